From an optimization exercise on the open Yosys and OpenROAD flow, aimed at small area and a short achievable clock period; shortcuts taken in it are not production practice.
Function was checked by simulation only, so behaviour that the tests miss may differ from the original.
Runs are listed by start time; runs that overlapped did not see each other's results, and the first one shown may already differ from the original design.
Not every run is shown, and edits may drop behaviour that the tests do not exercise.

===== flow/config.mk =====
export PLATFORM = sky130hd
export DESIGN_NAME = ethTxTop
export DESIGN_NICKNAME = ethTxTop
export VERILOG_FILES = /design/flow/design.v
export SDC_FILE = /design/flow/constraint.sdc
export NUM_CORES = 4
export LEC_CHECK = 0
export CAP_MARGIN = 20
export CORE_MARGIN = 2
export CORE_UTILIZATION = 40
export SLEW_MARGIN = 20

===== flow/constraint.sdc =====
create_clock -name core_clock -period 4.5 [get_ports {clkTx}]
set_input_delay 0.9000 -clock core_clock [delete_from_list [all_inputs] [get_ports {clkTx}]]
set_output_delay 0.9000 -clock core_clock [all_outputs]
set_load 0.01 [all_outputs]

===== flow/design.v =====
package ethTxPkg;
  typedef logic [7:0] byteT;
  typedef logic [8:0] bufAddrT;
  typedef logic [9:0] wbAddrT;
  typedef logic [9:0] frameLenT;
  typedef logic [31:0] crcT;
  localparam int BufDepth = 512;
  localparam wbAddrT RegLength   = 10'h200;
  localparam wbAddrT RegLengthHi = 10'h201;
  localparam wbAddrT RegControl  = 10'h202;
  localparam byteT PreambleByte = 8'h55;
  localparam byteT SfdByte      = 8'hD5;
  localparam frameLenT PreambleBytes = 10'd8;
  localparam frameLenT FcsBytes      = 10'd4;
  localparam crcT CrcPoly = 32'h04C11DB7;
  localparam crcT CrcInit = 32'hFFFFFFFF;
  localparam logic [2:0] IdleHighCycles = 3'd6;
  localparam int unsigned LinkPulsePeriod = 1 << 17;
  typedef struct packed {
    logic     start;
    frameLenT length;
  } txCmdT;
  typedef struct packed {
    logic active;
    logic dataBit;
    logic secondHalf;
  } lineSlotT;
  typedef enum logic [1:0] {
    sIdle,
    sPreamble,
    sPayload,
    sFcs
  } seqStateT;
endpackage
`timescale 1ns/100ps
module busDecode (
  input  logic    clkTx,
  input  logic    rst,
  input  logic    wbCyc,
  input  logic    wbStb,
  input  logic    wbWe,
  input  ethTxPkg::wbAddrT  wbAdr,
  input  ethTxPkg::byteT    wbDatW,
  input  logic    busy,
  output ethTxPkg::byteT    wbDatR,
  output logic    wbAck,
  output logic    bufWrEn,
  output ethTxPkg::bufAddrT bufWrAddr,
  output ethTxPkg::byteT    bufWrData,
  output ethTxPkg::txCmdT   txCmd
);
  logic access;
  logic wrAccess;
  logic bufSel;
  logic ctrlSel;
  assign access   = wbCyc & wbStb & ~wbAck;
  assign wrAccess = access & wbWe;
  assign bufSel  = ~wbAdr[9];
  assign ctrlSel = (wbAdr == ethTxPkg::RegControl);
  always_ff @(posedge clkTx)
  begin
    if (rst)
    begin
      wbAck <= 1'b0;
    end
    else
    begin
      wbAck <= access;
    end
  end
  always_ff @(posedge clkTx)
  begin
    if (access)
    begin
      wbDatR <= ctrlSel ? {7'b0, busy} : '0;
    end
  end
  assign bufWrEn   = wrAccess & bufSel & ~busy;
  assign bufWrAddr = wbAdr[8:0];
  assign bufWrData = wbDatW;
  always_ff @(posedge clkTx)
  begin
    if (rst)
    begin
      txCmd.start  <= 1'b0;
      txCmd.length <= '0;
    end
    else
    begin
      txCmd.start <= wrAccess & ctrlSel & wbDatW[0] & ~busy;
      if (wrAccess && wbAdr == ethTxPkg::RegLength)
      begin
        txCmd.length[7:0] <= wbDatW;
      end
      if (wrAccess && wbAdr == ethTxPkg::RegLengthHi)
      begin
        txCmd.length[9:8] <= wbDatW[1:0];
      end
    end
  end
endmodule
`timescale 1ns/100ps
module frameRam (
  input  logic    clkTx,
  input  logic    bufWrEn,
  input  ethTxPkg::bufAddrT bufWrAddr,
  input  ethTxPkg::byteT    bufWrData,
  input  ethTxPkg::bufAddrT bufRdAddr,
  output ethTxPkg::byteT    bufRdData
);
  ethTxPkg::byteT mem [ethTxPkg::BufDepth];
  always_ff @(posedge clkTx)
  begin
    if (bufWrEn)
    begin
      mem[bufWrAddr] <= bufWrData;
    end
  end
  always_ff @(posedge clkTx)
  begin
    bufRdData <= mem[bufRdAddr];
  end
endmodule
`timescale 1ns/100ps
module crc32Serial (
  input  logic clkTx,
  input  logic crcInit,
  input  logic crcShift,
  input  logic crcBit,
  input  logic crcOut,
  output logic crcMsb
);
  ethTxPkg::crcT crcReg;
  logic feedback;
  assign feedback = crcBit ^ crcReg[31];
  always_ff @(posedge clkTx)
  begin
    if (crcInit)
    begin
      crcReg <= ethTxPkg::CrcInit;
    end
    else if (crcShift)
    begin
      crcReg <= {crcReg[30:0], 1'b0} ^ ({32{feedback}} & ethTxPkg::CrcPoly);
    end
    else if (crcOut)
    begin
      crcReg <= {crcReg[30:0], 1'b0};
    end
  end
  assign crcMsb = crcReg[31];
endmodule
`timescale 1ns/100ps
module frameSequencer (
  input  logic     clkTx,
  input  logic     rst,
  input  ethTxPkg::txCmdT    txCmd,
  input  ethTxPkg::byteT     bufRdData,
  output logic     busy,
  output ethTxPkg::bufAddrT  bufRdAddr,
  output ethTxPkg::lineSlotT slot
);
  ethTxPkg::seqStateT state;
  ethTxPkg::seqStateT nextState;
  logic [3:0] halfCnt;
  ethTxPkg::frameLenT byteCnt;
  ethTxPkg::frameLenT frameLen;
  ethTxPkg::byteT     shiftReg;
  ethTxPkg::byteT     nextByte;
  logic     byteEnd;
  logic     lastByte;
  logic     loadFromBuf;
  logic crcInit;
  logic crcShift;
  logic crcBit;
  logic crcOut;
  logic crcMsb;
  assign busy    = (state != ethTxPkg::sIdle);
  assign byteEnd = &halfCnt;
  always_comb
  begin
    lastByte  = 1'b0;
    nextState = state;
    case (state)
      ethTxPkg::sPreamble:
      begin
        lastByte  = (byteCnt == ethTxPkg::PreambleBytes - 1'b1);
        nextState = ethTxPkg::sPayload;
      end
      ethTxPkg::sPayload:
      begin
        lastByte  = (byteCnt == frameLen - 1'b1);
        nextState = ethTxPkg::sFcs;
      end
      ethTxPkg::sFcs:
      begin
        lastByte  = (byteCnt == ethTxPkg::FcsBytes - 1'b1);
        nextState = ethTxPkg::sIdle;
      end
      default:
      begin
        lastByte  = 1'b0;
        nextState = ethTxPkg::sIdle;
      end
    endcase
  end
  always_ff @(posedge clkTx)
  begin
    if (rst)
    begin
      state   <= ethTxPkg::sIdle;
      halfCnt <= '0;
      byteCnt <= '0;
    end
    else if (state == ethTxPkg::sIdle)
    begin
      if (txCmd.start)
      begin
        state   <= ethTxPkg::sPreamble;
        halfCnt <= '0;
        byteCnt <= '0;
      end
    end
    else
    begin
      halfCnt <= halfCnt + 1'b1;
      if (byteEnd)
      begin
        if (lastByte)
        begin
          state   <= nextState;
          byteCnt <= '0;
        end
        else
        begin
          byteCnt <= byteCnt + 1'b1;
        end
      end
    end
  end
  assign loadFromBuf = ((state == ethTxPkg::sPreamble) & lastByte) |
                       ((state == ethTxPkg::sPayload) & ~lastByte);
  always_comb
  begin
    if (loadFromBuf)
      nextByte = bufRdData;
    else if (state == ethTxPkg::sPreamble && byteCnt == ethTxPkg::PreambleBytes - 2'd2)
      nextByte = ethTxPkg::SfdByte;
    else
      nextByte = ethTxPkg::PreambleByte;
  end
  always_ff @(posedge clkTx)
  begin
    if (state == ethTxPkg::sIdle)
    begin
      shiftReg  <= ethTxPkg::PreambleByte;
      bufRdAddr <= '0;
      if (txCmd.start)
      begin
        frameLen <= txCmd.length;
      end
    end
    else if (byteEnd)
    begin
      shiftReg <= nextByte;
      if (loadFromBuf)
      begin
        bufRdAddr <= bufRdAddr + 1'b1;
      end
    end
    else if (halfCnt[0])
    begin
      shiftReg <= {1'b0, shiftReg[7:1]};
    end
  end
  assign crcInit  = (state == ethTxPkg::sPreamble) & (byteCnt == ethTxPkg::PreambleBytes - 1'b1);
  assign crcShift = (state == ethTxPkg::sPayload) & halfCnt[0];
  assign crcBit   = shiftReg[0];
  assign crcOut   = (state == ethTxPkg::sFcs) & halfCnt[0];
  crc32Serial i_crc32Serial (
    .clkTx    (clkTx),
    .crcInit  (crcInit),
    .crcShift (crcShift),
    .crcBit   (crcBit),
    .crcOut   (crcOut),
    .crcMsb   (crcMsb)
  );
  assign slot.active     = busy;
  assign slot.dataBit    = (state == ethTxPkg::sFcs) ? ~crcMsb : shiftReg[0];
  assign slot.secondHalf = halfCnt[0];
endmodule
`timescale 1ns/100ps
module lineEncoder (
  input  logic     clkTx,
  input  logic     rst,
  input  ethTxPkg::lineSlotT slot,
  output logic     tdP,
  output logic     tdM
);
  logic [2:0] idleCnt;
  logic [$clog2(ethTxPkg::LinkPulsePeriod)-1:0] linkCnt;
  logic linkPulse;
  logic tpIdle;
  logic manchester;
  assign manchester = ~(slot.dataBit ^ slot.secondHalf);
  assign tpIdle    = (idleCnt < ethTxPkg::IdleHighCycles);
  assign linkPulse = &linkCnt;
  always_ff @(posedge clkTx)
  begin
    if (rst)
    begin
      idleCnt <= ethTxPkg::IdleHighCycles;
      linkCnt <= '0;
    end
    else if (slot.active)
    begin
      idleCnt <= '0;
      linkCnt <= '0;
    end
    else
    begin
      if (tpIdle)
      begin
        idleCnt <= idleCnt + 1'b1;
      end
      linkCnt <= linkCnt + 1'b1;
    end
  end
  always_ff @(posedge clkTx)
  begin
    if (rst)
    begin
      tdP <= 1'b0;
      tdM <= 1'b0;
    end
    else if (slot.active)
    begin
      tdP <= manchester;
      tdM <= ~manchester;
    end
    else if (tpIdle || linkPulse)
    begin
      tdP <= 1'b1;
      tdM <= 1'b0;
    end
    else
    begin
      tdP <= 1'b0;
      tdM <= 1'b0;
    end
  end
endmodule
`timescale 1ns/100ps
module ethTxTop (
  input  logic   clkTx,
  input  logic   rst,
  input  logic   wbCyc,
  input  logic   wbStb,
  input  logic   wbWe,
  input  ethTxPkg::wbAddrT wbAdr,
  input  ethTxPkg::byteT   wbDatW,
  output ethTxPkg::byteT   wbDatR,
  output logic   wbAck,
  output logic   tdP,
  output logic   tdM
);
  logic     bufWrEn;
  ethTxPkg::bufAddrT  bufWrAddr;
  ethTxPkg::byteT     bufWrData;
  ethTxPkg::bufAddrT  bufRdAddr;
  ethTxPkg::byteT     bufRdData;
  ethTxPkg::txCmdT    txCmd;
  logic     busy;
  ethTxPkg::lineSlotT slot;
  busDecode i_busDecode (
    .clkTx     (clkTx),
    .rst       (rst),
    .wbCyc     (wbCyc),
    .wbStb     (wbStb),
    .wbWe      (wbWe),
    .wbAdr     (wbAdr),
    .wbDatW    (wbDatW),
    .busy      (busy),
    .wbDatR    (wbDatR),
    .wbAck     (wbAck),
    .bufWrEn   (bufWrEn),
    .bufWrAddr (bufWrAddr),
    .bufWrData (bufWrData),
    .txCmd     (txCmd)
  );
  frameRam i_frameRam (
    .clkTx     (clkTx),
    .bufWrEn   (bufWrEn),
    .bufWrAddr (bufWrAddr),
    .bufWrData (bufWrData),
    .bufRdAddr (bufRdAddr),
    .bufRdData (bufRdData)
  );
  frameSequencer i_frameSequencer (
    .clkTx     (clkTx),
    .rst       (rst),
    .txCmd     (txCmd),
    .bufRdData (bufRdData),
    .busy      (busy),
    .bufRdAddr (bufRdAddr),
    .slot      (slot)
  );
  lineEncoder i_lineEncoder (
    .clkTx (clkTx),
    .rst   (rst),
    .slot  (slot),
    .tdP   (tdP),
    .tdM   (tdM)
  );
endmodule

===== flow/run.sh =====
#!/bin/bash
# synth_recipe.tcl (not shown) runs the flow's synth.tcl, then flattens the netlist and writes it again
# the make line also repeats each setting of config.mk as NAME=value (left out here)
make -C /OpenROAD-flow-scripts/flow DESIGN_CONFIG=/design/flow/config.mk WORK_HOME=/design/flow/orfs CLKGATE_MAP_FILE= SYNTH_SCRIPT=/design/flow/synth_recipe.tcl finish

==> results of run 1 <==
how the worst max path moves through the flow:
stage                               endpoint  slack, ns  cells past startpoint
6_report             i_frameRam.bufRdData[7]       0.27                     11
5_1_grt              i_frameRam.bufRdData[7]       0.28                     11
4_1_cts              i_frameRam.bufRdData[7]       0.08                     11
3_5_place_dp          i_frameRam.mem[315][1]       0.06                     11
3_3_place_gp          i_frameRam.mem[316][0]      -0.13                     11
2_1_floorplan  i_frameSequencer.bufRdAddr[6]       1.18                     13
cell type report:
class / count / area (µm²)
Fill cell: 33338 / 216500
Multi-Input combinational cell: 2914 / 36040
Timing Repair Buffer: 893 / 8010
Clock inverter: 266 / 2315
Inverter: 15 / 73.82
Sequential cell: 4214 / 125500
Clock buffer: 513 / 11090
Tap cell: 5428 / 6792
Antenna cell: 16 / 40.04
synthesized netlist by cell type, types with 15 or more instances:
| master | instances |
|---|---|
| nor2_1 | 624 |
| buf_2 | 110 |
| nand3_1 | 39 |
| edfxtp_1 | 4107 |
| a221oi_1 | 17 |
| nand4_1 | 22 |
| buf_1 | 74 |
| nor3_1 | 31 |
| nor2b_1 | 22 |
| and3_1 | 16 |
| a2111oi_0 | 15 |
| o221ai_1 | 34 |
| a21oi_1 | 96 |
| dfxtp_1 | 107 |
| o21ai_0 | 83 |
| a22oi_1 | 29 |
| mux2i_1 | 270 |
| a211oi_1 | 29 |
| xnor2_1 | 22 |
| o211ai_1 | 29 |
| xor2_1 | 21 |
| nand2_1 | 189 |
| clkbuf_1 | 270 |
| o22ai_1 | 43 |
| mux4_2 | 1119 |
per-stage QoR:
step	setup TNS, ns	worst slack, ns	std cells	hold WS [ns]	utilization (%)
global route	0	0.2781	14248	0.3025	46.71
finish	0	0.2725	14259	0.3227	46.72
global placement	-2.413	-0.1271	13464	0.4182	43.40
detailed placement	0	0.05568	13464	0.4151	43.41
floorplan	0	1.184	7612	0.4076	-
CTS	0	0.07675	14243	0.2841	46.71
worst reg2reg max path, delay by kind of cell (launching register included):
kind            cells  cell delay (ns)
compound gates      2             0.78
buf+inv             4             1.06
simple gates        2             0.20
mux                 3             1.49
flops               1             0.55
cells by family after synthesis:
kind of cell / Yosys count / synth area share (%)
adders and majority gates: 12 / 0.09198
xor gates and xnor gates: 43 / 0.2307
DFF: 4214 / 76.86
other: 1 / 0.002297
muxes: 1396 / 17.14
AOI/OAI and AO/OA: 438 / 1.794
and+or+nand+nor: 1018 / 2.640
buffers and inverters: 484 / 1.234
sequential cells by signal (all words and copies together) (netlist names), 2 cells and up:
signal                                 cells
i_frameSequencer.frameLen                 10
i_frameSequencer.i_crc32Serial.crcReg     32
i_frameSequencer.byteCnt                  10
i_lineEncoder.linkCnt                     17
i_frameSequencer.bufRdAddr                 9
i_lineEncoder.idleCnt                      3
i_frameSequencer.shiftReg                  8
i_busDecode.txCmd                         11
i_frameSequencer.state                     2
i_frameRam.bufRdData                       8
i_frameSequencer.halfCnt                   4
i_frameRam.mem                          4096
layer usage:
layer  track usage (%)  wire [µm]  up-vias
met5                 0        125        -
met4             6.128      14380       18
met3             4.639      45070      727
met2             35.11     218700     4546
met1             30.65     182200    44107
li1                  -          -    33474
layout by cell type, fill, tap and decap left out, types with 13 or more instances in the layout:
cell type,netlist,layout
a211oi_1,29,29
a21oi_1,96,96
a221oi_1,17,17
a22oi_1,29,29
and3_1,16,16
buf_12,0,96
buf_4,14,771
bufinv_16,0,31
clkbuf_1,270,82
clkbuf_16,0,431
clkdlybuf4s50_1,0,18
clkinv_1,0,103
clkinv_2,0,87
clkinvlp_4,0,17
dfxtp_1,107,100
diode_2,0,16
edfxtp_1,4107,4107
mux2i_1,270,269
mux4_2,1119,1119
nand2_1,189,174
nand3_1,39,33
nand4_1,22,22
nor2_1,624,617
nor2b_1,22,20
nor3_1,31,30
o211ai_1,29,29
o21ai_0,83,82
o221ai_1,34,34
o22ai_1,43,43
or4_1,13,13
xnor2_1,22,22
xor2_1,21,21
==> impl_metrics.py, run 1 <==
metrics = {
    "run_status": {
        "outcome": "no timing/DRC/antenna violations",
    },
    "route": {
        "detail_route.wl_per_cell_um": 32.30,
        "drt_iter0_markers": 11626,
        "antenna_left": 0,
        "viasPerCell": 5.812,
        "vias": 82872,
        "routed_wl_um": 460500,
        "drc": 0,
        "dr.pass1.iters": 8,
    },
    "cts": {
        "cts_resized": 0,
        "ctsHoldBuffers": 0,
        "cts_setup_buffers": 0,
        "ctsRootBufferMaster": "clkbuf_16",
        "clkSinkCount": 4214,
        "clk_latency_ns": 0.98,
        "cts_tree": "done",
        "cts_buffers": 425,
        "clk_pin_slew_ns": 0.06,
        "ctsHtreeMaxLevel": 5,
        "clockBufferDepth": 4,
    },
    "logic_synthesis": {
        "ys.flop_type": "edfxtp_1",
        "synth_top_area_share_pct": 75.55,
        "synthArstFlopShare_pct": 0,
        "yosysSeqAreaShare_pct": 76.86,
        "synth.area.top_cells": "edfxtp_1, mux4_2, mux2i_1, nor2_1, dfxtp_1",
        "synth_cell_types": 72,
        "syn_avg_cell_area_um2": 21.46,
        "syn-cell-area_mm2": 0.1632,
        "yosys_register_bits": 4214,
        "synth_edf_count": 4107,
        "yosys.area.top_type": "edfxtp_1",
        "ys_warn_count": 5,
        "netlist_instances": 7606,
    },
    "sta": {
        "tightest_slew_ns": 1.176,
        "fin_crit_ns": 4.228,
        "drv_slew": 0,
        "rsz0062_at_grt": "false",
        "final-hold-violation-count": 0,
        "finalSetupViolCount": 0,
        "skew_ns": 0.05278,
        "max_slew_margin_pct": 21.24,
        "timing.fmax_mhz": 236.5,
        "min_period_over_period_pct": 93.94,
    },
    "setup_path": {
        "path_buf_inv": 4,
        "cp.arrival_ns": 5.06,
        "rrSetupSlack_ns": 0.27,
        "critPathKind": "register to register",
        "crit_path_max_fanout": 31,
        "r2r-end": "i_frameRam.bufRdData[7]",
        "r2r_cells": 11,
        "startpoint": "i_frameSequencer.bufRdAddr[0]",
        "cp_slowest_stage_delay_ns": 0.64,
        "worst_ep_required_time_ns": 5.33,
        "crit_path_cell_trace": "buf_12 > buf_12 > mux4_2 > mux4_2 > mux2i_1 > nor2_1 > a2111oi_2 > buf_4 > a311o_1 > buf_4 > nor4_1",
        "timing.rr.start": "i_frameSequencer.bufRdAddr[0]",
        "crit_family": "multiplexers",
        "end_kind": "register",
        "startpoint_type": "register",
        "critPathSlowestCell": "a2111oi_2",
    },
    "worst_hold_path": {
        "worstHoldEndpoint": "i_frameRam.mem[428][3]",
        "hold_path.startpoint": "wbDatW[3]",
        "hp-class": "input pin to register",
        "worstHoldPathCells": 1,
    },
    "placed_design": {
        "placed_cell_area_mm2": 0.1764,
        "dp_hpwl_um": 293200,
        "place_congestion": 0.8701,
        "io_buffers": 26,
    },
    "cells_and_area": {
        "fin_nets": 8498,
        "syn_to_final_growth_pct": 16.31,
        "layout-drive-gt1-share_pct": 30.04,
        "fin_area_mm2": 0.1899,
    },
    "floorplan": {
        "die_h_um": 642.8,
        "initial_core_util_pct": 40.17,
        "num_rows": 234,
        "die_w_um": 642.8,
        "core_mm2": 0.4064,
        "io_pins": 34,
        "die_area_mm2": 0.4132,
    },
    "grt": {
        "grt_pass1_wl_um": 648400,
        "grt_util_all_layers_pct": 21.97,
        "overflow": 0,
        "antenna_found_initial": 38,
        "grt_start_max_net_pins": 137,
        "grt_pass1_vias": 82986,
    },
    "job": {
        "maxCapViolCount": 0,
    },
}
Power of run 1 is not shown: the default activity estimate is doubtful for this run.
==> run 2: changes to the inputs <==
--- a/flow/design.v
+++ b/flow/design.v
@@ -52,10 +52,9 @@
   logic access;
   logic wrAccess;
-  logic bufSel;
   logic ctrlSel;
+  logic busyRd;
   assign access   = wbCyc & wbStb & ~wbAck;
   assign wrAccess = access & wbWe;
-  assign bufSel  = ~wbAdr[9];
-  assign ctrlSel = (wbAdr == ethTxPkg::RegControl);
+  assign ctrlSel  = (wbAdr == ethTxPkg::RegControl);
   always_ff @(posedge clkTx)
   begin
@@ -71,12 +70,13 @@
   always_ff @(posedge clkTx)
   begin
-    if (access)
-    begin
-      wbDatR <= ctrlSel ? {7'b0, busy} : '0;
-    end
+    busyRd <= ctrlSel & busy;
+  end
+  assign wbDatR = {7'b0, busyRd};
+  always_ff @(posedge clkTx)
+  begin
+    bufWrEn   <= wrAccess & ~wbAdr[9] & ~busy;
+    bufWrAddr <= wbAdr[8:0];
+    bufWrData <= wbDatW;
   end
-  assign bufWrEn   = wrAccess & bufSel & ~busy;
-  assign bufWrAddr = wbAdr[8:0];
-  assign bufWrData = wbDatW;
   always_ff @(posedge clkTx)
   begin
@@ -106,18 +106,83 @@
   input  ethTxPkg::bufAddrT bufWrAddr,
   input  ethTxPkg::byteT    bufWrData,
-  input  ethTxPkg::bufAddrT bufRdAddr,
+  input  logic    rdRestart,
+  input  logic    rdAdvance,
   output ethTxPkg::byteT    bufRdData
 );
-  ethTxPkg::byteT mem [ethTxPkg::BufDepth];
+  localparam int Stages = ethTxPkg::BufDepth;
+  logic [8:0] t;
+  logic [8:0] tNext;
+  assign tNext = t + 1'b1;
+  always_ff @(posedge clkTx)
+  begin
+    t <= tNext;
+  end
+  logic [8:0] wPos;
+  logic [7:0] wStage;
+  logic       wWait;
+  logic       wValid;
+  ethTxPkg::byteT wData;
+  logic       wGo;
+  assign wPos = bufWrAddr + t + 9'd3;
   always_ff @(posedge clkTx)
   begin
     if (bufWrEn)
     begin
-      mem[bufWrAddr] <= bufWrData;
+      wValid <= 1'b1;
+      wWait  <= ~wPos[0];
+      wStage <= wPos[8:1];
+      wData  <= bufWrData ^ {8{wPos[1]}};
+    end
+    else if (wValid && wWait)
+    begin
+      wWait <= 1'b0;
+    end
+    else
+    begin
+      wValid <= 1'b0;
+    end
+  end
+  assign wGo = wValid & ~wWait;
+  ethTxPkg::byteT ring [Stages];
+  genvar gi;
+  generate
+    for (gi = 0; gi < Stages; gi = gi + 2)
+    begin : gPair
+      logic sel;
+      logic selN;
+      assign sel  = wGo & (wStage == gi / 2);
+      assign selN = ~sel;
+      always_ff @(posedge clkTx)
+      begin
+        ring[gi]     <= ~((ring[(gi + Stages - 1) % Stages] | {8{sel}}) & (wData | {8{selN}}));
+        ring[gi + 1] <= ring[gi];
+      end
+    end
+  endgenerate
+  logic [8:0] rPos;
+  ethTxPkg::byteT tap [Stages / 16];
+  generate
+    for (gi = 0; gi < Stages / 16; gi = gi + 1)
+    begin : gTap
+      assign tap[gi] = ring[16 * gi + 3];
+    end
+  endgenerate
+  always_ff @(posedge clkTx)
+  begin
+    if (rdRestart)
+    begin
+      rPos <= tNext;
+    end
+    else
+    begin
+      rPos <= rPos + {rdAdvance, ~rdAdvance};
     end
   end
   always_ff @(posedge clkTx)
   begin
-    bufRdData <= mem[bufRdAddr];
+    if (rPos[3:0] == 4'd3)
+    begin
+      bufRdData <= tap[rPos[8:4]];
+    end
   end
 endmodule
@@ -158,50 +223,25 @@
   input  ethTxPkg::byteT     bufRdData,
   output logic     busy,
-  output ethTxPkg::bufAddrT  bufRdAddr,
+  output logic     rdRestart,
+  output logic     rdAdvance,
   output ethTxPkg::lineSlotT slot
 );
   ethTxPkg::seqStateT state;
-  ethTxPkg::seqStateT nextState;
   logic [3:0] halfCnt;
-  ethTxPkg::frameLenT byteCnt;
-  ethTxPkg::frameLenT frameLen;
+  ethTxPkg::frameLenT byteRem;
+  ethTxPkg::frameLenT lenM1;
   ethTxPkg::byteT     shiftReg;
   ethTxPkg::byteT     nextByte;
   logic     byteEnd;
   logic     lastByte;
+  logic     sfdNext;
   logic     loadFromBuf;
-  logic crcInit;
-  logic crcShift;
-  logic crcBit;
-  logic crcOut;
   logic crcMsb;
   assign busy    = (state != ethTxPkg::sIdle);
   assign byteEnd = &halfCnt;
-  always_comb
+  always_ff @(posedge clkTx)
   begin
-    lastByte  = 1'b0;
-    nextState = state;
-    case (state)
-      ethTxPkg::sPreamble:
-      begin
-        lastByte  = (byteCnt == ethTxPkg::PreambleBytes - 1'b1);
-        nextState = ethTxPkg::sPayload;
-      end
-      ethTxPkg::sPayload:
-      begin
-        lastByte  = (byteCnt == frameLen - 1'b1);
-        nextState = ethTxPkg::sFcs;
-      end
-      ethTxPkg::sFcs:
-      begin
-        lastByte  = (byteCnt == ethTxPkg::FcsBytes - 1'b1);
-        nextState = ethTxPkg::sIdle;
-      end
-      default:
-      begin
-        lastByte  = 1'b0;
-        nextState = ethTxPkg::sIdle;
-      end
-    endcase
+    lastByte <= (byteRem == 10'd0);
+    sfdNext  <= (byteRem == 10'd1);
   end
   always_ff @(posedge clkTx)
@@ -211,13 +251,13 @@
       state   <= ethTxPkg::sIdle;
       halfCnt <= '0;
-      byteCnt <= '0;
     end
     else if (state == ethTxPkg::sIdle)
     begin
+      halfCnt <= '0;
+      byteRem <= ethTxPkg::PreambleBytes - 1'b1;
       if (txCmd.start)
       begin
-        state   <= ethTxPkg::sPreamble;
-        halfCnt <= '0;
-        byteCnt <= '0;
+        state <= ethTxPkg::sPreamble;
+        lenM1 <= txCmd.length - 1'b1;
       end
     end
@@ -229,10 +269,24 @@
         if (lastByte)
         begin
-          state   <= nextState;
-          byteCnt <= '0;
+          case (state)
+            ethTxPkg::sPreamble:
+            begin
+              state   <= ethTxPkg::sPayload;
+              byteRem <= lenM1;
+            end
+            ethTxPkg::sPayload:
+            begin
+              state   <= ethTxPkg::sFcs;
+              byteRem <= ethTxPkg::FcsBytes - 1'b1;
+            end
+            default:
+            begin
+              state   <= ethTxPkg::sIdle;
+            end
+          endcase
         end
         else
         begin
-          byteCnt <= byteCnt + 1'b1;
+          byteRem <= byteRem - 1'b1;
         end
       end
@@ -245,5 +299,5 @@
     if (loadFromBuf)
       nextByte = bufRdData;
-    else if (state == ethTxPkg::sPreamble && byteCnt == ethTxPkg::PreambleBytes - 2'd2)
+    else if (state == ethTxPkg::sPreamble && sfdNext)
       nextByte = ethTxPkg::SfdByte;
     else
@@ -254,18 +308,9 @@
     if (state == ethTxPkg::sIdle)
     begin
-      shiftReg  <= ethTxPkg::PreambleByte;
-      bufRdAddr <= '0;
-      if (txCmd.start)
-      begin
-        frameLen <= txCmd.length;
-      end
+      shiftReg <= ethTxPkg::PreambleByte;
     end
     else if (byteEnd)
     begin
       shiftReg <= nextByte;
-      if (loadFromBuf)
-      begin
-        bufRdAddr <= bufRdAddr + 1'b1;
-      end
     end
     else if (halfCnt[0])
@@ -274,14 +319,14 @@
     end
   end
-  assign crcInit  = (state == ethTxPkg::sPreamble) & (byteCnt == ethTxPkg::PreambleBytes - 1'b1);
-  assign crcShift = (state == ethTxPkg::sPayload) & halfCnt[0];
-  assign crcBit   = shiftReg[0];
-  assign crcOut   = (state == ethTxPkg::sFcs) & halfCnt[0];
+  assign rdRestart = (state == ethTxPkg::sIdle);
+  assign rdAdvance = (halfCnt == 4'd14) &
+                     (((state == ethTxPkg::sPreamble) & lastByte) |
+                      (state == ethTxPkg::sPayload));
   crc32Serial i_crc32Serial (
     .clkTx    (clkTx),
-    .crcInit  (crcInit),
-    .crcShift (crcShift),
-    .crcBit   (crcBit),
-    .crcOut   (crcOut),
+    .crcInit  (~state[1]),
+    .crcShift ((state == ethTxPkg::sPayload) & halfCnt[0]),
+    .crcBit   (shiftReg[0]),
+    .crcOut   ((state == ethTxPkg::sFcs) & halfCnt[0]),
     .crcMsb   (crcMsb)
   );
@@ -368,5 +413,6 @@
   ethTxPkg::bufAddrT  bufWrAddr;
   ethTxPkg::byteT     bufWrData;
-  ethTxPkg::bufAddrT  bufRdAddr;
+  logic     rdRestart;
+  logic     rdAdvance;
   ethTxPkg::byteT     bufRdData;
   ethTxPkg::txCmdT    txCmd;
@@ -394,5 +440,6 @@
     .bufWrAddr (bufWrAddr),
     .bufWrData (bufWrData),
-    .bufRdAddr (bufRdAddr),
+    .rdRestart (rdRestart),
+    .rdAdvance (rdAdvance),
     .bufRdData (bufRdData)
   );
@@ -403,5 +450,6 @@
     .bufRdData (bufRdData),
     .busy      (busy),
-    .bufRdAddr (bufRdAddr),
+    .rdRestart (rdRestart),
+    .rdAdvance (rdAdvance),
     .slot      (slot)
   );
==> run 2 against run 1 <==
Against the previous run: die area is 30% lower; synthesized cell count is 2.5% higher; global-route usage is 3.3 points lower; worst hold slack worse by 0.043 ns; sequential cell count is 47 higher; largest cell class unchanged; highest routed layer unchanged.
==> impl_metrics.py, run 2 <==
metrics = {
    "run_status": {
        "outcome": "no timing/DRC/antenna violations",
    },
    "setup_path": {
        "cp.arrival_ns": 4.35,
        "worst_ep_required_time_ns": 5.37,
        "startpoint_type": "register",
        "cp_slowest_stage_delay_ns": 0.64,
        "crit_path_cell_trace": "buf_4 > inv_1 > ha_1 > and2_1 > o2111ai_1 > ha_1 > inv_1 > fa_1 > nor2_1 > nand3_1 > xor2_1 > o21ai_0",
        "critPathSlowestCell": "o2111ai_1",
        "critPathKind": "register to register",
        "crit_family": "adder cells",
        "rrSetupSlack_ns": 1.02,
        "path_buf_inv": 3,
        "crit_path_max_fanout": 31,
        "end_kind": "register",
    },
    "cells_and_area": {
        "layout-drive-gt1-share_pct": 11.25,
        "syn_to_final_growth_pct": 16.47,
        "multi_input_area_mm2": 0.02771,
        "largest_register_ffs": 4096,
        "layout_commonest_cell": "dfxtp_1",
        "top_register": "i_frameRam.ring",
        "final_cell_mix": "dfxtp_1, mux2i_1, clkbuf_16",
        "fin_nets": 8056,
        "nFillCells": 24533,
        "reg.largest.list": "i_frameRam.ring (4096), i_frameSequencer.i_crc32Serial.crcReg (32), i_lineEncoder.linkCnt (17)",
        "regArea_mm2": 0.08576,
    },
    "logic_synthesis": {
        "synth_top_area_share_pct": 73.52,
        "synth_edf_count": 45,
        "synth.area.top_cells": "dfxtp_1, mux2i_1, edfxtp_1, clkbuf_1, nand2_1",
        "netlist_instances": 7795,
        "yosys.area.top_type": "dfxtp_1",
        "ys.flop_type": "dfxtp_1",
        "synth_cell_types": 76,
        "synth_commonest_cells": "dfxtp_1, mux2i_1, clkbuf_1",
        "synthArstFlopShare_pct": 0,
        "syn_avg_cell_area_um2": 14.73,
        "yosys_register_bits": 4261,
        "yosysSeqAreaShare_pct": 74.70,
        "yosysMostFrequentCell": "dfxtp_1",
        "syn-cell-area_mm2": 0.1148,
        "ys_warn_count": 7,
    },
    "floorplan": {
        "initial_core_util_pct": 40.25,
        "io_pins": 34,
        "die_w_um": 539.7,
        "core_mm2": 0.2852,
        "num_rows": 196,
        "die_h_um": 539.7,
        "die_area_mm2": 0.2913,
    },
    "route": {
        "routed_wl_um": 276200,
        "viasPerCell": 4.722,
        "drc": 0,
        "detail_route.wl_per_cell_um": 22.82,
        "vias": 57150,
        "dr.pass1.iters": 8,
        "drt_iter0_markers": 3744,
        "antenna_left": 0,
    },
    "grt": {
        "grt_start_max_net_pins": 135,
        "antenna_found_initial": 19,
        "grt_pass1_wl_um": 402700,
        "grt_util_all_layers_pct": 18.66,
        "overflow": 0,
        "grt_pass1_vias": 58138,
    },
    "cts": {
        "clockBufferDepth": 4,
        "ctsHtreeMaxLevel": 5,
        "clk_latency_ns": 0.94,
        "ctsRootBufferMaster": "clkbuf_16",
        "cts_resized": 0,
        "clk_pin_slew_ns": 0.07,
        "cts_tree": "done",
        "clkSinkCount": 4261,
        "ctsHoldBuffers": 0,
        "cts_setup_buffers": 0,
        "cts_buffers": 400,
    },
    "sta": {
        "drv_slew": 0,
        "fin_crit_ns": 3.484,
        "skew_ns": 0.08012,
        "max_slew_margin_pct": 21.08,
        "finalSetupViolCount": 0,
        "final-hold-violation-count": 0,
        "rsz0062_at_grt": "false",
        "hold_ws_ns": 0.2799,
        "timing.fmax_mhz": 287.1,
        "tns_ns": 0,
        "tightest_slew_ns": 1.184,
        "min_period_over_period_pct": 77.42,
    },
    "placed_design": {
        "io_buffers": 26,
        "place_congestion": 1.008,
        "dp_hpwl_um": 179100,
    },
    "worst_hold_path": {
        "hp-class": "register to register",
    },
    "job": {
        "maxCapViolCount": 0,
    },
}
run 2: routing by layer:
| layer | global-route usage, % | vias to the layer above | wire length, µm |
|---|---|---|---|
| met4 | 6.534 | 6 | 9705 |
| met2 | 29.42 | 1226 | 124300 |
| met1 | 25.84 | 28606 | 129200 |
| met3 | 3.091 | 473 | 12950 |
| met5 | 0 | - | 30 |
| li1 | - | 26839 | - |
run 2: through the flow:
step	worst slack, ns	instances	utilization, %	instance area (µm²)
floorplan	2.005	7801	-	114800
global placement	1.012	11359	41.94	119600
detailed placement	1.006	11361	41.95	119700
CTS	1.014	12093	46.87	133700
global route	0.7500	12098	46.88	133700
finish	1.016	12102	46.88	133700
run 2: logic make-up (layout without fill, tap and decap cells):
family                   after synthesis  count (layout)  share of synthesized area (%)
AO/OA/AOI/OAI                        219             219                          1.302
buffers and inverters                367             897                          1.302
flip-flops                          4261            4261                          74.70
other                                  1              16                       0.003266
XOR/XNOR                              70              70                         0.5340
multiplexers                        2097            2097                          18.30
AND/OR/NAND/NOR                      748             748                          3.505
adder cells (fa/ha/maj)               32              32                         0.3618
run 2: worst paths after layout:
path | start | to | depth (start not counted)
max | i_frameSequencer.state[1] | i_frameRam.rPos[8] | 12
max reg2reg | i_frameSequencer.state[1] | i_frameRam.rPos[8] | 12
min reg2reg | i_frameRam.ring[54][2] | i_frameRam.ring[55][2] | 0
min | i_frameRam.ring[54][2] | i_frameRam.ring[55][2] | 0
run 2: final cells by class:
class | count | share of cell area [%]
antenna | 9 | 0.01684
clock buffer | 577 | 8.773
clock inverter | 155 | 1.722
inverter | 33 | 0.09264
multi-input combinational | 3173 | 20.73
sequential | 4261 | 64.14
tap | 3762 | 3.520
timing repair buffer | 132 | 1.011
Power of run 2 is not shown: the default activity estimate is doubtful for this run.
==> run 3: changes to the inputs <==
--- a/flow/design.v
+++ b/flow/design.v
@@ -73,10 +73,7 @@
   end
   assign wbDatR = {7'b0, busyRd};
-  always_ff @(posedge clkTx)
-  begin
-    bufWrEn   <= wrAccess & ~wbAdr[9] & ~busy;
-    bufWrAddr <= wbAdr[8:0];
-    bufWrData <= wbDatW;
-  end
+  assign bufWrEn   = wrAccess & ~wbAdr[9] & ~busy;
+  assign bufWrAddr = wbAdr[8:0];
+  assign bufWrData = wbDatW;
   always_ff @(posedge clkTx)
   begin
@@ -111,37 +108,69 @@
 );
   localparam int Stages = ethTxPkg::BufDepth;
+  function automatic logic [8:0] inc9(input logic [8:0] x);
+    logic [8:0] r;
+    for (int i = 0; i < 9; i++)
+    begin
+      r[i] = x[i] ^ (&(x | ~((9'd1 << i) - 9'd1)));
+    end
+    inc9 = r;
+  endfunction
+  function automatic logic [8:0] add9(input logic [8:0] a, input logic [8:0] b);
+    logic [8:0] g;
+    logic [8:0] p;
+    logic [9:0] c;
+    g = a & b;
+    p = a ^ b;
+    for (int i = 0; i < 10; i++)
+    begin
+      c[i] = 1'b0;
+      for (int j = 0; j < i; j++)
+      begin
+        c[i] = c[i] | (g[j] & (&(p | ~(((10'd1 << i) - 10'd1) & ~((10'd2 << j) - 10'd1)))));
+      end
+    end
+    add9 = p ^ c[8:0];
+  endfunction
   logic [8:0] t;
   logic [8:0] tNext;
-  assign tNext = t + 1'b1;
+  logic [8:0] t3;
+  assign tNext = inc9(t);
   always_ff @(posedge clkTx)
   begin
-    t <= tNext;
+    t  <= tNext;
+    t3 <= add9(t, 9'd4);
   end
   logic [8:0] wPos;
   logic [7:0] wStage;
-  logic       wWait;
-  logic       wValid;
-  ethTxPkg::byteT wData;
   logic       wGo;
-  assign wPos = bufWrAddr + t + 9'd3;
+  logic       wPend;
+  ethTxPkg::byteT wHold;
+  ethTxPkg::byteT wLane;
+  assign wPos = add9(bufWrAddr, t3);
   always_ff @(posedge clkTx)
   begin
+    wGo   <= 1'b0;
+    wPend <= 1'b0;
+    wLane <= '1;
     if (bufWrEn)
     begin
-      wValid <= 1'b1;
-      wWait  <= ~wPos[0];
       wStage <= wPos[8:1];
-      wData  <= bufWrData ^ {8{wPos[1]}};
-    end
-    else if (wValid && wWait)
-    begin
-      wWait <= 1'b0;
+      if (wPos[0])
+      begin
+        wGo   <= 1'b1;
+        wLane <= bufWrData ^ {8{wPos[1]}};
+      end
+      else
+      begin
+        wPend <= 1'b1;
+        wHold <= bufWrData ^ {8{wPos[1]}};
+      end
     end
-    else
+    else if (wPend)
     begin
-      wValid <= 1'b0;
+      wGo   <= 1'b1;
+      wLane <= wHold;
     end
   end
-  assign wGo = wValid & ~wWait;
   ethTxPkg::byteT ring [Stages];
   genvar gi;
@@ -149,11 +178,13 @@
     for (gi = 0; gi < Stages; gi = gi + 2)
     begin : gPair
+      logic hit;
       logic sel;
       logic selN;
-      assign sel  = wGo & (wStage == gi / 2);
-      assign selN = ~sel;
+      assign hit  = (wStage == gi / 2);
+      assign sel  = wGo & hit;
+      assign selN = ~hit;
       always_ff @(posedge clkTx)
       begin
-        ring[gi]     <= ~((ring[(gi + Stages - 1) % Stages] | {8{sel}}) & (wData | {8{selN}}));
+        ring[gi]     <= ~((ring[(gi + Stages - 1) % Stages] | {8{sel}}) & (wLane | {8{selN}}));
         ring[gi + 1] <= ring[gi];
       end
@@ -161,27 +192,63 @@
   endgenerate
   logic [8:0] rPos;
+  logic [8:0] rPos1;
+  logic [8:0] rPos2;
+  logic [8:0] rPosHiInc;
   ethTxPkg::byteT tap [Stages / 16];
   generate
     for (gi = 0; gi < Stages / 16; gi = gi + 1)
     begin : gTap
-      assign tap[gi] = ring[16 * gi + 3];
+      assign tap[gi] = ring[16 * gi + 7];
     end
   endgenerate
-  always_ff @(posedge clkTx)
+  logic [8:0] rPosNext;
+  logic       rHit;
+  logic [7:0] rSelLo;
+  logic [3:0] rSelHi;
+  ethTxPkg::byteT rGroup [4];
+  ethTxPkg::byteT rMux;
+  assign rPos1     = inc9(rPos);
+  assign rPosHiInc = inc9({1'b0, rPos[8:1]});
+  assign rPos2     = {rPosHiInc[7:0], rPos[0]};
+  always_comb
   begin
     if (rdRestart)
     begin
-      rPos <= tNext;
+      rPosNext = tNext;
+    end
+    else if (rdAdvance)
+    begin
+      rPosNext = rPos2;
     end
     else
     begin
-      rPos <= rPos + {rdAdvance, ~rdAdvance};
+      rPosNext = rPos1;
     end
   end
   always_ff @(posedge clkTx)
   begin
-    if (rPos[3:0] == 4'd3)
+    rPos   <= rPosNext;
+    rHit   <= (rPosNext[3:0] == 4'd7);
+    rSelLo <= 8'd1 << rPosNext[6:4];
+    rSelHi <= 4'd1 << rPosNext[8:7];
+  end
+  always_comb
+  begin
+    rMux = '0;
+    for (int h = 0; h < 4; h++)
     begin
-      bufRdData <= tap[rPos[8:4]];
+      rGroup[h] = '0;
+      for (int i = 0; i < 8; i++)
+      begin
+        rGroup[h] = rGroup[h] | ({8{rSelLo[i]}} & tap[8 * h + i]);
+      end
+      rMux = rMux | ({8{rSelHi[h]}} & rGroup[h]);
+    end
+  end
+  always_ff @(posedge clkTx)
+  begin
+    if (rHit)
+    begin
+      bufRdData <= rMux;
     end
   end
@@ -230,5 +297,7 @@
   logic [3:0] halfCnt;
   ethTxPkg::frameLenT byteRem;
-  ethTxPkg::frameLenT lenM1;
+  ethTxPkg::frameLenT byteRemDec;
+  ethTxPkg::frameLenT frameLen;
+  logic     advNext;
   ethTxPkg::byteT     shiftReg;
   ethTxPkg::byteT     nextByte;
@@ -239,9 +308,19 @@
   logic crcMsb;
   assign busy    = (state != ethTxPkg::sIdle);
-  assign byteEnd = &halfCnt;
   always_ff @(posedge clkTx)
   begin
-    lastByte <= (byteRem == 10'd0);
-    sfdNext  <= (byteRem == 10'd1);
+    byteEnd <= (halfCnt == 4'd14) & busy;
+  end
+  always_ff @(posedge clkTx)
+  begin
+    lastByte <= (byteRem == 10'd1);
+    sfdNext  <= (byteRem == 10'd2);
+  end
+  always_comb
+  begin
+    for (int i = 0; i < 10; i++)
+    begin
+      byteRemDec[i] = byteRem[i] ^ ~(|(byteRem & ((10'd1 << i) - 10'd1)));
+    end
   end
   always_ff @(posedge clkTx)
@@ -255,9 +334,9 @@
     begin
       halfCnt <= '0;
-      byteRem <= ethTxPkg::PreambleBytes - 1'b1;
+      byteRem <= ethTxPkg::PreambleBytes;
       if (txCmd.start)
       begin
-        state <= ethTxPkg::sPreamble;
-        lenM1 <= txCmd.length - 1'b1;
+        state    <= ethTxPkg::sPreamble;
+        frameLen <= txCmd.length;
       end
     end
@@ -273,10 +352,10 @@
             begin
               state   <= ethTxPkg::sPayload;
-              byteRem <= lenM1;
+              byteRem <= frameLen;
             end
             ethTxPkg::sPayload:
             begin
               state   <= ethTxPkg::sFcs;
-              byteRem <= ethTxPkg::FcsBytes - 1'b1;
+              byteRem <= ethTxPkg::FcsBytes;
             end
             default:
@@ -288,5 +367,5 @@
         else
         begin
-          byteRem <= byteRem - 1'b1;
+          byteRem <= byteRemDec;
         end
       end
@@ -320,7 +399,11 @@
   end
   assign rdRestart = (state == ethTxPkg::sIdle);
-  assign rdAdvance = (halfCnt == 4'd14) &
-                     (((state == ethTxPkg::sPreamble) & lastByte) |
-                      (state == ethTxPkg::sPayload));
+  always_ff @(posedge clkTx)
+  begin
+    advNext <= (halfCnt == 4'd13) &
+               (((state == ethTxPkg::sPreamble) & lastByte) |
+                (state == ethTxPkg::sPayload));
+  end
+  assign rdAdvance = advNext;
   crc32Serial i_crc32Serial (
     .clkTx    (clkTx),
@@ -345,4 +428,5 @@
   logic [2:0] idleCnt;
   logic [$clog2(ethTxPkg::LinkPulsePeriod)-1:0] linkCnt;
+  logic [$clog2(ethTxPkg::LinkPulsePeriod)-1:0] linkInc;
   logic linkPulse;
   logic tpIdle;
@@ -350,5 +434,15 @@
   assign manchester = ~(slot.dataBit ^ slot.secondHalf);
   assign tpIdle    = (idleCnt < ethTxPkg::IdleHighCycles);
-  assign linkPulse = &linkCnt;
+  always_comb
+  begin
+    for (int i = 0; i < 17; i++)
+    begin
+      linkInc[i] = linkCnt[i] ^ (&(linkCnt | ~((17'd1 << i) - 17'd1)));
+    end
+  end
+  always_ff @(posedge clkTx)
+  begin
+    linkPulse <= ~rst & ~slot.active & (linkCnt == 17'h1FFFE);
+  end
   always_ff @(posedge clkTx)
   begin
@@ -369,5 +463,5 @@
         idleCnt <= idleCnt + 1'b1;
       end
-      linkCnt <= linkCnt + 1'b1;
+      linkCnt <= linkInc;
     end
   end
--- a/flow/config.mk
+++ b/flow/config.mk
@@ -8,4 +8,7 @@
 export CAP_MARGIN = 20
 export CORE_MARGIN = 2
-export CORE_UTILIZATION = 40
+export CORE_UTILIZATION = 55
+export CTS_CLUSTER_DIAMETER = 60
+export CTS_CLUSTER_SIZE = 30
+export SETUP_SLACK_MARGIN = 2.2
 export SLEW_MARGIN = 20
==> run 3 against run 2 <==
Against the previous run: count of clock-buffer cells in the layout down 364; final area down 12%; core utilization up 13 points; die area down 31%; critical path depth down 8; worst hold slack better by 0.034 ns; wire length down 5.5%; global-route usage up 7.0 points; sequential cell count up 15; register-to-register slack better by 1.1 ns; fmax up 43%; clock skew down 0.035 ns; critical endpoint is now i_frameRam.bufRdData[4]; highest routed layer is now met4.
==> impl_metrics.py, run 3 <==
metrics = {
    "logic_synthesis": {
        "synth_cell_types": 52,
        "yosysSeqAreaShare_pct": 79.22,
        "ys.flop_type": "dfxtp_1",
        "synth_commonest_cells": "dfxtp_1, o22ai_1, clkbuf_1",
        "syn-cell-area_mm2": 0.1086,
        "synth_top_area_share_pct": 78.01,
        "syn_avg_cell_area_um2": 13.22,
        "yosys.area.top_type": "dfxtp_1",
        "yosys_register_bits": 4276,
        "ys_warn_count": 8,
        "synth_edf_count": 44,
        "netlist_instances": 8214,
        "synth.area.top_cells": "dfxtp_1, o22ai_1, clkbuf_1, and3_1, edfxtp_1",
        "synthArstFlopShare_pct": 0,
        "yosysMostFrequentCell": "dfxtp_1",
    },
    "cells_and_area": {
        "final_cell_mix": "dfxtp_1, o22ai_1, nand2_1",
        "fin_nets": 7969,
        "largest_register_ffs": 4096,
        "layout-drive-gt1-share_pct": 7.146,
        "nFillCells": 15251,
        "layout_commonest_cell": "dfxtp_1",
        "syn_to_final_growth_pct": 8.863,
        "layout.cells.non_filler": 10696,
        "reg.largest.list": "i_frameRam.ring (4096), i_frameSequencer.i_crc32Serial.crcReg (32), i_lineEncoder.linkCnt (17)",
        "top_register": "i_frameRam.ring",
    },
    "sta": {
        "skew_ns": 0.04556,
        "drv_slew": 0,
        "fin_crit_ns": 2.430,
        "tns_ns": 0,
        "min_period_over_period_pct": 54.00,
        "finalSetupViolCount": 0,
        "timing.fmax_mhz": 411.5,
        "setup_ws_ns": 2.070,
        "final-hold-violation-count": 0,
        "tightest_slew_ns": 0.9185,
        "max_slew_margin_pct": 38.77,
        "rsz0062_at_grt": "true",
    },
    "cts": {
        "cts_buffers": 191,
        "clk_pin_slew_ns": 0.11,
        "ctsHtreeMaxLevel": 4,
        "clockBufferDepth": 3,
        "ctsRootBufferMaster": "clkbuf_16",
        "cts_tree": "done",
        "clk_latency_ns": 0.88,
        "clkSinkCount": 4276,
    },
    "placed_design": {
        "placed_cells": 10310,
        "place_congestion": 0.8587,
        "pre_cts_ws_ns": 1.287,
        "io_buffers": 26,
        "dp_hpwl_um": 151800,
    },
    "setup_path": {
        "startpoint_type": "register",
        "crit_path_max_fanout": 19,
        "worst_ep_required_time_ns": 5.10,
        "critPathSlowestCell": "a22oi_2",
        "cp_slowest_stage_delay_ns": 0.59,
        "cp.arrival_ns": 3.03,
        "crit_path_cell_trace": "a22oi_1 > nand4_1 > a22oi_2 > nand2_2",
        "critPathKind": "register to register",
        "end_kind": "register",
    },
    "grt": {
        "grt_util_all_layers_pct": 25.65,
        "grt_pass1_wl_um": 385500,
        "grt_pass1_vias": 59544,
        "grt_start_max_net_pins": 89,
        "overflow": 0,
        "antenna_found_initial": 17,
    },
    "route": {
        "antenna_left": 0,
        "drt_iter0_markers": 5176,
        "routed_wl_um": 261000,
        "drc": 0,
        "dr.pass1.iters": 8,
        "viasPerCell": 5.734,
        "detail_route.wl_per_cell_um": 24.41,
        "vias": 61326,
    },
    "job": {
        "maxCapViolCount": 0,
    },
    "floorplan": {
        "num_rows": 163,
        "io_pins": 34,
        "die_h_um": 448.4,
        "initial_core_util_pct": 55.18,
        "core_mm2": 0.1968,
        "die_area_mm2": 0.2010,
        "die_w_um": 448.4,
    },
    "run_status": {
        "outcome": "no timing/DRC/antenna violations",
    },
    "worst_hold_path": {
        "hp-class": "register to register",
    },
}
-- run 3: layer usage --
metal | GRT usage, % | wire length, µm
met5 | 0 | 0
met4 | 8.241 | 8055
met3 | 3.346 | 15530
met2 | 39.24 | 114800
met1 | 37.84 | 122700
-- run 3: logic make-up (layout without fill, tap and decap cells) --
kind of cell / count (synthesis) / count (layout) / share of synthesized area [%]
other: 1 / 16 / 0.003453
buffers and inverters: 697 / 523 / 2.503
and+or+nand+nor: 843 / 844 / 3.835
muxes: 23 / 23 / 0.2177
adders and majority gates: 33 / 33 / 0.3871
AOI/OAI and AO/OA: 2275 / 2275 / 13.30
DFF: 4276 / 4276 / 79.22
xor gates and xnor gates: 66 / 66 / 0.5323
-- run 3: what timing repair did --
action	in CTS	in global routing
endpoints found under the setup margin	2064	947
endpoints found under the hold margin	0	0
pin swaps	14	7
gates resized for setup	66	52
hold buffers	0	0
gates cloned	1	0
setup buffers	41	8
-- run 3: layout make-up --
class	instances	area, µm²	share of cell area, %
repair buffers	167	1957	1.655
flip-flops and latches	4276	86100	72.83
multi-input cells	3248	20220	17.10
clock buffers	213	5081	4.298
inverters	29	111.4	0.09418
well taps	2640	3303	2.794
clock inverters	114	1436	1.215
diodes	9	22.52	0.01905
-- run 3: final timing paths --
kind,startpoint,to,slack [ns],cells after the start
max,i_frameRam.rSelLo[7],i_frameRam.bufRdData[4],2.07,4
min,i_frameRam.ring[376][6],i_frameRam.ring[377][6],0.31,0
max reg2reg,i_frameRam.rSelLo[7],i_frameRam.bufRdData[4],2.07,4
min reg2reg,i_frameRam.ring[376][6],i_frameRam.ring[377][6],0.31,0
-- run 3: critical path: cells and delay by family, from the launching register on --
family,cells,cell delay [ns]
flops,1,0.56
simple gates,2,0.61
compound gates,2,0.93
-- run 3: through the flow --
step	util, %	area [µm²]	hold slack, ns
after floorplan	-	108700	0.3096
after global placement	56.36	110900	0.3099
after detailed placement	56.36	110900	0.3121
after CTS	59.97	118000	0.3092
after global routing	60.07	118200	0.3172
final	60.08	118200	0.3143
Power of run 3 is not shown: the default activity estimate is doubtful for this run.
==> run 4: changes to the inputs <==
--- a/flow/design.v
+++ b/flow/design.v
@@ -134,18 +134,17 @@
   logic [8:0] t;
   logic [8:0] tNext;
-  logic [8:0] t3;
   assign tNext = inc9(t);
   always_ff @(posedge clkTx)
   begin
-    t  <= tNext;
-    t3 <= add9(t, 9'd4);
+    t <= tNext;
   end
   logic [8:0] wPos;
-  logic [7:0] wStage;
+  logic [15:0] wStageHi;
+  logic [15:0] wStageLo;
   logic       wGo;
   logic       wPend;
   ethTxPkg::byteT wHold;
   ethTxPkg::byteT wLane;
-  assign wPos = add9(bufWrAddr, t3);
+  assign wPos = add9(bufWrAddr, t);
   always_ff @(posedge clkTx)
   begin
@@ -155,5 +154,6 @@
     if (bufWrEn)
     begin
-      wStage <= wPos[8:1];
+      wStageHi <= 16'd1 << wPos[8:5];
+      wStageLo <= 16'd1 << wPos[4:1];
       if (wPos[0])
       begin
@@ -181,5 +181,5 @@
       logic sel;
       logic selN;
-      assign hit  = (wStage == gi / 2);
+      assign hit  = wStageHi[gi / 32] & wStageLo[(gi / 2) % 16];
       assign sel  = wGo & hit;
       assign selN = ~hit;
@@ -199,5 +199,5 @@
     for (gi = 0; gi < Stages / 16; gi = gi + 1)
     begin : gTap
-      assign tap[gi] = ring[16 * gi + 7];
+      assign tap[gi] = ring[16 * gi + 6];
     end
   endgenerate
@@ -207,4 +207,7 @@
   logic [3:0] rSelHi;
   ethTxPkg::byteT rGroup [4];
+  ethTxPkg::byteT rGroupQ [4];
+  logic       rHitQ;
+  logic [3:0] rSelHiQ;
   ethTxPkg::byteT rMux;
   assign rPos1     = inc9(rPos);
@@ -229,5 +232,5 @@
   begin
     rPos   <= rPosNext;
-    rHit   <= (rPosNext[3:0] == 4'd7);
+    rHit   <= (rPosNext[3:0] == 4'd9);
     rSelLo <= 8'd1 << rPosNext[6:4];
     rSelHi <= 4'd1 << rPosNext[8:7];
@@ -235,5 +238,4 @@
   always_comb
   begin
-    rMux = '0;
     for (int h = 0; h < 4; h++)
     begin
@@ -243,10 +245,26 @@
         rGroup[h] = rGroup[h] | ({8{rSelLo[i]}} & tap[8 * h + i]);
       end
-      rMux = rMux | ({8{rSelHi[h]}} & rGroup[h]);
     end
   end
   always_ff @(posedge clkTx)
   begin
-    if (rHit)
+    for (int h = 0; h < 4; h++)
+    begin
+      rGroupQ[h] <= rGroup[h];
+    end
+    rHitQ   <= rHit;
+    rSelHiQ <= rSelHi;
+  end
+  always_comb
+  begin
+    rMux = '0;
+    for (int h = 0; h < 4; h++)
+    begin
+      rMux = rMux | ({8{rSelHiQ[h]}} & rGroupQ[h]);
+    end
+  end
+  always_ff @(posedge clkTx)
+  begin
+    if (rHitQ)
     begin
       bufRdData <= rMux;
@@ -401,5 +419,5 @@
   always_ff @(posedge clkTx)
   begin
-    advNext <= (halfCnt == 4'd13) &
+    advNext <= (halfCnt == 4'd12) &
                (((state == ethTxPkg::sPreamble) & lastByte) |
                 (state == ethTxPkg::sPayload));
==> run 4 against run 3 <==
Against the previous run: first-iteration DRC count about the same; non-clock buffer count down 39; via count up 0.20%; critical endpoint is now i_frameRam.ring[308][2]; largest cell class unchanged.
==> impl_metrics.py, run 4 <==
metrics = {
    "setup_path": {
        "r2r-end": "i_frameRam.ring[308][2]",
        "rrSetupSlack_ns": 2.21,
        "crit_path_max_fanout": 28,
        "timing.rr.start": "i_frameRam.wStageLo[10]",
        "path_buf_inv": 1,
        "r2r_cells": 3,
        "startpoint_type": "register",
        "critPathSlowestCell": "buf_4",
        "crit_path_cell_trace": "buf_4 > nand2_1 > o22ai_1",
        "worst_ep_required_time_ns": 5.24,
        "critPathKind": "register to register",
        "crit_family": "buffers and inverters",
        "cp_slowest_stage_delay_ns": 0.66,
        "cp.arrival_ns": 3.03,
        "end_kind": "register",
    },
    "sta": {
        "drv_slew": 0,
        "fin_crit_ns": 2.291,
        "skew_ns": 0.03868,
        "finalSetupViolCount": 0,
        "hold_ws_ns": 0.3133,
        "tns_ns": 0,
        "final-hold-violation-count": 0,
        "min_period_over_period_pct": 50.91,
        "tightest_slew_ns": 1.167,
        "rsz0062_at_grt": "false",
        "timing.fmax_mhz": 436.5,
        "max_slew_margin_pct": 22.22,
    },
    "cells_and_area": {
        "reg.largest.list": "i_frameRam.ring (4096), i_frameRam.rGroupQ (32), i_frameSequencer.i_crc32Serial.crcReg (32)",
        "nFillCells": 15425,
        "syn_to_final_growth_pct": 8.064,
        "layout.cells.non_filler": 10724,
        "top_register": "i_frameRam.ring",
        "largest_register_ffs": 4096,
        "layout-drive-gt1-share_pct": 6.055,
        "fin_nets": 7983,
        "final_cell_mix": "dfxtp_1, o22ai_1, nand2_1",
        "multi_input_area_mm2": 0.02011,
        "layout_commonest_cell": "dfxtp_1",
        "regArea_mm2": 0.08737,
    },
    "route": {
        "vias": 61451,
        "dr.pass1.iters": 5,
        "viasPerCell": 5.730,
        "antenna_left": 0,
        "drc": 0,
        "routed_wl_um": 264900,
        "drt_iter0_markers": 5180,
        "detail_route.wl_per_cell_um": 24.70,
    },
    "worst_hold_path": {
        "worstHoldEndpoint": "i_frameRam.ring[499][5]",
        "worstHoldPathCells": 0,
        "hp-class": "register to register",
        "hold_path.startpoint": "i_frameRam.ring[498][5]",
    },
    "logic_synthesis": {
        "netlist_instances": 8272,
        "yosys.area.top_type": "dfxtp_1",
        "yosysMostFrequentCell": "dfxtp_1",
        "synth_cell_types": 61,
        "syn-cell-area_mm2": 0.1099,
        "ys.flop_type": "dfxtp_1",
        "synth_top_area_share_pct": 77.62,
        "yosys_register_bits": 4328,
        "yosysSeqAreaShare_pct": 79.47,
        "ys_warn_count": 9,
        "synth.area.top_cells": "dfxtp_1, o22ai_1, clkbuf_1, edfxtp_1, and3_1",
        "synthArstFlopShare_pct": 0,
        "synth_edf_count": 68,
        "syn_avg_cell_area_um2": 13.28,
        "synth_commonest_cells": "dfxtp_1, o22ai_1, clkbuf_1",
    },
    "cts": {
        "ctsHtreeMaxLevel": 4,
        "cts_tree": "done",
        "ctsHoldBuffers": 0,
        "clk_pin_slew_ns": 0.10,
        "clkSinkCount": 4328,
        "cts_buffers": 192,
        "clockBufferDepth": 3,
        "clk_latency_ns": 0.89,
        "ctsRootBufferMaster": "clkbuf_16",
    },
    "floorplan": {
        "die_area_mm2": 0.2034,
        "io_pins": 34,
        "die_w_um": 451.0,
        "num_rows": 164,
        "core_mm2": 0.1992,
        "die_h_um": 451.0,
        "initial_core_util_pct": 55.15,
    },
    "placed_design": {
        "placed_cells": 10382,
        "dp_hpwl_um": 154200,
        "io_buffers": 26,
        "place_congestion": 0.8498,
    },
    "grt": {
        "grt_pass1_wl_um": 391000,
        "grt_pass1_vias": 59735,
        "grt_util_all_layers_pct": 25.51,
        "antenna_found_initial": 13,
        "overflow": 0,
        "grt_start_max_net_pins": 95,
    },
    "job": {
        "maxCapViolCount": 0,
    },
    "run_status": {
        "outcome": "no timing/DRC/antenna violations",
    },
}
==> run 4: layout make-up <==
type                    instances  area share, %
inverters                      26        0.08852
clock inverters               118          1.219
diodes                          9        0.01897
repair inverters                1       0.006322
well taps                    2656          2.799
multi-input cells            3251          16.93
repair buffers                128          1.140
flip-flops and latches       4328          73.58
clock buffers                 207          4.215
==> run 4: per-stage QoR <==
| step | utilization (%) | worst slack (ns) | cell area (µm²) |
|---|---|---|---|
| after floorplan | - | 2.133 | 110100 |
| after global placement | 56.27 | 1.339 | 112100 |
| after detailed placement | 56.28 | 1.311 | 112100 |
| after CTS | 59.53 | 1.959 | 118600 |
| after global routing | 59.58 | 2.203 | 118700 |
| final | 59.59 | 2.209 | 118700 |
==> run 4: repair_timing <==
action | CTS | global route
gates cloned | 1 | 0
setup endpoints to repair | 98 | 90
setup buffers | 2 | 5
gates resized for setup | 19 | 16
==> run 4: cells by family (layout without fill, tap and decap cells) <==
kind of cell,after synthesis,in the layout,synth area share (%)
adder cells (fa/ha/maj),32,32,0.3712
other,1,16,0.003413
multiplexers,26,26,0.2437
AO/OA/AOI/OAI,2281,2281,13.19
buffers and inverters,699,480,2.424
flip-flops,4328,4328,79.47
XOR/XNOR,63,63,0.5352
AND/OR/NAND/NOR,842,842,3.757
==> run 4: how the worst max path moves through the flow <==
stage	startpoint	cells past startpoint	to
5_1_grt	i_lineEncoder.tdP	1	tdP
6_report	i_frameRam.wStageLo[10]	3	i_frameRam.ring[308][2]
3_5_place_dp	wbAdr[0]	5	i_frameRam.wStageLo[0]
3_3_place_gp	wbAdr[0]	5	i_frameRam.wStageLo[0]
2_1_floorplan	wbAdr[2]	6	i_frameRam.wStageHi[15]
4_1_cts	i_frameSequencer.state[0]	7	i_frameRam.wLane[0]
==> run 4: layer usage <==
metal	up-vias	routed length (µm)	part of all wire [%]	global-route usage (%)
li1	29050	-	-	-
met4	0	8021	3.0	8.037
met3	399	14770	5.6	3.520
met5	-	0	0	0
met2	1814	121300	46	40.73
met1	30188	120700	46	36.09
Power of run 4 is not shown: the default activity estimate is doubtful for this run.
==> run 5: changes to the inputs <==
--- a/flow/config.mk
+++ b/flow/config.mk
@@ -8,7 +8,8 @@
 export CAP_MARGIN = 20
 export CORE_MARGIN = 2
-export CORE_UTILIZATION = 55
+export CORE_UTILIZATION = 70
 export CTS_CLUSTER_DIAMETER = 60
 export CTS_CLUSTER_SIZE = 30
+export PLACE_DENSITY = 0.8
 export SETUP_SLACK_MARGIN = 2.2
 export SLEW_MARGIN = 20
==> run 5 against run 4 <==
Against the previous run: wire length is 3.1% lower; global-route usage increased by 6.1 points; critical endpoint is now i_frameRam.ring[444][7]; sequential share of layout area is 1.2 points higher; first-iteration DRC count rose by 48%; final area down 1.6%; final cell count fell by 6.3%; core utilization is 15 points higher; worst setup slack gained 0.0081 ns; synthesized cell count stayed put; largest cell class unchanged; via count is 3.9% higher; die area shrank 21%.
==> impl_metrics.py, run 5 <==
metrics = {
    "placed_design": {
        "io_buffers": 26,
        "dp_hpwl_um": 149100,
        "place_congestion": 0.9056,
    },
    "setup_path": {
        "critPathKind": "register to register",
        "timing.rr.start": "i_frameRam.wStageLo[14]",
        "path_buf_inv": 1,
        "r2r_cells": 3,
        "cp_slowest_stage_delay_ns": 1.07,
        "end_kind": "register",
        "crit_family": "flip-flops",
        "worst_ep_required_time_ns": 5.17,
        "cp.depth": 3,
        "startpoint": "i_frameRam.wStageLo[14]",
        "crit_path_cell_trace": "buf_4 > and3_1 > o22ai_1",
        "critPathSlowestCell": "edfxtp_1",
        "startpoint_type": "register",
        "cp.arrival_ns": 2.95,
        "crit_path_max_fanout": 14,
    },
    "cells_and_area": {
        "layout-drive-gt1-share_pct": 4.901,
        "final_cell_mix": "dfxtp_1, o22ai_1, nand2_1",
        "layout_commonest_cell": "dfxtp_1",
        "largest_register_ffs": 4096,
        "syn_to_final_growth_pct": 6.353,
        "fin_nets": 7954,
        "nFillCells": 9140,
        "reg.largest.list": "i_frameRam.ring (4096), i_frameRam.rGroupQ (32), i_frameSequencer.i_crc32Serial.crcReg (32)",
        "multi_input_area_mm2": 0.02010,
        "regArea_mm2": 0.08736,
        "top_register": "i_frameRam.ring",
    },
    "sta": {
        "timing.fmax_mhz": 438.1,
        "tightest_slew_ns": 1.241,
        "drv_slew": 0,
        "skew_ns": 0.03045,
        "max_slew_margin_pct": 17.17,
        "final-hold-violation-count": 0,
        "min_period_over_period_pct": 50.73,
        "finalSetupViolCount": 0,
        "tns_ns": 0,
        "rsz0062_at_grt": "false",
        "fin_crit_ns": 2.283,
    },
    "logic_synthesis": {
        "yosysMostFrequentCell": "dfxtp_1",
        "synth.area.top_cells": "dfxtp_1, o22ai_1, clkbuf_1, edfxtp_1, and3_1",
        "yosys.area.top_type": "dfxtp_1",
        "synthArstFlopShare_pct": 0,
        "syn_avg_cell_area_um2": 13.28,
        "synth_top_area_share_pct": 77.62,
        "synth_cell_types": 61,
        "synth_edf_count": 68,
        "yosysSeqAreaShare_pct": 79.47,
        "synth_commonest_cells": "dfxtp_1, o22ai_1, clkbuf_1",
        "ys.flop_type": "dfxtp_1",
        "ys_warn_count": 9,
        "yosys_register_bits": 4328,
        "syn-cell-area_mm2": 0.1099,
        "netlist_instances": 8272,
    },
    "grt": {
        "grt_start_max_net_pins": 123,
        "grt_pass1_vias": 61550,
        "grt_util_all_layers_pct": 31.57,
        "grt_pass1_wl_um": 380600,
        "antenna_found_initial": 20,
        "overflow": 0,
    },
    "route": {
        "vias": 63861,
        "drt_iter0_markers": 7651,
        "antenna_left": 0,
        "drc": 0,
        "detail_route.wl_per_cell_um": 25.55,
        "dr.pass1.iters": 6,
        "viasPerCell": 6.358,
        "routed_wl_um": 256600,
    },
    "worst_hold_path": {
        "hold_path.startpoint": "i_frameRam.ring[156][3]",
        "worstHoldPathCells": 0,
        "hp-class": "register to register",
    },
    "run_status": {
        "outcome": "no timing/DRC/antenna violations",
    },
    "cts": {
        "cts_buffers": 174,
        "clkSinkCount": 4328,
        "clockBufferDepth": 3,
        "clk_pin_slew_ns": 0.11,
        "ctsHtreeMaxLevel": 4,
        "clk_latency_ns": 0.84,
        "ctsRootBufferMaster": "clkbuf_16",
        "cts_tree": "done",
    },
    "floorplan": {
        "core_mm2": 0.1560,
        "num_rows": 145,
        "die_w_um": 400.2,
        "initial_core_util_pct": 70.42,
        "die_h_um": 400.2,
        "io_pins": 34,
        "die_area_mm2": 0.1602,
    },
    "job": {
        "maxCapViolCount": 0,
    },
}
==> run 5: logic make-up after synthesis <==
| logic type | count (synthesis) | synth area share, % |
|---|---|---|
| other | 1 | 0.003413 |
| multiplexers | 26 | 0.2437 |
| AO/OA/AOI/OAI | 2281 | 13.19 |
| adder cells (fa/ha/maj) | 32 | 0.3712 |
| AND/OR/NAND/NOR | 842 | 3.757 |
| flip-flops | 4328 | 79.47 |
| buffers and inverters | 699 | 2.424 |
| XOR/XNOR | 63 | 0.5352 |
==> run 5: final timing paths <==
| check | end | slack [ns] |
|---|---|---|
| worst max-delay path | i_frameRam.ring[444][7] | 2.22 |
| worst min-delay path | i_frameRam.ring[157][3] | 0.32 |
| worst min register to register | i_frameRam.ring[157][3] | 0.32 |
| worst max register to register | i_frameRam.ring[444][7] | 2.22 |
==> run 5: final cells by class <==
class	count	share of cell area, %
Antenna cell	8	0.01713
Timing Repair inverter	1	0.006424
Multi-Input combinational cell	3251	17.20
Inverter	26	0.08994
Timing Repair Buffer	117	1.124
Sequential cell	4328	74.76
Tap cell	2058	2.204
Clock inverter	49	0.5246
Clock buffer	206	4.079
==> run 5: worst reg2reg max path, stage by stage (launching register included) <==
cell and delay (ns):
edfxtp_1 1.07, buf_4 0.48, and3_1 0.42, o22ai_1 0.15
==> run 5: stage by stage <==
| step | instances | utilization, % | setup WS (ns) | hold slack, ns | cell area (µm²) |
|---|---|---|---|---|---|
| floorplan | 8278 | - | 2.133 | 0.3096 | 110100 |
| global placement | 9770 | 71.35 | 1.084 | 0.3097 | 111300 |
| detailed placement | 9770 | 71.35 | 1.010 | 0.3121 | 111300 |
| CTS | 10031 | 74.85 | 2.111 | 0.2970 | 116800 |
| global route | 10036 | 74.88 | 2.206 | 0.3125 | 116800 |
| finish | 10044 | 74.90 | 2.217 | 0.3155 | 116900 |
==> run 5: per-layer routing <==
layer	GRT usage (%)	vias up	wire length, µm
li1	-	28907	-
met1	45.35	30935	107200
met2	48.52	3403	114100
met3	6.026	602	26180
met4	10.61	14	9011
met5	0	-	83
==> run 5: timing repair <==
action | CTS | global route
hold buffers | 0 | 0
cloned | 1 | 0
resized for setup | 25 | 6
setup buffers | 5 | 5
endpoints found under the setup margin | 87 | 134
Power of run 5 is not shown: the default activity estimate is doubtful for this run.
==> run 6: changes to the inputs <==
--- a/flow/design.v
+++ b/flow/design.v
@@ -325,5 +325,19 @@
   logic     loadFromBuf;
   logic crcMsb;
-  assign busy    = (state != ethTxPkg::sIdle);
+  always_ff @(posedge clkTx)
+  begin
+    if (rst)
+    begin
+      busy <= 1'b0;
+    end
+    else if (state == ethTxPkg::sIdle)
+    begin
+      busy <= txCmd.start;
+    end
+    else
+    begin
+      busy <= ~((state == ethTxPkg::sFcs) & byteEnd & lastByte);
+    end
+  end
   always_ff @(posedge clkTx)
   begin
--- a/flow/config.mk
+++ b/flow/config.mk
@@ -8,8 +8,7 @@
 export CAP_MARGIN = 20
 export CORE_MARGIN = 2
-export CORE_UTILIZATION = 70
+export CORE_UTILIZATION = 55
 export CTS_CLUSTER_DIAMETER = 60
 export CTS_CLUSTER_SIZE = 30
-export PLACE_DENSITY = 0.8
 export SETUP_SLACK_MARGIN = 2.2
 export SLEW_MARGIN = 20
==> run 6 against run 5 <==
Against the previous run: worst hold slack got worse by 0.0081 ns; count of clock-buffer cells in the layout increased by 4; die area increased by 27%; critical path type unchanged; sequential cell count increased by 1.
==> impl_metrics.py, run 6 <==
metrics = {
    "run_status": {
        "outcome": "no timing/DRC/antenna violations",
    },
    "placed_design": {
        "io_buffers": 26,
        "placed_cells": 10399,
        "place_congestion": 0.8702,
        "dp_hpwl_um": 157100,
        "placed_cell_area_mm2": 0.1123,
    },
    "sta": {
        "tightest_slew_ns": 1.147,
        "timing.fmax_mhz": 433.7,
        "max_slew_margin_pct": 23.53,
        "fin_crit_ns": 2.306,
        "rsz0062_at_grt": "false",
        "finalSetupViolCount": 0,
        "final-hold-violation-count": 0,
        "tns_ns": 0,
        "skew_ns": 0.03305,
        "min_period_over_period_pct": 51.24,
        "drv_slew": 0,
    },
    "route": {
        "antenna_left": 0,
        "routed_wl_um": 267500,
        "dr.pass1.iters": 6,
        "viasPerCell": 5.748,
        "vias": 61707,
        "drc": 0,
        "drt_iter0_markers": 5356,
        "detail_route.wl_per_cell_um": 24.91,
    },
    "grt": {
        "grt_pass1_wl_um": 393000,
        "overflow": 0,
        "grt_start_max_net_pins": 94,
        "grt_util_all_layers_pct": 25.75,
        "grt_pass1_vias": 59937,
        "antenna_found_initial": 26,
    },
    "cells_and_area": {
        "nFillCells": 15568,
        "multi_input_area_mm2": 0.02021,
        "layout.cells.non_filler": 10736,
        "fin_area_mm2": 0.1188,
        "reg.largest.list": "i_frameRam.ring (4096), i_frameRam.rGroupQ (32), i_frameSequencer.i_crc32Serial.crcReg (32)",
        "layout-drive-gt1-share_pct": 6.068,
        "post-route-util_pct": 59.65,
        "top_register": "i_frameRam.ring",
        "regArea_mm2": 0.08738,
        "largest_register_ffs": 4096,
        "syn_to_final_growth_pct": 8.053,
        "final_cell_mix": "dfxtp_1, o22ai_1, nand2_1",
        "layout_commonest_cell": "dfxtp_1",
        "fin_nets": 7996,
    },
    "worst_hold_path": {
        "hold_path.startpoint": "i_frameRam.ring[440][4]",
        "hp-class": "register to register",
        "worstHoldPathCells": 0,
        "worstHoldEndpoint": "i_frameRam.ring[441][4]",
    },
    "cts": {
        "ctsRootBufferMaster": "clkbuf_16",
        "cts_tree": "done",
        "cts_buffers": 192,
        "clk_pin_slew_ns": 0.10,
        "clk_latency_ns": 0.88,
        "ctsHtreeMaxLevel": 4,
        "ctsHoldBuffers": 0,
        "clkSinkCount": 4329,
        "clockBufferDepth": 3,
    },
    "floorplan": {
        "core_mm2": 0.1992,
        "io_pins": 34,
        "num_rows": 164,
        "die_h_um": 451.2,
        "initial_core_util_pct": 55.20,
        "die_area_mm2": 0.2036,
        "die_w_um": 451.2,
    },
    "setup_path": {
        "critPathKind": "register to register",
        "timing.rr.start": "i_frameRam.wStageLo[11]",
        "critPathSlowestCell": "edfxtp_1",
        "crit_path_cell_trace": "buf_4 > and3_1 > o22ai_1",
        "rrSetupSlack_ns": 2.19,
        "cp.arrival_ns": 3.02,
        "cp_slowest_stage_delay_ns": 1.12,
        "r2r_cells": 3,
        "worst_ep_required_time_ns": 5.21,
        "path_buf_inv": 1,
        "crit_family": "flip-flops",
        "startpoint_type": "register",
        "end_kind": "register",
        "cp.depth": 3,
        "crit_path_max_fanout": 12,
        "r2r-end": "i_frameRam.ring[86][0]",
    },
    "logic_synthesis": {
        "yosys_register_bits": 4329,
        "yosysSeqAreaShare_pct": 79.41,
        "synth_edf_count": 68,
        "netlist_instances": 8284,
        "synth_cell_types": 69,
        "synth.area.top_cells": "dfxtp_1, o22ai_1, clkbuf_1, edfxtp_1, and3_1",
        "syn-cell-area_mm2": 0.1100,
        "synth_commonest_cells": "dfxtp_1, o22ai_1, clkbuf_1",
        "yosys.area.top_type": "dfxtp_1",
        "synth_top_area_share_pct": 77.55,
        "ys_warn_count": 9,
        "ys.flop_type": "dfxtp_1",
        "yosysMostFrequentCell": "dfxtp_1",
        "syn_avg_cell_area_um2": 13.28,
        "synthArstFlopShare_pct": 0,
    },
    "job": {
        "maxCapViolCount": 0,
    },
}
-- run 6: worst register-to-register path, stage by stage (launching register included) --
cell      delay [ns]
edfxtp_1        1.12
buf_4           0.46
and3_1          0.37
o22ai_1         0.21
-- run 6: logic make-up (layout without fill, tap and decap cells) --
logic type                 Yosys count  in the layout  share of synthesized area [%]
DFF                               4329           4329                          79.41
AOI/OAI and AO/OA                 2298           2298                          13.28
and+or+nand+nor                    845            845                          3.801
buffers and inverters              698            483                          2.425
xor gates and xnor gates            56             56                         0.4721
adders and majority gates           32             32                         0.3708
muxes                               25             25                         0.2389
other                                1             12                       0.003409
-- run 6: per-layer routing --
layer	vias up	GRT usage (%)	part of all wire, %
li1	29110	-	-
met1	30336	36.36	46
met2	1871	40.51	45
met3	390	4.438	6.4
met4	0	8.089	2.9
met5	-	0	0
-- run 6: layout make-up --
| type | instances | area share (%) |
|---|---|---|
| diodes | 5 | 0.01053 |
| well taps | 2656 | 2.796 |
| repair inverters | 1 | 0.004211 |
| clock inverters | 118 | 1.177 |
| multi-input cells | 3263 | 17.00 |
| inverters | 28 | 0.09159 |
| clock buffers | 210 | 4.221 |
| flip-flops and latches | 4329 | 73.53 |
| repair buffers | 126 | 1.171 |
-- run 6: worst max path at each step --
stage,startpoint,to
after floorplan,wbAdr[3],i_frameRam.wStageHi[1]
after global placement,wbAdr[1],i_frameRam.wStageHi[5]
after detailed placement,wbAdr[0],i_frameRam.wStageLo[8]
after CTS,i_lineEncoder.tdM,tdM
after global routing,i_busDecode.wbAck,wbAck
final,i_frameRam.wStageLo[11],i_frameRam.ring[86][0]
-- run 6: timing repair --
action                     in CTS  in global routing
cloned                          0                  1
setup buffers                   0                  3
setup endpoints to repair     107                 75
resized for setup              26                  7
-- run 6: through the flow --
stage / hold slack, ns / setup slack, ns
finish: 0.3074 / 2.194
CTS: 0.3113 / 2.207
detailed placement: 0.3121 / 1.327
global placement: 0.3096 / 1.347
floorplan: 0.3096 / 2.138
global route: 0.3116 / 2.206
Power of run 6 is not shown: the default activity estimate is doubtful for this run.
==> run 7: changes to the inputs <==
--- a/flow/design.v
+++ b/flow/design.v
@@ -142,9 +142,17 @@
   logic [15:0] wStageHi;
   logic [15:0] wStageLo;
+  logic [7:0] wPosHold;
+  logic [7:0] wPosNext;
   logic       wGo;
   logic       wPend;
   ethTxPkg::byteT wHold;
   ethTxPkg::byteT wLane;
-  assign wPos = add9(bufWrAddr, t);
+  assign wPos     = add9(bufWrAddr, t);
+  assign wPosNext = wPend ? wPosHold : wPos[8:1];
+  always_ff @(posedge clkTx)
+  begin
+    wStageHi <= 16'd1 << wPosNext[7:4];
+    wStageLo <= 16'd1 << wPosNext[3:0];
+  end
   always_ff @(posedge clkTx)
   begin
@@ -154,6 +162,5 @@
     if (bufWrEn)
     begin
-      wStageHi <= 16'd1 << wPos[8:5];
-      wStageLo <= 16'd1 << wPos[4:1];
+      wPosHold <= wPos[8:1];
       if (wPos[0])
       begin
==> run 7 against run 6 <==
Against the previous run: wire length shrank 1.1%; final cell count up 0.28%; still clean on timing, DRC and antenna; register-to-register slack better by 0.07 ns; largest cell class unchanged; critical path depth increased by 4; clock skew is essentially flat.
==> impl_metrics.py, run 7 <==
metrics = {
    "grt": {
        "grt_pass1_vias": 59730,
        "grt_util_all_layers_pct": 25.36,
        "grt_pass1_wl_um": 389700,
        "grtUsageMet1_pct": 36.36,
        "grt_start_max_net_pins": 97,
        "antenna_found_initial": 14,
        "grtUsageMet2_pct": 39.44,
        "use_met3_pct": 3.251,
        "gr-max-usage-layer": "met2",
        "overflow": 0,
    },
    "cells_and_area": {
        "final_cell_mix": "dfxtp_1, o22ai_1, nand2_1",
        "syn_to_final_growth_pct": 8.416,
        "largest_register_ffs": 4096,
        "fin_nets": 8012,
        "top_register": "i_frameRam.ring",
        "reg.largest.list": "i_frameRam.ring (4096), i_frameRam.rGroupQ (32), i_frameSequencer.i_crc32Serial.crcReg (32)",
        "layout-drive-gt1-share_pct": 6.380,
        "layout_commonest_cell": "dfxtp_1",
    },
    "sta": {
        "min_period_over_period_pct": 49.58,
        "skew_ns": 0.03338,
        "tns_ns": 0,
        "rsz0062_at_grt": "true",
        "finalSetupViolCount": 0,
        "drv_slew": 0,
        "final-hold-violation-count": 0,
        "timing.fmax_mhz": 448.2,
        "tightest_slew_ns": 1.162,
        "fin_crit_ns": 2.231,
        "max_slew_margin_pct": 22.51,
    },
    "cts": {
        "clkSinkCount": 4337,
        "cts_buffers": 195,
        "clk_pin_slew_ns": 0.11,
        "clockBufferDepth": 3,
        "clk_latency_ns": 0.88,
        "cts_tree": "done",
        "ctsRootBufferMaster": "clkbuf_16",
        "ctsHtreeMaxLevel": 4,
    },
    "route": {
        "vias": 61741,
        "antenna_left": 0,
        "routed_wl_um": 264500,
        "viasPerCell": 5.735,
        "drc": 0,
        "dr.pass1.iters": 6,
        "detail_route.wl_per_cell_um": 24.57,
        "drt_iter0_markers": 5704,
    },
    "logic_synthesis": {
        "yosys_register_bits": 4337,
        "yosysSeqAreaShare_pct": 79.25,
        "syn_avg_cell_area_um2": 13.23,
        "synth_top_area_share_pct": 78.05,
        "synthAdderAreaFrac_pct": 0.3704,
        "syn-cell-area_mm2": 0.1101,
        "synth_cell_types": 67,
        "synth_compound_area_share_pct": 13.36,
        "yosys.area.top_type": "dfxtp_1",
        "synth-xor-area-share_pct": 0.4613,
        "synthMuxAreaShare_pct": 0.2568,
        "ys.flop_type": "dfxtp_1",
        "synth-simple-area-share_pct": 3.870,
        "netlist_instances": 8320,
        "yosysMostFrequentCell": "dfxtp_1",
        "ys_warn_count": 9,
        "synth_commonest_cells": "dfxtp_1, o22ai_1, clkbuf_1",
        "synth_edf_count": 44,
        "synth.area.top_cells": "dfxtp_1, o22ai_1, clkbuf_1, and3_1, edfxtp_1",
        "synthArstFlopShare_pct": 0,
        "synth_comb_area_leader": "compound AO/OA/AOI/OAI gates",
    },
    "setup_path": {
        "startpoint_type": "register",
        "critPathKind": "register to register",
        "crit_path_max_fanout": 12,
        "worst_ep_required_time_ns": 5.20,
        "end_kind": "register",
        "cp.arrival_ns": 2.93,
    },
    "job": {
        "maxCapViolCount": 0,
    },
    "floorplan": {
        "io_pins": 34,
        "num_rows": 164,
        "die_h_um": 451.4,
        "die_w_um": 451.4,
        "core_mm2": 0.1995,
        "die_area_mm2": 0.2038,
        "initial_core_util_pct": 55.21,
    },
    "placed_design": {
        "io_buffers": 26,
        "dp_hpwl_um": 154700,
        "place_congestion": 0.8650,
    },
    "run_status": {
        "outcome": "no timing/DRC/antenna violations",
    },
    "worst_hold_path": {
        "hp-class": "register to register",
    },
}
-- run 7: final timing paths --
| check | slack, ns | to | start | depth (start not counted) |
|---|---|---|---|---|
| max | 2.27 | i_frameRam.wPosHold[7] | i_frameRam.t[4] | 7 |
| min | 0.30 | i_frameRam.ring[433][6] | i_frameRam.ring[432][6] | 0 |
| max reg2reg | 2.27 | i_frameRam.wPosHold[7] | i_frameRam.t[4] | 7 |
| min reg2reg | 0.30 | i_frameRam.ring[433][6] | i_frameRam.ring[432][6] | 0 |
-- run 7: layer usage --
metal  share of wire [%]  vias up
met5                   0        -
met4                 3.7        0
met3                 5.5      464
met2                  45     1928
met1                  46    30139
li1                    -    29210
-- run 7: worst max-delay path: stages (launching register included) --
cell	delay [ns]
dfxtp_2	0.35
ha_4	0.29
and3_4	0.18
a311o_2	0.42
o21a_4	0.28
buf_4	0.15
o211a_1	0.20
nor3_1	0.19
-- run 7: metrics by stage --
stage / hold WS [ns] / instances / util, % / cell area (µm²) / setup slack [ns]
floorplan: 0.3096 / 8326 / - / 110200 / 1.947
global placement: 0.3098 / 10409 / 56.28 / 112200 / 0.9869
detailed placement: 0.3121 / 10409 / 56.28 / 112300 / 0.9218
CTS: 0.3037 / 10757 / 59.76 / 119200 / 2.075
global route: 0.3028 / 10761 / 59.85 / 119400 / 2.145
finish: 0.3018 / 10766 / 59.85 / 119400 / 2.269
-- run 7: logic make-up after synthesis --
family | after synthesis
compound gates | 2301
mux | 27
xor+xnor | 58
other cells | 1
simple gates | 860
buf+inv | 704
flops | 4337
fa+ha+maj | 32
-- run 7: final cells by class --
| class | instances | area [µm²] |
|---|---|---|
| inverter | 34 | 127.6 |
| timing repair buffer | 104 | 1214 |
| antenna | 7 | 17.52 |
| clock inverter | 120 | 1533 |
| tap | 2656 | 3323 |
| fill | 15562 | 80070 |
| sequential | 4337 | 87370 |
| clock buffer | 223 | 5340 |
| multi-input combinational | 3285 | 20460 |
-- run 7: timing repair --
item | CTS | global route
setup buffers | 5 | 2
pin swaps | 5 | 6
endpoints found under the setup margin | 152 | 101
gates cloned | 0 | 0
hold buffers | 0 | 0
resized for setup | 28 | 34
Power of run 7 is not shown: the default activity estimate is doubtful for this run.
==> run 8: changes to the inputs <==
--- a/flow/design.v
+++ b/flow/design.v
@@ -144,5 +144,5 @@
   logic [7:0] wPosHold;
   logic [7:0] wPosNext;
-  logic       wGo;
+  logic       wGoN;
   logic       wPend;
   ethTxPkg::byteT wHold;
@@ -157,5 +157,5 @@
   always_ff @(posedge clkTx)
   begin
-    wGo   <= 1'b0;
+    wGoN  <= 1'b1;
     wPend <= 1'b0;
     wLane <= '1;
@@ -165,5 +165,5 @@
       if (wPos[0])
       begin
-        wGo   <= 1'b1;
+        wGoN  <= 1'b0;
         wLane <= bufWrData ^ {8{wPos[1]}};
       end
@@ -176,5 +176,5 @@
     else if (wPend)
     begin
-      wGo   <= 1'b1;
+      wGoN  <= 1'b0;
       wLane <= wHold;
     end
@@ -189,6 +189,6 @@
       logic selN;
       assign hit  = wStageHi[gi / 32] & wStageLo[(gi / 2) % 16];
-      assign sel  = wGo & hit;
       assign selN = ~hit;
+      assign sel  = ~(selN | wGoN);
       always_ff @(posedge clkTx)
       begin
==> run 8 against run 7 <==
Against the previous run: now fails the layout checks on antenna rules; clock skew down 0.0049 ns; sequential share of layout area rose by 0.65 points; area after synthesis decreased by 1.6%; critical path type unchanged; highest routed layer unchanged.
==> impl_metrics.py, run 8 <==
metrics = {
    "logic_synthesis": {
        "synth_top_area_share_pct": 79.29,
        "synth_cell_types": 60,
        "syn_avg_cell_area_um2": 13.48,
        "ys_warn_count": 9,
        "netlist_instances": 8042,
        "synth_commonest_cells": "dfxtp_1, o22ai_1, clkbuf_1",
        "yosys_register_bits": 4337,
        "synth.area.top_cells": "dfxtp_1, o22ai_1, clkbuf_1, edfxtp_1, nand2_1",
        "synthMuxAreaShare_pct": 0.3071,
        "synth-simple-area-share_pct": 3.384,
        "yosysMostFrequentCell": "dfxtp_1",
        "synthArstFlopShare_pct": 0,
        "synth_compound_area_share_pct": 13.48,
        "syn-cell-area_mm2": 0.1084,
        "yosysSeqAreaShare_pct": 80.51,
        "synthAdderAreaFrac_pct": 0.3763,
        "synth_edf_count": 44,
        "synth-xor-area-share_pct": 0.4687,
        "ys.flop_type": "dfxtp_1",
        "yosys.area.top_type": "dfxtp_1",
        "synth_comb_area_leader": "compound AO/OA/AOI/OAI gates",
    },
    "floorplan": {
        "num_rows": 162,
        "die_w_um": 447.9,
        "die_h_um": 447.9,
        "die_area_mm2": 0.2006,
        "io_pins": 34,
        "initial_core_util_pct": 55.47,
        "core_mm2": 0.1954,
    },
    "route": {
        "vias": 61040,
        "drt_iter0_markers": 5149,
        "viasPerCell": 5.685,
        "antenna_left": 1,
        "dr.pass1.iters": 5,
        "routed_wl_um": 261500,
        "drc": 0,
        "detail_route.wl_per_cell_um": 24.36,
    },
    "placed_design": {
        "place_congestion": 0.8682,
        "placed_cell_area_mm2": 0.1117,
        "io_buffers": 26,
        "dp_hpwl_um": 152700,
    },
    "sta": {
        "drv_slew": 0,
        "max_slew_margin_pct": 19.72,
        "fin_crit_ns": 2.252,
        "min_period_over_period_pct": 50.05,
        "tns_ns": 0,
        "skew_ns": 0.02847,
        "tightest_slew_ns": 1.204,
        "finalSetupViolCount": 0,
        "timing.fmax_mhz": 444.0,
        "hold_ws_ns": 0.3107,
        "rsz0062_at_grt": "false",
        "final-hold-violation-count": 0,
    },
    "cells_and_area": {
        "syn_to_final_growth_pct": 9.184,
        "layout-drive-gt1-share_pct": 6.380,
        "nFillCells": 15244,
        "final_cell_mix": "dfxtp_1, o22ai_1, nand2_1",
        "fin_area_mm2": 0.1183,
        "largest_register_ffs": 4096,
        "layout_commonest_cell": "dfxtp_1",
        "top_register": "i_frameRam.ring",
        "post-route-util_pct": 60.56,
        "reg.largest.list": "i_frameRam.ring (4096), i_frameRam.rGroupQ (32), i_frameSequencer.i_crc32Serial.crcReg (32)",
        "fin_nets": 8030,
    },
    "cts": {
        "clkSinkCount": 4337,
        "cts_buffers": 188,
        "clockBufferDepth": 3,
        "clk_pin_slew_ns": 0.11,
        "ctsHtreeMaxLevel": 4,
        "clk_latency_ns": 0.88,
        "ctsRootBufferMaster": "clkbuf_16",
        "cts_tree": "done",
        "ctsHoldBuffers": 0,
    },
    "setup_path": {
        "r2r-end": "i_frameRam.ring[74][1]",
        "end_kind": "register",
        "critPathKind": "register to register",
        "r2r_cells": 4,
        "crit_path_max_fanout": 10,
        "rrSetupSlack_ns": 2.25,
        "startpoint_type": "register",
        "startpoint": "i_frameRam.wStageLo[5]",
        "timing.rr.start": "i_frameRam.wStageLo[5]",
        "worst_ep_required_time_ns": 5.21,
        "cp-endpoint": "i_frameRam.ring[74][1]",
        "cp.arrival_ns": 2.96,
    },
    "run_status": {
        "outcome": "failed layout checks",
        "so.violations": "antenna rules",
    },
    "worst_hold_path": {
        "worstHoldPathCells": 0,
        "hp-class": "register to register",
        "hold_path.startpoint": "i_frameRam.ring[120][7]",
    },
    "grt": {
        "grt_pass1_wl_um": 383700,
        "grt_start_max_net_pins": 91,
        "overflow": 0,
        "grt_util_all_layers_pct": 25.62,
        "grt_pass1_vias": 58816,
        "antenna_found_initial": 11,
    },
    "job": {
        "maxCapViolCount": 0,
    },
}
[run 8: cell count changes in the layout (fill, tap and decap cells not counted), moves of 10 or more]
cell	previous run	this run
and3_1	260	6
nor2_1	91	335
clkbuf_16	207	193
buf_4	49	60
nor2_2	3	13
[run 8: worst min-delay path by stage]
stage | endpoint | slack (ns)
global placement | i_frameRam.ring[31][2] | 0.31
CTS | i_frameRam.ring[445][3] | 0.31
global route | i_frameRam.ring[445][3] | 0.31
detailed placement | i_frameRam.ring[127][7] | 0.31
floorplan | i_frameRam.rHitQ | 0.31
finish | i_frameRam.ring[121][7] | 0.31
[run 8: stage by stage]
step | std cells | setup slack, ns
global placement | 10395 | 1.112
floorplan | 8048 | 1.764
CTS | 10716 | 2.040
detailed placement | 10396 | 1.095
finish | 10737 | 2.248
global route | 10730 | 2.156
[run 8: cell type report]
class / instances / area, µm² / area share, %
diodes: 10 / 25.02 / 0.02115
clock buffers: 214 / 5009 / 4.232
clock inverters: 104 / 1241 / 1.049
inverters: 33 / 127.6 / 0.1078
multi-input cells: 3296 / 19910 / 16.83
flip-flops and latches: 4337 / 87380 / 73.84
well taps: 2624 / 3283 / 2.774
repair buffers: 119 / 1363 / 1.151
[run 8: timing repair]
action / in CTS / in global routing
gates cloned: 0 / 0
setup buffers: 2 / 11
pin swaps: 4 / 5
resized for setup: 47 / 50
endpoints found under the setup margin: 830 / 286
[run 8: critical path, cell delays in order (launching register included)]
cell and delay (ns):
dfxtp_4 0.62, buf_4 0.49, nand2_1 0.32, nor2_1 0.48, o22ai_1 0.17
[run 8: routing by layer]
layer / GRT usage (%) / routed length, µm / vias up
met5: 0 / 0 / -
met4: 8.241 / 8073 / 0
met3: 3.833 / 15480 / 349
met2: 39.49 / 115700 / 1608
met1: 37.19 / 122300 / 30073
li1: - / - / 29010
[run 8: cell families (layout without fill, tap and decap cells)]
logic type,after synthesis,after routing
AO/OA/AOI/OAI,2297,2297
XOR/XNOR,58,58
adder cells (fa/ha/maj),32,32
buffers and inverters,415,470
flip-flops,4337,4337
multiplexers,32,32
other,1,17
AND/OR/NAND/NOR,870,870
Power of run 8 is not shown: the default activity estimate is doubtful for this run.
==> run 9: changes to the inputs <==
--- a/flow/config.mk
+++ b/flow/config.mk
@@ -8,5 +8,5 @@
 export CAP_MARGIN = 20
 export CORE_MARGIN = 2
-export CORE_UTILIZATION = 55
+export CORE_UTILIZATION = 60
 export CTS_CLUSTER_DIAMETER = 60
 export CTS_CLUSTER_SIZE = 30
==> run 9 against run 8 <==
Against the previous run: the run now finishes clean; worst hold slack got worse by 0.0063 ns; worst setup slack got worse by 0.060 ns; clock skew increased by 0.014 ns; fmax decreased by 2.6%; final area decreased by 0.18%; wire length decreased by 2.0%; sequential cell count unchanged; core utilization increased by 5.4 points; critical path depth increased by 3; critical path type is now input pin to register; critical endpoint is now i_frameRam.wPosHold[7].
==> impl_metrics.py, run 9 <==
metrics = {
    "run_status": {
        "outcome": "no timing/DRC/antenna violations",
    },
    "floorplan": {
        "die_area_mm2": 0.1841,
        "initial_core_util_pct": 60.55,
        "io_pins": 34,
        "die_w_um": 429.0,
        "core_mm2": 0.1790,
        "die_h_um": 429.0,
        "num_rows": 155,
    },
    "cts": {
        "ctsHtreeMaxLevel": 4,
        "clockBufferDepth": 3,
        "clk_pin_slew_ns": 0.11,
        "cts_tree": "done",
        "clk_latency_ns": 0.88,
        "cts_buffers": 189,
        "clkSinkCount": 4337,
        "ctsRootBufferMaster": "clkbuf_16",
    },
    "placed_design": {
        "place_congestion": 0.8242,
        "io_buffers": 26,
        "dp_hpwl_um": 147000,
    },
    "cells_and_area": {
        "layout-drive-gt1-share_pct": 6.421,
        "largest_register_ffs": 4096,
        "reg.largest.list": "i_frameRam.ring (4096), i_frameRam.rGroupQ (32), i_frameSequencer.i_crc32Serial.crcReg (32)",
        "fin_nets": 8044,
        "syn_to_final_growth_pct": 8.985,
        "top_register": "i_frameRam.ring",
        "layout_commonest_cell": "dfxtp_1",
        "final_cell_mix": "dfxtp_1, o22ai_1, nand2_1",
    },
    "logic_synthesis": {
        "synth_cell_types": 60,
        "ys_warn_count": 9,
        "yosys.area.top_type": "dfxtp_1",
        "syn-cell-area_mm2": 0.1084,
        "yosysSeqAreaShare_pct": 80.51,
        "synth.area.top_cells": "dfxtp_1, o22ai_1, clkbuf_1, edfxtp_1, nand2_1",
        "ys.flop_type": "dfxtp_1",
        "synth_commonest_cells": "dfxtp_1, o22ai_1, clkbuf_1",
        "synth_edf_count": 44,
        "yosysMostFrequentCell": "dfxtp_1",
        "synthArstFlopShare_pct": 0,
        "yosys_register_bits": 4337,
        "synth_top_area_share_pct": 79.29,
        "netlist_instances": 8042,
        "syn_avg_cell_area_um2": 13.48,
    },
    "sta": {
        "finalSetupViolCount": 0,
        "skew_ns": 0.04221,
        "max_slew_margin_pct": 23.12,
        "tns_ns": 0,
        "min_period_over_period_pct": 51.38,
        "timing.fmax_mhz": 432.5,
        "rsz0062_at_grt": "true",
        "drv_slew": 0,
        "tightest_slew_ns": 1.153,
        "final-hold-violation-count": 0,
        "fin_crit_ns": 2.312,
    },
    "setup_path": {
        "crit_path_max_fanout": 7,
        "crit_family": "compound AO/OA/AOI/OAI gates",
        "startpoint_type": "input pin",
        "critPathSlowestCell": "clkdlybuf4s50_1",
        "cp_slowest_stage_delay_ns": 0.49,
        "path_buf_inv": 1,
        "cp.arrival_ns": 2.91,
        "critPathKind": "input pin to register",
        "crit_path_cell_trace": "clkdlybuf4s50_1 > ha_4 > a311oi_2 > nor3b_4 > o21a_4 > or4_1 > o311a_1",
        "worst_ep_required_time_ns": 5.10,
        "end_kind": "register",
    },
    "route": {
        "drc": 0,
        "viasPerCell": 5.812,
        "routed_wl_um": 256200,
        "drt_iter0_markers": 4886,
        "antenna_left": 0,
        "vias": 60874,
        "dr.pass1.iters": 6,
        "detail_route.wl_per_cell_um": 24.46,
    },
    "job": {
        "maxCapViolCount": 0,
    },
    "grt": {
        "grt_pass1_vias": 59153,
        "grt_start_max_net_pins": 95,
        "grt_util_all_layers_pct": 27.27,
        "antenna_found_initial": 9,
        "overflow": 0,
        "grt_pass1_wl_um": 379600,
        "gr-max-usage-layer": "met2",
        "use_met3_pct": 3.627,
        "grtUsageMet1_pct": 38.96,
        "grtUsageMet2_pct": 43.57,
    },
    "worst_hold_path": {
        "hp-class": "register to register",
    },
}
==> run 9: cell counts after synthesis <==
Identical to the previous run, type by type.
==> run 9: logic make-up (layout without fill, tap and decap cells) <==
family	Yosys count	count (layout)	share of synthesized area [%]
simple gates	870	870	3.384
flops	4337	4337	80.51
xor+xnor	58	58	0.4687
buf+inv	415	481	1.467
fa+ha+maj	32	32	0.3763
mux	32	32	0.3071
other cells	1	12	0.003460
compound gates	2297	2297	13.48
==> run 9: worst paths after layout <==
check,depth (start not counted),slack [ns],to,start
setup / recovery,7,2.19,i_frameRam.wPosHold[7],wbAdr[0]
hold reg to reg,0,0.30,i_frameRam.ring[245][5],i_frameRam.ring[244][5]
setup reg to reg,6,2.20,i_frameRam.wPosHold[7],i_frameRam.t[4]
hold / removal,0,0.30,i_frameRam.ring[245][5],i_frameRam.ring[244][5]
==> run 9: repair_timing <==
action,in CTS,in global routing
pin swaps,8,4
setup buffers,8,19
hold buffers,0,0
gates resized for setup,53,19
cloned,0,0
setup endpoints to repair,686,106
==> run 9: area by class of cell <==
cell class / count / area, µm²
flip-flops and latches: 4337 / 87380
fillers: 13149 / 60880
multi-input cells: 3296 / 19830
clock buffers: 214 / 5082
well taps: 2355 / 2947
repair buffers: 132 / 1443
clock inverters: 102 / 1305
inverters: 33 / 131.4
diodes: 5 / 12.51
==> run 9: through the flow <==
step / util [%] / hold WS (ns) / area [µm²] / setup WS [ns] / cells
floorplan: - / 0.3096 / 108600 / 1.764 / 8048
global placement: 62.14 / 0.3095 / 111200 / 1.135 / 10126
detailed placement: 62.14 / 0.3121 / 111200 / 1.119 / 10126
CTS: 65.81 / 0.3043 / 117800 / 2.031 / 10450
global route: 65.99 / 0.3187 / 118100 / 2.151 / 10471
finish: 65.99 / 0.3044 / 118100 / 2.188 / 10474
==> run 9: metal layers <==
metal	routed length (µm)	vias up
met5	12	-
met4	7046	2
met3	14200	346
met2	117200	1568
met1	117800	29899
li1	-	29059
Power of run 9 is not shown: the default activity estimate is doubtful for this run.
==> run 10: changes to the inputs <==
--- a/flow/config.mk
+++ b/flow/config.mk
@@ -8,7 +8,8 @@
 export CAP_MARGIN = 20
 export CORE_MARGIN = 2
-export CORE_UTILIZATION = 60
+export CORE_UTILIZATION = 70
 export CTS_CLUSTER_DIAMETER = 60
 export CTS_CLUSTER_SIZE = 30
+export PLACE_DENSITY = 0.8
 export SETUP_SLACK_MARGIN = 2.2
 export SLEW_MARGIN = 20
==> run 10 against run 9 <==
Against the previous run: core utilization rose by 9.7 points; worst hold slack improved by 0.0098 ns; sequential share of layout area rose by 1.0 points; critical path depth rose by 2; non-clock buffer count fell by 12; first-iteration DRC count rose by 27%; clock skew fell by 0.015 ns; sequential cell count did not move.
==> impl_metrics.py, run 10 <==
metrics = {
    "run_status": {
        "outcome": "no timing/DRC/antenna violations",
    },
    "grt": {
        "antenna_found_initial": 11,
        "grt_pass1_vias": 61272,
        "gr-max-usage-layer": "met2",
        "grtUsageMet1_pct": 42.71,
        "grt_pass1_wl_um": 374500,
        "grt_util_all_layers_pct": 31.25,
        "use_met3_pct": 5.255,
        "overflow": 0,
        "grtUsageMet2_pct": 49.23,
        "grt_start_max_net_pins": 95,
    },
    "logic_synthesis": {
        "syn-cell-area_mm2": 0.1084,
        "netlist_instances": 8042,
        "yosys.area.top_type": "dfxtp_1",
        "yosysMostFrequentCell": "dfxtp_1",
        "synth_cell_types": 60,
        "synth_top_area_share_pct": 79.29,
        "synth_commonest_cells": "dfxtp_1, o22ai_1, clkbuf_1",
        "ys.flop_type": "dfxtp_1",
        "synth.area.top_cells": "dfxtp_1, o22ai_1, clkbuf_1, edfxtp_1, nand2_1",
        "syn_avg_cell_area_um2": 13.48,
        "yosysSeqAreaShare_pct": 80.51,
        "synthArstFlopShare_pct": 0,
        "yosys_register_bits": 4337,
        "ys_warn_count": 9,
        "synth_edf_count": 44,
    },
    "placed_design": {
        "dp_hpwl_um": 144100,
        "place_congestion": 0.8958,
        "io_buffers": 26,
    },
    "job": {
        "maxCapViolCount": 0,
    },
    "route": {
        "antenna_left": 0,
        "routed_wl_um": 252600,
        "drc": 0,
        "dr.pass1.iters": 7,
        "drt_iter0_markers": 6196,
        "detail_route.wl_per_cell_um": 25.05,
        "viasPerCell": 6.236,
        "vias": 62876,
    },
    "setup_path": {
        "critPathKind": "input pin to register",
        "worst_ep_required_time_ns": 5.22,
        "timing.rr.start": "i_frameRam.t[2]",
        "r2r-end": "i_frameRam.wStageHi[1]",
        "crit_path_max_fanout": 7,
        "rrSetupSlack_ns": 2.11,
        "startpoint_type": "input pin",
        "end_kind": "register",
        "cp.arrival_ns": 3.14,
        "r2r_cells": 8,
    },
    "sta": {
        "tns_ns": 0,
        "skew_ns": 0.02674,
        "drv_slew": 0,
        "max_slew_margin_pct": 18.60,
        "finalSetupViolCount": 0,
        "tightest_slew_ns": 1.219,
        "min_period_over_period_pct": 53.67,
        "hold_ws_ns": 0.3141,
        "timing.fmax_mhz": 414.0,
        "rsz0062_at_grt": "true",
        "final-hold-violation-count": 0,
        "fin_crit_ns": 2.415,
    },
    "cts": {
        "clkSinkCount": 4337,
        "cts_tree": "done",
        "clk_latency_ns": 0.84,
        "cts_buffers": 173,
        "ctsHtreeMaxLevel": 4,
        "clk_pin_slew_ns": 0.10,
        "clockBufferDepth": 3,
        "ctsRootBufferMaster": "clkbuf_16",
    },
    "floorplan": {
        "core_mm2": 0.1539,
        "io_pins": 34,
        "initial_core_util_pct": 70.44,
        "die_w_um": 397.5,
        "die_h_um": 397.5,
        "num_rows": 144,
        "die_area_mm2": 0.1580,
    },
    "worst_hold_path": {
        "worstHoldPathCells": 0,
        "worstHoldEndpoint": "i_frameRam.ring[349][0]",
        "hp-class": "register to register",
        "hold_path.startpoint": "i_frameRam.ring[348][0]",
    },
    "cells_and_area": {
        "final_cell_mix": "dfxtp_1, o22ai_1, nand2_1",
        "layout-drive-gt1-share_pct": 5.674,
        "top_register": "i_frameRam.ring",
        "nFillCells": 8888,
        "largest_register_ffs": 4096,
        "layout_commonest_cell": "dfxtp_1",
        "multi_input_area_mm2": 0.01994,
        "fin_nets": 8016,
        "post-route-util_pct": 75.73,
        "syn_to_final_growth_pct": 7.514,
        "reg.largest.list": "i_frameRam.ring (4096), i_frameRam.rGroupQ (32), i_frameSequencer.i_crc32Serial.crcReg (32)",
        "regArea_mm2": 0.08737,
    },
}
## run 10: changes by cell type in the layout (fill, tap and decap cells not counted), sizes merged
cell         previous run  this run
diode                   5         1
clkinvlp               15         9
buf                   109        97
inv                    83        56
bufinv                 10         7
dlygate4sd2             5         4
clkbuf                215       193
clkinv                 27        21
## run 10: through the flow
stage / std cells / setup slack, ns / area [µm²]
floorplan: 8048 / 1.764 / 108600
global placement: 9810 / 1.109 / 110800
detailed placement: 9811 / 1.077 / 110800
CTS: 10068 / 2.087 / 116200
global route: 10081 / 1.993 / 116500
finish: 10082 / 2.085 / 116500
## run 10: cells by family after synthesis
kind of cell / share of synthesized area, %
AOI/OAI and AO/OA: 13.48
xor gates and xnor gates: 0.4687
adders and majority gates: 0.3763
buffers and inverters: 1.467
DFF: 80.51
muxes: 0.3071
other: 0.003460
and+or+nand+nor: 3.384
## run 10: how the worst max path moves through the flow
stage,to,from
finish,i_frameRam.wStageHi[1],wbAdr[3]
global route,i_frameRam.wStageHi[2],i_frameRam.t[2]
CTS,wbAck,i_busDecode.wbAck
detailed placement,i_frameRam.wPosHold[7],wbAdr[2]
global placement,i_frameRam.wPosHold[7],wbAdr[4]
floorplan,i_frameRam.wPosHold[7],wbAdr[5]
## run 10: layout make-up
class	count	area share, %
sequential	4337	74.97
inverter	33	0.1160
tap	2044	2.195
timing repair buffer	120	1.119
multi-input combinational	3296	17.11
clock inverter	60	0.6646
antenna	1	0.002147
clock buffer	191	3.816
## run 10: layer usage
layer / up-vias / part of all wire [%]
li1: 28939 / -
met1: 30422 / 41
met2: 2860 / 45
met3: 645 / 8.2
met4: 10 / 5.0
met5: - / 0.027
## run 10: what timing repair did
action / CTS / global route
hold buffers: 0 / 0
pin swaps: 3 / 12
gates cloned: 0 / 0
resized for setup: 63 / 48
setup endpoints to repair: 809 / 212
setup buffers: 6 / 13
## run 10: critical path, cell delays in order
cell and delay, ns:
dlygate4sd2_1 0.29, ha_4 0.29, and3_4 0.18, a311o_2 0.45, buf_6 0.15, o211ai_1 0.22
o211ai_1 0.16, buf_4 0.20, nor4_1 0.30
Power of run 10 is not shown: the default activity estimate is doubtful for this run.
==> run 11: changes to the inputs <==
--- a/flow/design.v
+++ b/flow/design.v
@@ -152,4 +152,6 @@
   always_ff @(posedge clkTx)
   begin
+    wPosHold <= wPos[8:1];
+    wHold    <= bufWrData ^ {8{wPos[1]}};
     wStageHi <= 16'd1 << wPosNext[7:4];
     wStageLo <= 16'd1 << wPosNext[3:0];
@@ -162,5 +164,4 @@
     if (bufWrEn)
     begin
-      wPosHold <= wPos[8:1];
       if (wPos[0])
       begin
@@ -171,5 +172,4 @@
       begin
         wPend <= 1'b1;
-        wHold <= bufWrData ^ {8{wPos[1]}};
       end
     end
--- a/flow/config.mk
+++ b/flow/config.mk
@@ -8,8 +8,7 @@
 export CAP_MARGIN = 20
 export CORE_MARGIN = 2
-export CORE_UTILIZATION = 70
+export CORE_UTILIZATION = 55
 export CTS_CLUSTER_DIAMETER = 60
 export CTS_CLUSTER_SIZE = 30
-export PLACE_DENSITY = 0.8
 export SETUP_SLACK_MARGIN = 2.2
 export SLEW_MARGIN = 20
==> run 11 against run 10 <==
Against the previous run: non-clock buffer count decreased by 24; largest cell class unchanged; sequential cell count did not move; worst hold slack better by 0.0017 ns; sequential share of layout area decreased by 1.0 points; clock skew is 0.016 ns higher; global-route usage fell by 5.9 points; count of clock-buffer cells in the layout increased by 25; core utilization decreased by 15 points.
==> impl_metrics.py, run 11 <==
metrics = {
    "run_status": {
        "outcome": "no timing/DRC/antenna violations",
    },
    "logic_synthesis": {
        "syn_avg_cell_area_um2": 13.46,
        "yosysSeqAreaShare_pct": 80.54,
        "yosys_register_bits": 4337,
        "synth_edf_count": 28,
        "synth_cell_types": 68,
        "synthArstFlopShare_pct": 0,
        "ys_warn_count": 9,
        "synth.area.top_cells": "dfxtp_1, o22ai_1, nor2_1, nand2_1, clkbuf_1",
        "yosysMostFrequentCell": "dfxtp_1",
        "ys.flop_type": "dfxtp_1",
        "yosys.area.top_type": "dfxtp_1",
        "synth_commonest_cells": "dfxtp_1, o22ai_1, nor2_1",
        "netlist_instances": 8033,
        "syn-cell-area_mm2": 0.1082,
        "synth_top_area_share_pct": 79.76,
    },
    "cts": {
        "clk_latency_ns": 0.88,
        "cts_tree": "done",
        "cts_buffers": 191,
        "clkSinkCount": 4337,
        "ctsRootBufferMaster": "clkbuf_16",
        "clockBufferDepth": 3,
        "clk_pin_slew_ns": 0.11,
        "ctsHtreeMaxLevel": 4,
    },
    "setup_path": {
        "startpoint": "i_frameRam.wStageLo[2]",
        "startpoint_type": "register",
        "end_kind": "register",
        "worst_ep_required_time_ns": 5.21,
        "r2r_cells": 4,
        "crit_path_max_fanout": 15,
        "timing.rr.start": "i_frameRam.wStageLo[2]",
        "cp.arrival_ns": 2.96,
        "critPathKind": "register to register",
        "r2r-end": "i_frameRam.ring[388][4]",
        "rrSetupSlack_ns": 2.25,
        "cp-endpoint": "i_frameRam.ring[388][4]",
    },
    "cells_and_area": {
        "layout-drive-gt1-share_pct": 6.004,
        "final_cell_mix": "dfxtp_1, o22ai_1, nand2_1",
        "post-route-util_pct": 60.42,
        "reg.largest.list": "i_frameRam.ring (4096), i_frameRam.rGroupQ (32), i_frameSequencer.i_crc32Serial.crcReg (32)",
        "largest_register_ffs": 4096,
        "top_register": "i_frameRam.ring",
        "layout_commonest_cell": "dfxtp_1",
        "fin_nets": 7999,
        "syn_to_final_growth_pct": 9.035,
    },
    "placed_design": {
        "dp_hpwl_um": 150700,
        "io_buffers": 26,
        "place_congestion": 0.8378,
    },
    "route": {
        "routed_wl_um": 259100,
        "wl_met3_um": 15070,
        "detail_route.wl_per_cell_um": 24.20,
        "met1_length_um": 118800,
        "vias": 60616,
        "drt_iter0_markers": 5043,
        "wl_met2_um": 116800,
        "drc": 0,
        "dr.pass1.iters": 5,
        "viasPerCell": 5.663,
        "antenna_left": 0,
        "top_layer_used": "met4",
    },
    "sta": {
        "min_period_over_period_pct": 50.06,
        "drv_slew": 0,
        "finalSetupViolCount": 0,
        "tns_ns": 0,
        "skew_ns": 0.04274,
        "final-hold-violation-count": 0,
        "fin_crit_ns": 2.253,
        "max_slew_margin_pct": 20.40,
        "rsz0062_at_grt": "false",
        "timing.fmax_mhz": 443.9,
        "tightest_slew_ns": 1.194,
    },
    "grt": {
        "grt_pass1_vias": 58821,
        "grt_start_max_net_pins": 87,
        "overflow": 0,
        "grt_pass1_wl_um": 379600,
        "antenna_found_initial": 8,
        "grt_util_all_layers_pct": 25.37,
    },
    "floorplan": {
        "die_w_um": 447.4,
        "initial_core_util_pct": 55.41,
        "num_rows": 162,
        "io_pins": 34,
        "die_area_mm2": 0.2002,
        "core_mm2": 0.1952,
        "die_h_um": 447.4,
    },
    "worst_hold_path": {
        "worstHoldPathCells": 0,
        "hp-class": "register to register",
    },
    "job": {
        "maxCapViolCount": 0,
    },
}
[run 11: metrics by stage]
step                std cells  instance area [µm²]  hold WS (ns)  setup WS, ns
detailed placement      10373               111300        0.3121         1.167
global route            10702               117900        0.3188         2.200
finish                  10703               117900        0.3158         2.247
global placement        10373               111300        0.3095         1.209
CTS                     10701               117900        0.3191         2.209
floorplan                8039               108300        0.3096         2.086
[run 11: cell families (layout without fill, tap and decap cells)]
| family | count (synthesis) | after routing | synth area share (%) |
|---|---|---|---|
| flip-flops | 4337 | 4337 | 80.54 |
| AO/OA/AOI/OAI | 2295 | 2295 | 13.51 |
| AND/OR/NAND/NOR | 870 | 870 | 3.359 |
| buffers and inverters | 411 | 450 | 1.475 |
| XOR/XNOR | 64 | 64 | 0.5183 |
| adder cells (fa/ha/maj) | 32 | 32 | 0.3771 |
| multiplexers | 23 | 23 | 0.2233 |
| other | 1 | 8 | 0.003467 |
[run 11: worst max-delay path, cell delays in order, from the launching register on]
cell and delay (ns):
dfxtp_1 0.58, buf_6 0.47, nand2_1 0.32, nor2_1 0.47, o22ai_1 0.22
[run 11: how the worst min path moves through the flow]
stage,startpoint,endpoint
after global routing,i_frameRam.ring[100][6],i_frameRam.ring[101][6]
after floorplan,i_frameRam.rHit,i_frameRam.rHitQ
final,i_frameRam.ring[312][5],i_frameRam.ring[313][5]
after CTS,i_frameRam.ring[100][1],i_frameRam.ring[101][1]
after global placement,i_frameRam.ring[318][3],i_frameRam.ring[319][3]
after detailed placement,i_frameRam.ring[132][3],i_frameRam.ring[133][3]
[run 11: cell type report]
type                       instances  area (µm²)
clock inverter                   111        1394
sequential                      4337       87210
antenna                            1       2.502
fill                           15142       77270
tap                             2624        3283
inverter                          27       101.3
timing repair buffer              96        1132
clock buffer                     216        5145
multi-input combinational       3291       19660
[run 11: routing by layer]
layer / up-vias / track usage [%]
met1: 29591 / 35.64
met4: 0 / 8.430
li1: 28900 / -
met5: - / 0
met3: 375 / 3.978
met2: 1750 / 40.18
[run 11: what timing repair did]
action / CTS / global route
setup buffers: 1 / 1
setup endpoints to repair: 728 / 245
resized for setup: 43 / 14
pin swaps: 0 / 1
hold buffers: 0 / 0
endpoints found under the hold margin: 0 / 0
Power of run 11 is not shown: the default activity estimate is doubtful for this run.
==> run 12: changes to the inputs <==
--- a/flow/config.mk
+++ b/flow/config.mk
@@ -8,7 +8,8 @@
 export CAP_MARGIN = 20
 export CORE_MARGIN = 2
-export CORE_UTILIZATION = 55
+export CORE_UTILIZATION = 70
 export CTS_CLUSTER_DIAMETER = 60
 export CTS_CLUSTER_SIZE = 30
+export PLACE_DENSITY = 0.8
 export SETUP_SLACK_MARGIN = 2.2
 export SLEW_MARGIN = 20
==> run 12 against run 11 <==
Against the previous run: register-to-register slack lost 0.05 ns; wire length down 2.5%; first-iteration DRC count increased by 19%; global-route usage rose by 5.8 points; die area decreased by 21%; count of clock-buffer cells in the layout shrank 22; sequential cell count unchanged; worst setup slack got worse by 0.050 ns; still clean; fmax decreased by 2.2%.
==> impl_metrics.py, run 12 <==
metrics = {
    "sta": {
        "final-hold-violation-count": 0,
        "timing.fmax_mhz": 434.2,
        "finalSetupViolCount": 0,
        "skew_ns": 0.03435,
        "tightest_slew_ns": 1.211,
        "tns_ns": 0,
        "drv_slew": 0,
        "max_slew_margin_pct": 19.14,
        "fin_crit_ns": 2.303,
        "min_period_over_period_pct": 51.18,
        "rsz0062_at_grt": "true",
    },
    "floorplan": {
        "core_mm2": 0.1537,
        "die_w_um": 397.1,
        "die_area_mm2": 0.1577,
        "die_h_um": 397.1,
        "num_rows": 144,
        "initial_core_util_pct": 70.37,
        "io_pins": 34,
    },
    "setup_path": {
        "startpoint_type": "register",
        "critPathKind": "register to register",
        "crit_path_max_fanout": 12,
        "critPathSlowestCell": "dfxtp_2",
        "end_kind": "register",
        "r2r_cells": 4,
        "cp_slowest_stage_delay_ns": 0.60,
        "r2r-end": "i_frameRam.ring[358][6]",
        "rrSetupSlack_ns": 2.20,
        "crit_path_cell_trace": "buf_4 > nand2_1 > nor2_1 > o22ai_1",
        "worst_ep_required_time_ns": 5.18,
        "cp.arrival_ns": 2.98,
        "timing.rr.start": "i_frameRam.wStageLo[3]",
    },
    "cells_and_area": {
        "layout-drive-gt1-share_pct": 5.368,
        "nFillCells": 8910,
        "reg.largest.list": "i_frameRam.ring (4096), i_frameRam.rGroupQ (32), i_frameSequencer.i_crc32Serial.crcReg (32)",
        "top_register": "i_frameRam.ring",
        "layout_commonest_cell": "dfxtp_1",
        "fin_nets": 7989,
        "syn_to_final_growth_pct": 7.370,
        "final_cell_mix": "dfxtp_1, o22ai_1, nand2_1",
        "largest_register_ffs": 4096,
        "regArea_mm2": 0.08719,
        "multi_input_area_mm2": 0.01972,
    },
    "logic_synthesis": {
        "netlist_instances": 8033,
        "synthArstFlopShare_pct": 0,
        "syn-cell-area_mm2": 0.1082,
        "yosys.area.top_type": "dfxtp_1",
        "synth_edf_count": 28,
        "yosysSeqAreaShare_pct": 80.54,
        "syn_avg_cell_area_um2": 13.46,
        "ys.flop_type": "dfxtp_1",
        "synth_cell_types": 68,
        "yosys_register_bits": 4337,
        "ys_warn_count": 9,
        "synth.area.top_cells": "dfxtp_1, o22ai_1, nor2_1, nand2_1, clkbuf_1",
        "synth_top_area_share_pct": 79.76,
        "yosysMostFrequentCell": "dfxtp_1",
        "synth_commonest_cells": "dfxtp_1, o22ai_1, nor2_1",
    },
    "route": {
        "drc": 0,
        "routed_wl_um": 252500,
        "dr.pass1.iters": 8,
        "antenna_left": 0,
        "detail_route.wl_per_cell_um": 25.11,
        "vias": 62833,
        "viasPerCell": 6.247,
        "drt_iter0_markers": 6002,
    },
    "cts": {
        "cts_buffers": 175,
        "ctsRootBufferMaster": "clkbuf_16",
        "ctsHtreeMaxLevel": 4,
        "clkSinkCount": 4337,
        "clk_latency_ns": 0.84,
        "clk_pin_slew_ns": 0.11,
        "ctsHoldBuffers": 0,
        "cts_tree": "done",
        "clockBufferDepth": 3,
    },
    "worst_hold_path": {
        "worstHoldEndpoint": "i_frameRam.ring[339][6]",
        "hold_path.startpoint": "i_frameRam.ring[338][6]",
        "worstHoldPathCells": 0,
        "hp-class": "register to register",
    },
    "placed_design": {
        "dp_hpwl_um": 144800,
        "io_buffers": 26,
        "place_congestion": 0.9190,
    },
    "grt": {
        "grt_start_max_net_pins": 90,
        "grt_pass1_vias": 61175,
        "antenna_found_initial": 13,
        "overflow": 0,
        "grt_pass1_wl_um": 372800,
        "grt_util_all_layers_pct": 31.15,
    },
    "run_status": {
        "outcome": "no timing/DRC/antenna violations",
    },
    "job": {
        "maxCapViolCount": 0,
    },
}
[run 12: cell type report]
| type | count | share of cell area, % |
|---|---|---|
| Clock inverter | 59 | 0.6400 |
| Clock buffer | 194 | 3.966 |
| Antenna cell | 4 | 0.008620 |
| Tap cell | 2044 | 2.202 |
| Inverter | 27 | 0.08727 |
| Multi-Input combinational cell | 3291 | 16.98 |
| Timing Repair Buffer | 102 | 1.035 |
| Sequential cell | 4337 | 75.08 |
[run 12: worst max path at each step]
stage               cells after the start                    from                 endpoint  slack, ns
floorplan                               8                wbAdr[5]   i_frameRam.wStageHi[0]       2.09
detailed placement                      8                wbAdr[0]   i_frameRam.wStageLo[0]       0.87
global route                            8                wbAdr[4]   i_frameRam.wStageHi[7]       2.19
finish                                  4  i_frameRam.wStageLo[3]  i_frameRam.ring[358][6]       2.20
global placement                        8                wbAdr[0]   i_frameRam.wStageLo[0]       0.91
CTS                                     1       i_lineEncoder.tdM                      tdM       2.20
[run 12: what timing repair did]
item	4_1_cts	5_1_grt
endpoints found under the setup margin	943	188
pin swaps	1	2
setup buffers	3	3
resized for setup	44	31
cloned	0	0
[run 12: worst max-delay path, delay by kind of cell, from the launching register on]
kind                   cells  cell delay, ns
buffers and inverters      1            0.51
and+or+nand+nor            2            0.87
DFF                        1            0.60
AOI/OAI and AO/OA          1            0.17
[run 12: logic make-up (layout without fill, tap and decap cells)]
family | after synthesis | after routing | share of synthesized area [%]
AND/OR/NAND/NOR | 870 | 870 | 3.359
flip-flops | 4337 | 4337 | 80.54
buffers and inverters | 411 | 382 | 1.475
XOR/XNOR | 64 | 64 | 0.5183
multiplexers | 23 | 23 | 0.2233
other | 1 | 11 | 0.003467
AO/OA/AOI/OAI | 2295 | 2295 | 13.51
adder cells (fa/ha/maj) | 32 | 32 | 0.3771
[run 12: layer usage]
layer / share of wire [%] / vias up / GRT usage (%)
met5: 0.011 / - / 0
met4: 4.1 / 6 / 12.03
met3: 8.6 / 552 / 5.812
met2: 46 / 2730 / 49.25
met1: 42 / 30772 / 43.01
li1: - / 28773 / -
[run 12: metrics by stage]
| stage | cells | utilization (%) | instance area (µm²) | worst slack (ns) | hold slack [ns] |
|---|---|---|---|---|---|
| finish | 10058 | 75.56 | 116100 | 2.197 | 0.3152 |
| global route | 10054 | 75.55 | 116100 | 2.188 | 0.3192 |
| CTS | 10051 | 75.45 | 116000 | 2.203 | 0.3135 |
| detailed placement | 9795 | 71.90 | 110500 | 0.8738 | 0.3121 |
| global placement | 9795 | 71.90 | 110500 | 0.9139 | 0.3095 |
| floorplan | 8039 | - | 108300 | 2.086 | 0.3096 |
Power of run 12 is not shown: the default activity estimate is doubtful for this run.
==> run 13: changes to the inputs <==
--- a/flow/design.v
+++ b/flow/design.v
@@ -140,4 +140,6 @@
   end
   logic [8:0] wPos;
+  logic       wReq;
+  ethTxPkg::byteT wData;
   logic [15:0] wStageHi;
   logic [15:0] wStageLo;
@@ -148,10 +150,15 @@
   ethTxPkg::byteT wHold;
   ethTxPkg::byteT wLane;
-  assign wPos     = add9(bufWrAddr, t);
+  always_ff @(posedge clkTx)
+  begin
+    wReq  <= bufWrEn;
+    wPos  <= add9(bufWrAddr, t);
+    wData <= bufWrData;
+  end
   assign wPosNext = wPend ? wPosHold : wPos[8:1];
   always_ff @(posedge clkTx)
   begin
     wPosHold <= wPos[8:1];
-    wHold    <= bufWrData ^ {8{wPos[1]}};
+    wHold    <= wData ^ {8{wPos[1]}};
     wStageHi <= 16'd1 << wPosNext[7:4];
     wStageLo <= 16'd1 << wPosNext[3:0];
@@ -162,10 +169,10 @@
     wPend <= 1'b0;
     wLane <= '1;
-    if (bufWrEn)
+    if (wReq)
     begin
       if (wPos[0])
       begin
         wGoN  <= 1'b0;
-        wLane <= bufWrData ^ {8{wPos[1]}};
+        wLane <= wData ^ {8{wPos[1]}};
       end
       else
@@ -239,5 +246,5 @@
   begin
     rPos   <= rPosNext;
-    rHit   <= (rPosNext[3:0] == 4'd9);
+    rHit   <= (rPosNext[3:0] == 4'd10);
     rSelLo <= 8'd1 << rPosNext[6:4];
     rSelHi <= 4'd1 << rPosNext[8:7];
--- a/flow/config.mk
+++ b/flow/config.mk
@@ -8,8 +8,7 @@
 export CAP_MARGIN = 20
 export CORE_MARGIN = 2
-export CORE_UTILIZATION = 70
+export CORE_UTILIZATION = 55
 export CTS_CLUSTER_DIAMETER = 60
 export CTS_CLUSTER_SIZE = 30
-export PLACE_DENSITY = 0.8
 export SETUP_SLACK_MARGIN = 2.2
 export SLEW_MARGIN = 20
==> run 13 against run 12 <==
Against the previous run: final area is 1.7% higher; largest cell class unchanged; wire length increased by 2.3%; clock skew is 0.0025 ns lower; critical endpoint is now i_frameRam.ring[346][7]; worst setup slack better by 0.068 ns; still clean.
==> impl_metrics.py, run 13 <==
metrics = {
    "run_status": {
        "outcome": "no timing/DRC/antenna violations",
    },
    "route": {
        "detail_route.wl_per_cell_um": 24.10,
        "viasPerCell": 5.672,
        "drc": 0,
        "dr.pass1.iters": 6,
        "vias": 60824,
        "drt_iter0_markers": 4859,
        "antenna_left": 0,
        "routed_wl_um": 258400,
    },
    "floorplan": {
        "num_rows": 163,
        "core_mm2": 0.1966,
        "die_h_um": 448.1,
        "die_area_mm2": 0.2008,
        "initial_core_util_pct": 55.17,
        "io_pins": 34,
        "die_w_um": 448.1,
    },
    "setup_path": {
        "startpoint_type": "register",
        "r2r-end": "i_frameRam.ring[346][7]",
        "critPathSlowestCell": "buf_4",
        "rrSetupSlack_ns": 2.26,
        "r2r_cells": 4,
        "worst_ep_required_time_ns": 5.21,
        "cp.arrival_ns": 2.95,
        "crit_path_max_fanout": 16,
        "timing.rr.start": "i_frameRam.wStageLo[13]",
        "cp_slowest_stage_delay_ns": 0.61,
        "end_kind": "register",
        "critPathKind": "register to register",
        "crit_family": "simple AND/OR/NAND/NOR gates",
        "path_buf_inv": 1,
        "crit_path_cell_trace": "buf_4 > nand2_1 > nor2_1 > o22ai_1",
    },
    "logic_synthesis": {
        "yosysSeqAreaShare_pct": 80.63,
        "yosys_register_bits": 4355,
        "syn_avg_cell_area_um2": 13.49,
        "ys.flop_type": "dfxtp_1",
        "yosys.area.top_type": "dfxtp_1",
        "netlist_instances": 8038,
        "synth.area.top_cells": "dfxtp_1, o22ai_1, nor2_1, nand2_1, clkbuf_1",
        "synthArstFlopShare_pct": 0,
        "synth_commonest_cells": "dfxtp_1, o22ai_1, nor2_1",
        "synth_cell_types": 60,
        "synth_top_area_share_pct": 79.86,
        "yosysMostFrequentCell": "dfxtp_1",
        "syn-cell-area_mm2": 0.1085,
        "synth_edf_count": 28,
        "ys_warn_count": 9,
    },
    "placed_design": {
        "placed_cell_area_mm2": 0.1115,
        "dp_hpwl_um": 150700,
        "io_buffers": 26,
        "pre_cts_ws_ns": 1.282,
        "place_congestion": 0.8340,
    },
    "sta": {
        "timing.fmax_mhz": 447.4,
        "finalSetupViolCount": 0,
        "final-hold-violation-count": 0,
        "rsz0062_at_grt": "false",
        "tightest_slew_ns": 1.124,
        "min_period_over_period_pct": 49.67,
        "fin_crit_ns": 2.235,
        "drv_slew": 0,
        "setup_ws_ns": 2.265,
        "tns_ns": 0,
        "skew_ns": 0.03182,
        "max_slew_margin_pct": 25.09,
    },
    "grt": {
        "antenna_found_initial": 9,
        "grt_start_max_net_pins": 93,
        "overflow": 0,
        "grt_pass1_wl_um": 380300,
        "grt_pass1_vias": 59310,
        "grtUsageMet1_pct": 36.57,
        "use_met3_pct": 3.549,
        "grtUsageMet2_pct": 39.43,
        "grt_util_all_layers_pct": 25.30,
        "gr-max-usage-layer": "met2",
    },
    "cells_and_area": {
        "largest_register_ffs": 4096,
        "layout-drive-gt1-share_pct": 5.965,
        "fin_area_mm2": 0.1181,
        "final_cell_mix": "dfxtp_1, o22ai_1, nand2_1",
        "layout_commonest_cell": "dfxtp_1",
        "fin_nets": 8008,
        "top_register": "i_frameRam.ring",
        "syn_to_final_growth_pct": 8.880,
        "reg.largest.list": "i_frameRam.ring (4096), i_frameRam.rGroupQ (32), i_frameSequencer.i_crc32Serial.crcReg (32)",
        "post-route-util_pct": 60.07,
    },
    "cts": {
        "cts_buffers": 192,
        "ctsHtreeMaxLevel": 4,
        "ctsRootBufferMaster": "clkbuf_16",
        "cts_setup_buffers": 0,
        "clockBufferDepth": 3,
        "clk_latency_ns": 0.87,
        "cts_tree": "done",
        "clkSinkCount": 4355,
        "clk_pin_slew_ns": 0.11,
    },
    "worst_hold_path": {
        "hold_path.startpoint": "i_frameRam.ring[138][6]",
        "worstHoldEndpoint": "i_frameRam.ring[139][6]",
        "hp-class": "register to register",
        "worstHoldPathCells": 0,
    },
    "job": {
        "maxCapViolCount": 0,
    },
}
run 13: timing repair:
item / in CTS / in global routing
hold endpoints to repair: 0 / 0
gates resized for setup: 46 / 25
setup endpoints to repair: 803 / 456
pin swaps: 0 / 0
hold buffers: 0 / 0
run 13: metrics by stage:
step | hold WS [ns] | std cells
5_1_grt | 0.3242 | 10722
3_5_place_dp | 0.3121 | 10399
6_report | 0.3201 | 10724
3_3_place_gp | 0.3097 | 10399
2_1_floorplan | 0.3096 | 8044
4_1_cts | 0.3222 | 10721
run 13: cells by family after synthesis:
group | synth area share (%)
buffers and inverters | 1.556
AOI/OAI and AO/OA | 13.38
DFF | 80.63
adders and majority gates | 0.3760
and+or+nand+nor | 3.288
muxes | 0.3045
xor gates and xnor gates | 0.4603
other | 0.003457
run 13: worst register-to-register path, cell delays in order (launching register included):
cell and delay, ns:
dfxtp_1 0.33, buf_4 0.61, nand2_1 0.45, nor2_1 0.50, o22ai_1 0.20
run 13: area by class of cell:
type                    count  area (µm²)
fillers                 15534       78500
repair buffers             98        1136
flip-flops and latches   4355       87570
clock buffers             221        5202
inverters                  34       132.6
diodes                      3       7.507
clock inverters           101        1321
well taps                2640        3303
multi-input cells        3272       19420
run 13: worst max-delay path by stage:
stage,start,end,slack (ns),cells past startpoint
after global placement,wbAdr[9],i_busDecode.txCmd[7],1.29,6
after detailed placement,wbAdr[9],i_busDecode.txCmd[4],1.28,6
after floorplan,i_frameSequencer.state[1],i_frameSequencer.byteRem[0],2.32,7
after CTS,i_frameRam.wStageHi[5],i_frameRam.ring[176][2],2.20,3
after global routing,i_frameRam.wStageLo[1],i_frameRam.ring[194][7],2.20,4
final,i_frameRam.wStageLo[13],i_frameRam.ring[346][7],2.26,4
run 13: per-layer routing:
layer / routed length [µm] / part of all wire (%)
met1: 120700 / 47
met2: 115400 / 45
met3: 14040 / 5.4
met4: 8312 / 3.2
met5: 21 / 0.0081
Power of run 13 is not shown: the default activity estimate is doubtful for this run.

separate check: timing with driven ports:
In the flow no input, the clock included, has a driving cell. The finished layouts below were timed again as built, in two steps. Step 1 sets driving cells, clkbuf_16 on the clock port and buf_2 on the other inputs (assumed; they add their load-dependent delay and slew). Step 2 times the ports against the registers' clock, not the clock port: input delays grow and output delays shrink by t, the midpoint of the rising clock arrivals with the driver on. Three values: no drivers, after step 1, after step 2; two values: the first two.
run	t (ns)	setup slack, ns	hold WS [ns]	worst setup path at the end	worst slew at a driven data input, ns
run 1	1.081	0.272 / 0.272 / -0.129	0.323 / 0.270 / 0.433	input to register	0.21
run 2	1.005	1.016 / 1.016 / 1.016	0.280 / 0.280 / 0.280	register to register	0.04
run 3	0.951	2.070 / 2.070 / 1.465	0.314 / 0.314 / 0.314	input to register	0.04
run 4	0.958	2.209 / 2.172 / 1.387	0.313 / 0.313 / 0.313	input to register	0.12
run 5	0.905	2.217 / 2.158 / 1.380	0.315 / 0.315 / 0.315	input to register	0.11
run 6	0.946	2.194 / 2.182 / 1.387	0.307 / 0.307 / 0.307	input to register	0.04
run 7	0.944	2.269 / 2.195 / 1.408	0.302 / 0.302 / 0.302	input to register	0.04
run 8	0.943	2.248 / 2.180 / 1.373	0.311 / 0.311 / 0.311	input to register	0.04
run 9	0.953	2.188 / 2.165 / 1.311	0.304 / 0.304 / 0.304	input to register	0.04
run 10	0.912	2.085 / 2.107 / 1.237	0.314 / 0.314 / 0.314	input to register	0.04
run 11	0.942	2.247 / 2.200 / 1.439	0.316 / 0.316 / 0.316	input to register	0.04
run 12	0.901	2.197 / 2.156 / 1.412	0.315 / 0.315 / 0.315	input to register	0.04
run 13	0.940	2.265 / 2.202 / 1.396	0.320 / 0.320 / 0.320	input to register	0.06
Met with ideal ports but missed after step 2: setup timing in run 1. The setup slack of run 9, which loses most, moves by -0.023 ns with the drivers and by -0.877 ns with both steps.
